Background: an optimization exercise with open tools, aiming at small area. Do not read the settings as production practice.
Function was checked by simulation only, so behaviour that the tests miss may differ from the original.
Order is by start time. A run may have started before the one above it ended, and the first run may already hold edits.
Not every run is shown, and edits may drop behaviour that the tests do not exercise.
Power and IR drop assume default switching activity.

<file path="design/flow/design.v">
package synth_pkg;
  localparam int num_voices = 4;
  localparam int level_width = 16;
  localparam int rate_width = 16;
  localparam int sustain_width = 8;
  localparam int key_width = 7;
  localparam int tick_width = 11;
  localparam int tick_at = 1041;             
  localparam int tick_last = tick_at + 2;    
  localparam int tick_wrap = tick_last + 1 - 1041;
endpackage
`timescale 1ns/1ps
module voice_controller (
  input  logic        clock_50_000_000,
  input  logic        reset_l,
  input  logic        wb_cyc,
  input  logic        wb_stb,
  input  logic        wb_we,
  input  logic [2:0]  wb_adr,
  input  logic [15:0] wb_dat_w,
  output logic [15:0] wb_dat_r,
  output logic        wb_ack,
  input  logic [3:0]  voice_active,
  output logic [3:0]  note_on,
  output logic [3:0]  note_off,
  output logic        sample_tick,
  output logic        mix_load,
  output logic        sample_valid,
  output logic [15:0] attack_rate,
  output logic [15:0] decay_rate,
  output logic [15:0] release_rate,
  output logic        attack_ok,
  output logic        decay_ok,
  output logic        release_ok,
  output logic [7:0]  sustain_level
);
  logic                bus_req;
  logic                bus_wr;
  logic [6:0]          bus_key;
  logic                overflow;
  logic [6:0]          key_table [4];
  logic [3:0]          free_sel;
  logic [3:0]          match_sel;
  logic [2:0]          req_adr;
  logic                req_we;
  logic [3:0]          req_sel;
  logic [10:0]         tick_count;
  assign bus_req = wb_cyc & wb_stb & !wb_ack;
  assign bus_wr = bus_req & wb_we;
  assign bus_key = wb_dat_w[6:0];
  always_comb begin
    free_sel[0] = !voice_active[0];
    free_sel[1] = voice_active[0] & !voice_active[1];
    free_sel[2] = voice_active[0] & voice_active[1] & !voice_active[2];
    free_sel[3] = voice_active[0] & voice_active[1] & voice_active[2] & !voice_active[3];
  end
  always_comb begin
    logic [3:0] hit;
    for (int v = 0; v < 4; v++) hit[v] = voice_active[v] & (key_table[v] == bus_key);
    match_sel[0] = hit[0];
    match_sel[1] = !hit[0] & hit[1];
    match_sel[2] = !hit[0] & !hit[1] & hit[2];
    match_sel[3] = !hit[0] & !hit[1] & !hit[2] & hit[3];
  end
  always_ff @(posedge clock_50_000_000) begin
    req_adr <= wb_adr;
    req_we <= wb_we;
    req_sel <= !wb_we ? voice_active : (wb_adr[0] ? match_sel : free_sel);
  end
  assign note_on = {4{wb_ack & req_we & (req_adr == 3'd4)}} & req_sel;
  assign note_off = {4{wb_ack & req_we & (req_adr == 3'd5)}} & req_sel;
  always_comb begin
    wb_dat_r = '0;
    case (req_adr)
      3'd0: wb_dat_r = attack_ok ? attack_rate : 16'h0000;
      3'd1: wb_dat_r = decay_ok ? decay_rate : 16'h0000;
      3'd2: wb_dat_r[7:0] = sustain_level;
      3'd3: wb_dat_r = release_ok ? release_rate : 16'h0000;
      3'd6: begin
        wb_dat_r[3:0] = req_sel;
        wb_dat_r[8] = overflow;
      end
      default: ;
    endcase
  end
  always_ff @(posedge clock_50_000_000, negedge reset_l) begin
    if (!reset_l) begin
      wb_ack <= 1'b0;
      overflow <= 1'b0;
      sustain_level <= '0;
      attack_ok <= 1'b0;
      decay_ok <= 1'b0;
      release_ok <= 1'b0;
    end else begin
      wb_ack <= bus_req;
      if (bus_wr) begin
        case (wb_adr)
          3'd0: attack_ok <= 1'b1;
          3'd1: decay_ok <= 1'b1;
          3'd2: sustain_level <= wb_dat_w[7:0];
          3'd3: release_ok <= 1'b1;
          3'd4: if (voice_active == 4'hF) overflow <= 1'b1;
          3'd6: overflow <= 1'b0;
          default: ;
        endcase
      end
    end
  end
  always_ff @(posedge clock_50_000_000) begin
    if (bus_wr && wb_adr == 3'd0) attack_rate <= wb_dat_w;
    if (bus_wr && wb_adr == 3'd1) decay_rate <= wb_dat_w;
    if (bus_wr && wb_adr == 3'd3) release_rate <= wb_dat_w;
    for (int v = 0; v < 4; v++) begin
      if (bus_wr && wb_adr == 3'd4 && free_sel[v]) key_table[v] <= bus_key;
    end
  end
  always_ff @(posedge clock_50_000_000, negedge reset_l) begin
    if (!reset_l) begin
      tick_count <= '0;
    end else if (sample_valid) begin
      tick_count <= 11'(synth_pkg::tick_wrap);
    end else begin
      tick_count <= tick_count + 1'b1;
    end
  end
  assign sample_tick = tick_count[10] & tick_count[4] & !tick_count[1] & tick_count[0];   
  assign mix_load = tick_count[10] & tick_count[4] & tick_count[1] & !tick_count[0];      
  assign sample_valid = tick_count[10] & tick_count[4] & tick_count[1] & tick_count[0];   
endmodule
`timescale 1ns/1ps
module adsr_envelope (
  input  logic        clock_50_000_000,
  input  logic        reset_l,
  input  logic        sample_tick,
  input  logic        note_on,
  input  logic        note_off,
  input  logic [15:0] attack_rate,      
  input  logic [15:0] decay_rate,       
  input  logic [15:0] release_rate,     
  input  logic        attack_ok,
  input  logic        decay_ok,
  input  logic        release_ok,
  input  logic [7:0]  sustain_level,
  output logic        busy,
  output logic [15:0] level
);
  logic [1:0]  phase;
  logic        off;
  logic        step;
  logic        in_att, in_dec, in_rel;
  logic        add_a, sub_d, sub_r, sub;
  logic [15:0] opb;
  logic [16:0] carry;
  logic [15:0] sum;
  logic        borrow;
  logic        hi_lt, hi_eq;
  logic        sat_a, sat_d, sat_r;
  logic [15:0] level_next;
  assign off = note_off & busy;
  assign step = sample_tick & busy & !note_on & !off;
  assign in_att = step & (phase == 2'b00);
  assign in_dec = step & (phase == 2'b01);
  assign in_rel = step & (phase == 2'b11);
  assign add_a = in_att & attack_ok;
  assign sub_d = in_dec & decay_ok;
  assign sub_r = in_rel & release_ok;
  assign sub = sub_d | sub_r;
  always_comb begin
    for (int i = 0; i < 16; i++) begin
      opb[i] = (add_a & attack_rate[i]) | (sub_d & !decay_rate[i]) | (sub_r & !release_rate[i]);
    end
  end
  assign carry[0] = sub;
  always_comb begin
    for (int i = 0; i < 16; i++) begin
      sum[i] = level[i] ^ opb[i] ^ carry[i];
      carry[i+1] = (level[i] & opb[i]) | (level[i] & carry[i]) | (opb[i] & carry[i]);
    end
  end
  assign borrow = sub & !carry[16];
  assign hi_lt = sum[15:8] < sustain_level;
  assign hi_eq = sum[15:8] == sustain_level;
  assign sat_a = in_att & (carry[16] | (&sum));
  assign sat_d = in_dec & (borrow | hi_lt | (hi_eq & (sum[7:0] == 8'h00)));
  assign sat_r = in_rel & (borrow | (sum == 16'h0000));
  always_comb begin
    if (note_on | sat_r) level_next = '0;
    else if (sat_a) level_next = '1;
    else if (sat_d) level_next = {sustain_level, 8'h00};
    else level_next = sum;
  end
  always_ff @(posedge clock_50_000_000, negedge reset_l) begin
    if (!reset_l) begin
      busy <= 1'b0;
      level <= '0;
    end else begin
      level <= level_next;
      if (note_on) busy <= 1'b1;
      else if (sat_r) busy <= 1'b0;
    end
  end
  always_ff @(posedge clock_50_000_000) begin
    if (note_on) phase <= 2'b00;
    else if (off) phase <= 2'b11;
    else if (sat_a) phase <= 2'b01;
    else if (sat_d) phase <= 2'b10;
  end
endmodule
`timescale 1ns/1ps
module envelope_mixer (
  input  logic        clock_50_000_000,
  input  logic        reset_l,
  input  logic        load,
  input  logic [15:0] level0,
  input  logic [15:0] level1,
  input  logic [15:0] level2,
  input  logic [15:0] level3,
  output logic [15:0] audio_sample
);
  logic [17:0] level_sum;
  assign level_sum = 18'(level0) + 18'(level1) + 18'(level2) + 18'(level3);
  always_ff @(posedge clock_50_000_000, negedge reset_l) begin
    if (!reset_l) begin
      audio_sample <= '0;
    end else if (load) begin
      audio_sample <= level_sum[17:2];
    end
  end
endmodule
`timescale 1ns/1ps
module envelope_synth_top (
  input  logic         clock_50_000_000,
  input  logic         reset_l,
  input  logic         wb_cyc,
  input  logic         wb_stb,
  input  logic         wb_we,
  input  logic [2:0]   wb_adr,
  input  logic [15:0]  wb_dat_w,
  output logic [15:0]  wb_dat_r,
  output logic         wb_ack,
  output logic [15:0]  audio_sample,
  output logic         sample_valid
);
  logic [3:0]  voice_active;
  logic [3:0]  note_on;
  logic [3:0]  note_off;
  logic        sample_tick;
  logic        mix_load;
  logic [15:0] attack_rate;
  logic [15:0] decay_rate;
  logic [15:0] release_rate;
  logic        attack_ok;
  logic        decay_ok;
  logic        release_ok;
  logic [7:0]  sustain_level;
  logic [15:0] levels [4];
  voice_controller controller (
    .clock_50_000_000 (clock_50_000_000),
    .reset_l          (reset_l),
    .wb_cyc           (wb_cyc),
    .wb_stb           (wb_stb),
    .wb_we            (wb_we),
    .wb_adr           (wb_adr),
    .wb_dat_w         (wb_dat_w),
    .wb_dat_r         (wb_dat_r),
    .wb_ack           (wb_ack),
    .voice_active     (voice_active),
    .note_on          (note_on),
    .note_off         (note_off),
    .sample_tick      (sample_tick),
    .mix_load         (mix_load),
    .sample_valid     (sample_valid),
    .attack_rate      (attack_rate),
    .decay_rate       (decay_rate),
    .release_rate     (release_rate),
    .attack_ok        (attack_ok),
    .decay_ok         (decay_ok),
    .release_ok       (release_ok),
    .sustain_level    (sustain_level)
  );
  for (genvar v = 0; v < 4; v++) begin : voice_gen
    adsr_envelope envelope (
      .clock_50_000_000 (clock_50_000_000),
      .reset_l          (reset_l),
      .sample_tick      (sample_tick),
      .note_on          (note_on[v]),
      .note_off         (note_off[v]),
      .attack_rate      (attack_rate),
      .decay_rate       (decay_rate),
      .release_rate     (release_rate),
      .attack_ok        (attack_ok),
      .decay_ok         (decay_ok),
      .release_ok       (release_ok),
      .sustain_level    (sustain_level),
      .busy             (voice_active[v]),
      .level            (levels[v])
    );
  end
  envelope_mixer mixer (
    .clock_50_000_000 (clock_50_000_000),
    .reset_l          (reset_l),
    .load             (mix_load),
    .level0           (levels[0]),
    .level1           (levels[1]),
    .level2           (levels[2]),
    .level3           (levels[3]),
    .audio_sample     (audio_sample)
  );
endmodule
</file>
<file path="design/flow/run.sh">
#!/bin/bash
# synth_recipe.tcl (not shown) runs the flow's synth.tcl, then flattens the netlist and writes it again
# the make line also repeats each setting of config.mk as NAME=value (left out here)
make -C /OpenROAD-flow-scripts/flow DESIGN_CONFIG=/design/flow/config.mk WORK_HOME=/design/flow/orfs CLKGATE_MAP_FILE= SYNTH_SCRIPT=/design/flow/synth_recipe.tcl finish
</file>
<file path="design/flow/config.mk">
export PLATFORM = sky130hd
export DESIGN_NAME = envelope_synth_top
export DESIGN_NICKNAME = envelope_synth_top
export VERILOG_FILES = /design/flow/design.v
export SDC_FILE = /design/flow/constraint.sdc
export NUM_CORES = 4
export LEC_CHECK = 0
export CAP_MARGIN = 20
export CORE_MARGIN = 2
export CORE_UTILIZATION = 40
export SLEW_MARGIN = 20
</file>
<file path="design/flow/constraint.sdc">
create_clock -name core_clock -period 20.0 [get_ports {clock_50_000_000}]
set_input_delay 4.0000 -clock core_clock [delete_from_list [all_inputs] [get_ports {clock_50_000_000}]]
set_output_delay 4.0000 -clock core_clock [all_outputs]
set_load 0.01 [all_outputs]
</file>
==> results of run 1 <==
==> per-layer routing <==
layer  GRT usage  up-vias  wire (um)
met3     0.06425       78       3986
met5           0        -         13
met1      0.3526     5052      18380
met2      0.3814      532      18680
met4      0.1068        2       1699
li1            -     4735          -
==> how the worst max path moves through the flow <==
stage | from | end | cells after the start
final | controller.req_adr[2]$_DFF_P_ | voice_gen[3].envelope.level[13]$_DFF_PN0_ | 32
after global placement | controller.req_adr[2]$_DFF_P_ | voice_gen[3].envelope.level[13]$_DFF_PN0_ | 32
after detailed placement | controller.req_adr[2]$_DFF_P_ | voice_gen[3].envelope.level[13]$_DFF_PN0_ | 32
after CTS | controller.req_adr[2]$_DFF_P_ | voice_gen[3].envelope.level[11]$_DFF_PN0_ | 32
after global routing | controller.req_adr[2]$_DFF_P_ | voice_gen[3].envelope.level[13]$_DFF_PN0_ | 32
after floorplan | controller.req_adr[2]$_DFF_P_ | voice_gen[1].envelope.level[11]$_DFF_PN0_ | 37
==> registers in the layout, summed over array words and instances, names as in the netlist <==
name and flops:
voice_gen.envelope.level 64, controller.key_table 28, controller.attack_rate 16, controller.decay_rate 16, controller.release_rate 16, mixer.audio_sample 16, controller.tick_count 11, controller.sustain_level 8
voice_gen.envelope.phase 8, controller.req_sel 4, voice_gen.envelope.busy 4, controller.req_adr 3, controller.attack_ok 1, controller.decay_ok 1, controller.overflow 1, controller.release_ok 1
controller.req_we 1, controller.wb_ack 1
==> synthesized netlist by cell type, types with 11 or more instances <==
| library cell | count | area (um^2) |
|---|---|---|
| buf_2 | 12 | 60.06 |
| o21ai_0 | 46 | 230.2 |
| dfxtp_1 | 16 | 320.3 |
| nor3_1 | 12 | 60.06 |
| o221ai_1 | 42 | 367.9 |
| a221o_1 | 18 | 180.2 |
| nand3_1 | 12 | 60.06 |
| o21ai_1 | 13 | 65.06 |
| dfrtp_1 | 108 | 2703 |
| xnor2_1 | 44 | 385.4 |
| and3_1 | 11 | 68.82 |
| mux2i_1 | 28 | 280.3 |
| inv_1 | 117 | 439.2 |
| nor4_1 | 14 | 87.58 |
| nand2_1 | 155 | 581.8 |
| clkbuf_1 | 40 | 150.1 |
| xor2_1 | 16 | 140.1 |
| fa_1 | 81 | 1622 |
| ha_1 | 65 | 813.3 |
| nand2b_1 | 23 | 143.9 |
| nor2_1 | 56 | 210.2 |
| edfxtp_1 | 76 | 2282 |
| a21oi_1 | 98 | 490.5 |
| nand4_1 | 38 | 237.7 |
==> power by group through the flow <==
stage	Sequential (mW)	Clock (mW)	Combinational, mW
detailed placement	0.475	0	0.0845
finish	0.468	0.362	0.0859
global route	0.467	0.384	0.0932
CTS	0.466	0.368	0.0851
floorplan	0.451	0	0.0483
global placement	0.475	0	0.0835
==> critical path: cells and delay by family, from the launching register on <==
family / cells / cell delay, ns
fa+ha+maj: 17 / 6.18
simple gates: 7 / 1.92
compound gates: 4 / 1.14
flops: 1 / 0.61
buf+inv: 4 / 0.34
==> final cells by class <==
cell class / count / share of cell area
Clock buffer: 17 / 0.02868
Inverter: 117 / 0.02961
Sequential cell: 200 / 0.3577
Multi-Input combinational cell: 920 / 0.4932
Tap cell: 442 / 0.03729
Clock inverter: 15 / 0.01173
Timing Repair Buffer: 64 / 0.04184
==> cells by family after synthesis <==
logic type | synth area share
flip-flops | 0.3991
AND/OR/NAND/NOR | 0.1374
adder cells (fa/ha/maj) | 0.1832
AO/OA/AOI/OAI | 0.1634
XOR/XNOR | 0.03954
multiplexers | 0.02532
buffers and inverters | 0.05196
==> metrics.yaml, run 1 <==
worst_hold_path:
  hp-start: "mixer.audio_sample[0]$_DFFE_PN0P_"
  whs_endpoint: "mixer.audio_sample[0]$_DFFE_PN0P_"
  hp-class: "reg2reg"
  whs_path_depth: 2
finish:
  most-common-layout-cells: "nand2_1, inv_1, dfrtp_1"
  final_common_cell: "nand2_1"
  drive_above_1_share: 0.05476
  instances_no_fill: 1775
  area_growth_pct: 11.59
  final_cell_area_um2: 14830
  diodes: 0
  register_area_um2: 5305
  post-route-util: 0.4547
  fill_cells: 3087
  nets: 1490
  multiInputGateArea_um2: 7315
critical_path:
  arrival_ns: 10.67
  worstRegToRegCells: 32
  path_max_fanout: 17
  startpoint_type: "flip-flop"
  max_stage_delay_ns: 0.61
  rr_startpoint: "controller.req_adr[2]$_DFF_P_"
  reg2reg_to: "voice_gen[3].envelope.level[13]$_DFF_PN0_"
  crit_path_frequent_cell: "fa_1"
  cp.required_ns: 20.35
  slowest_stage: "dfxtp_1"
  worst-setup-path-type: "reg2reg"
  end_kind: "flip-flop"
  r2r_slack_ns: 9.68
cts:
  post_cts_resized: 0
  clk_root_buffer_cell: "clkbuf_16"
  clock_latency_ns: 0.47
  path_clk_slew_ns: 0.09
  cts_buffers: 17
  cts_hold_buf: 0
  cts_tree: "done"
  cts_setup_buffers: 0
  cts.sinks: 200
  htree_num_levels: 4
  cts_buffer_depth: 2
global_routing:
  overflow: 0
  antenna_found_initial: 2
  grt_pass1_vias: 9877
  grt_first_pass_wirelength_um: 63090
  grt_max_degree: 66
  grt_usage: 0.2549
place:
  hpwl_um: 31580
  pre_cts_slack_ns: 9.815
  dpl_cell_area_um2: 14230
  dp.cells: 1743
  gp_congestion: 0.9926
  port-buffer-count: 57
pwr:
  power_switching_mw: 0.2710
  swShare: 0.2957
  finalPower_mw: 0.9165
  p_comb_frac: 0.094
  pwr-share-seq: 0.511
  peakVddDrop_v: 0.00006536
  powerDensity_nw_per_um2: 61.79
  internal-power_mw: 0.6455
  power.share.clock: 0.395
  p_leak_nw: 6.365
logic_synthesis:
  synth_seq_area_share: 0.3991
  synth-seq-cells: 200
  synth_edf_count: 76
  syn_area_um2: 13290
  synthFlopType: "dfrtp_1"
  syn_area_per_cell_um2: 10.27
  yosys_warnings: 6
  async_flop_share: 0.5400
  syn_nets: 1464
  synth_cell_types: 73
  synthCells: 1294
sta:
  setup_viol: 0
  fmax_mhz: 96.89
  post-route-min-period_ns: 10.32
  fin_crit_sh: 0.5161
  slew_headroom: 0.3127
  final_max_slew_viol_count: 0
  final.setup.tns_ns: 0
  hold_violations: 0
  worst_pin_slew_ns: 1.023
  setup_ws_ns: 9.679
  fin_hold_ws_ns: 0.4806
  finalClockSkew_ns: 0.01851
  rsz0062_at_grt: "false"
die:
  die_h_um: 186.3
  start_util: 0.4075
  die_area_um2: 34700
  fp-row-count: 66
  ios: 58
  core_area_um2: 32620
  die_w_um: 186.3
route:
  wirelength_um: 42760
  drtIter0Drc: 1328
  first_pass_iters: 8
  ant_nets: 0
  remaining_drc_errors: 0
  via_count: 10399
  vias_per_cell: 5.859
  wl_per_cell_um: 24.09
job:
  max_cap_violations: 0
status:
  outcome: "complete, no violations"
==> run 2: changes to the inputs <==
--- a/design/flow/design.v
+++ b/design/flow/design.v
@@ -117,14 +117,12 @@
   always_ff @(posedge clock_50_000_000, negedge reset_l) begin
     if (!reset_l) begin
-      tick_count <= '0;
-    end else if (sample_valid) begin
-      tick_count <= 11'(synth_pkg::tick_wrap);
+      tick_count <= 11'h4de;
     end else begin
-      tick_count <= tick_count + 1'b1;
+      tick_count <= {tick_count[9:0], tick_count[10] ^ tick_count[8] ^ sample_valid};
     end
   end
-  assign sample_tick = tick_count[10] & tick_count[4] & !tick_count[1] & tick_count[0];   
-  assign mix_load = tick_count[10] & tick_count[4] & tick_count[1] & !tick_count[0];      
-  assign sample_valid = tick_count[10] & tick_count[4] & tick_count[1] & tick_count[0];   
+  assign sample_tick = (tick_count & 11'h3b7) == (11'h1de & 11'h3b7);
+  assign mix_load = (tick_count & 11'h76e) == (11'h3bd & 11'h76e);
+  assign sample_valid = (tick_count & 11'h6dd) == (11'h77b & 11'h6dd);
 endmodule
 `timescale 1ns/1ps
@@ -154,5 +152,4 @@
   logic [15:0] sum;
   logic        borrow;
-  logic        hi_lt, hi_eq;
   logic        sat_a, sat_d, sat_r;
   logic [15:0] level_next;
@@ -179,21 +176,30 @@
   end
   assign borrow = sub & !carry[16];
-  assign hi_lt = sum[15:8] < sustain_level;
-  assign hi_eq = sum[15:8] == sustain_level;
+  logic [9:0] cmp_c;
+  logic [8:0] cmp_x, cmp_y;
+  assign cmp_x = {sum[15:8], |sum[7:0]};
+  assign cmp_y = {sustain_level, 1'b0};
+  assign cmp_c[0] = 1'b1;
+  always_comb begin
+    for (int i = 0; i < 9; i++) begin
+      cmp_c[i+1] = (cmp_y[i] & !cmp_x[i]) | (cmp_y[i] & cmp_c[i]) | (!cmp_x[i] & cmp_c[i]);
+    end
+  end
   assign sat_a = in_att & (carry[16] | (&sum));
-  assign sat_d = in_dec & (borrow | hi_lt | (hi_eq & (sum[7:0] == 8'h00)));
+  assign sat_d = in_dec & (borrow | cmp_c[9]);
   assign sat_r = in_rel & (borrow | (sum == 16'h0000));
   always_comb begin
-    if (note_on | sat_r) level_next = '0;
+    if (note_on | sat_r | !busy) level_next = '0;
     else if (sat_a) level_next = '1;
     else if (sat_d) level_next = {sustain_level, 8'h00};
     else level_next = sum;
   end
+  always_ff @(posedge clock_50_000_000) begin
+    level <= level_next;
+  end
   always_ff @(posedge clock_50_000_000, negedge reset_l) begin
     if (!reset_l) begin
       busy <= 1'b0;
-      level <= '0;
     end else begin
-      level <= level_next;
       if (note_on) busy <= 1'b1;
       else if (sat_r) busy <= 1'b0;
@@ -218,6 +224,29 @@
   output logic [15:0] audio_sample
 );
+  logic [15:0] s1, c1;    
+  logic [16:0] s2, c2;    
+  logic [17:0] carry;
   logic [17:0] level_sum;
-  assign level_sum = 18'(level0) + 18'(level1) + 18'(level2) + 18'(level3);
+  always_comb begin
+    for (int i = 0; i < 16; i++) begin
+      s1[i] = level0[i] ^ level1[i] ^ level2[i];
+      c1[i] = (level0[i] & level1[i]) | (level0[i] & level2[i]) | (level1[i] & level2[i]);
+    end
+    s2[0] = s1[0] ^ level3[0];
+    c2[0] = s1[0] & level3[0];
+    for (int i = 1; i < 16; i++) begin
+      s2[i] = s1[i] ^ c1[i-1] ^ level3[i];
+      c2[i] = (s1[i] & c1[i-1]) | (s1[i] & level3[i]) | (c1[i-1] & level3[i]);
+    end
+    s2[16] = c1[15];
+    c2[16] = 1'b0;
+    level_sum[0] = s2[0];
+    carry[1] = 1'b0;
+    for (int i = 1; i < 17; i++) begin
+      level_sum[i] = s2[i] ^ c2[i-1] ^ carry[i];
+      carry[i+1] = (s2[i] & c2[i-1]) | (s2[i] & carry[i]) | (c2[i-1] & carry[i]);
+    end
+    level_sum[17] = carry[17];
+  end
   always_ff @(posedge clock_50_000_000, negedge reset_l) begin
     if (!reset_l) begin
--- a/design/flow/config.mk
+++ b/design/flow/config.mk
@@ -8,4 +8,5 @@
 export CAP_MARGIN = 20
 export CORE_MARGIN = 2
-export CORE_UTILIZATION = 40
+export CORE_UTILIZATION = 70
+export CTS_BUF_LIST = sky130_fd_sc_hd__clkbuf_8
 export SLEW_MARGIN = 20
==> metrics.yaml, run 2 <==
finish:
  instances_no_fill: 1357  # -24%
  area_growth_pct: 9.306
  diodes: 0  # unchanged
  final_cell_area_um2: 13010  # -12%
  most-common-layout-cells: "fa_1, nor2_1, nand2_1"
  top_register: "voice_gen.envelope.level"
  fill_cells: 1106  # -64%
  largest_reg_flops: 64  # unchanged
  top_regs: "voice_gen.envelope.level (64), controller.key_table (28)"
  post-route-util: 0.7843  # +0.3296
  nets: 1258  # -16%
  drive_above_1_share: 0.07564  # +0.02087
  final_common_cell: "fa_1"
route:
  wirelength_um: 33660  # -21%
  vias_per_cell: 6.943  # +19%
  remaining_drc_errors: 0  # unchanged
  drtIter0Drc: 1236  # -6.9%
  wl_per_cell_um: 24.81  # +3.0%
  ant_nets: 0  # unchanged
  first_pass_iters: 6  # -2
  via_count: 9421  # -9.4%
critical_path:
  reg2reg_to: "voice_gen[2].envelope.level[14]$_SDFF_PP0_"
  path_max_fanout: 24  # +7
  end_kind: "flip-flop"
  cp.required_ns: 20.34  # about the same
  slowest_stage: "a2111o_1"
  cp_num_buf_inv: 2  # -2
  cp-startpoint: "controller.tick_count[4]$_DFF_PN1_"
  crit_family: "adder cells"
  rr_startpoint: "controller.tick_count[4]$_DFF_PN1_"
  startpoint_type: "flip-flop"
  r2r_slack_ns: 9.48  # -0.20 ns
  arrival_ns: 10.86  # +0.19 ns
  worstRegToRegCells: 29  # -9.4%
  worst-setup-path-type: "reg2reg"
  crit_path_frequent_cell: "fa_1"
  max_stage_delay_ns: 0.75  # +0.14 ns
logic_synthesis:
  syn_area_per_cell_um2: 10.80  # +5.1%
  yosysTopAreaCellShare: 0.1918  # -0.01153
  synth_commonest_cells: "fa_1, nor2_1, nand2_1"
  syn_nets: 1236  # -16%
  synth_cell_types: 68  # -6.8%
  synth_seq_area_share: 0.4197  # +0.02053
  yosys_warnings: 6  # unchanged
  synth_edf_count: 76  # unchanged
  yosysMostFrequentCell: "fa_1"
  yosys.area.top_type: "edfxtp_1"
  async_flop_share: 0.2200  # -0.3200
  synth-seq-cells: 200  # unchanged
  yosys-top-cells-area: "edfxtp_1, fa_1, dfxtp_1"
  synthFlopType: "dfxtp_1"
  synthCells: 1102  # -15%
  syn_area_um2: 11900  # -10%
sta:
  fin_crit_sh: 0.5262  # +0.01010
  setup_ws_ns: 9.477  # -0.2019 ns
  worst_pin_slew_ns: 1.109  # +0.08555 ns
  hold_violations: 0  # unchanged
  finalClockSkew_ns: 0.01891  # +0.0003951 ns
  fin_hold_ws_ns: 0.3804  # -0.1001 ns
  setup_viol: 0  # unchanged
  fmax_mhz: 95.03  # -1.9%
  final_max_slew_viol_count: 0  # unchanged
  post-route-min-period_ns: 10.52  # +0.2019 ns
  rsz0062_at_grt: "false"
  slew_headroom: 0.2578  # -0.05491
  final.setup.tns_ns: 0  # unchanged
job:
  max_cap_violations: 0  # unchanged
cts:
  cts_tree: "done"
  htree_num_levels: 4  # unchanged
  cts_hold_buf: 0  # unchanged
  post_cts_resized: 0  # unchanged
  cts_buffers: 17  # unchanged
  cts_setup_buffers: 0  # unchanged
  path_clk_slew_ns: 0.11  # +0.02 ns
  cts_buffer_depth: 2  # unchanged
  clock_latency_ns: 0.50  # +0.03 ns
  clk_root_buffer_cell: "clkbuf_8"
  cts.sinks: 200  # unchanged
place:
  port-buffer-count: 57  # unchanged
  dp.cells: 1325  # -24%
  pre_cts_slack_ns: 9.536  # -0.2786 ns
  hpwl_um: 25960  # -18%
  dpl_cell_area_um2: 12600  # -11%
  gp_congestion: 0.9733  # -1.9%
global_routing:
  grt_pass1_vias: 9329  # -5.5%
  grt_usage: 0.3895  # +0.1346
  grt_max_degree: 45  # -32%
  antenna_found_initial: 0  # -2
  grt_first_pass_wirelength_um: 52300  # -17%
  overflow: 0  # unchanged
die:
  fp-row-count: 47  # -29%
  die_h_um: 134.4  # -28%
  die_area_um2: 18060  # -48%
  die_w_um: 134.4  # -28%
  core_area_um2: 16580  # -49%
  start_util: 0.7175  # +0.3100
  ios: 58  # unchanged
pwr:
  p_leak_nw: 4.695  # -26%
  powerDensity_nw_per_um2: 59.63  # -3.5%
  peakVddDrop_v: 0.00007020  # +7.4%
  finalPower_mw: 0.7755  # -15%
worst_hold_path:
  hp-class: "reg2reg"
  whs_endpoint: "controller.tick_count[2]$_DFF_PN1_"
  whs_path_depth: 0  # -2
  hp-start: "controller.tick_count[1]$_DFF_PN1_"
status:
  outcome: "complete, no violations"
## run 2: cell families (layout without fill, tap and decap cells)
group / Yosys count / count (layout) / share of synthesized area
DFF: 200 / 200 / 0.4197
muxes: 22 / 22 / 0.02082
buffers and inverters: 148 / 183 / 0.04932
adders and majority gates: 110 / 110 / 0.1851
AOI/OAI and AO/OA: 273 / 273 / 0.1669
and+or+nand+nor: 320 / 320 / 0.1369
xor gates and xnor gates: 29 / 29 / 0.02135
## run 2: layout make-up
type,count,area [um^2],area share
clock buffer,18,247.7,0.01905
inverter,81,304.0,0.02338
multi-input combinational,754,6369,0.4897
tap,220,275.3,0.02116
clock inverter,14,151.4,0.01164
timing repair buffer,70,665.6,0.05118
sequential,200,4994,0.3839
## run 2: metal layers
layer | GRT usage | routed length, um
met3 | 0.09033 | 4229
met4 | 0.1608 | 1268
met2 | 0.5986 | 15250
met1 | 0.5420 | 12920
met5 | 0 | 0
## run 2: worst register-to-register path, delay by kind of cell, from the launching register on
kind | cells | cell delay (ns)
AOI/OAI and AO/OA | 4 | 1.47
adders and majority gates | 16 | 6.12
buffers and inverters | 2 | 0.16
DFF | 1 | 0.55
and+or+nand+nor | 7 | 2.07
## run 2: power by group
| group | total (mW) | switching (mW) | internal [mW] |
|---|---|---|---|
| registers | 0.460 | 0.0295 | 0.431 |
| clock network | 0.258 | 0.161 | 0.0971 |
| logic | 0.0575 | 0.0329 | 0.0246 |
## run 2: how the worst max path moves through the flow
stage	to	slack (ns)	cells past startpoint
6_report	voice_gen[2].envelope.level[14]$_SDFF_PP0_	9.48	29
4_1_cts	voice_gen[2].envelope.level[14]$_SDFF_PP0_	9.51	29
2_1_floorplan	voice_gen[2].envelope.level[10]$_SDFF_PP0_	10.70	33
5_1_grt	voice_gen[1].envelope.level[14]$_SDFF_PP0_	8.96	30
3_3_place_gp	voice_gen[2].envelope.level[14]$_SDFF_PP0_	9.72	29
3_5_place_dp	voice_gen[2].envelope.level[14]$_SDFF_PP0_	9.54	29
==> run 3: changes to the inputs <==
==> design/flow/flow/run.sh (new file) <==
#!/bin/bash
set -euo pipefail
here=$(pwd)

{
  echo "proc abc {args} {"
  echo "  set i [lsearch -exact \$args -script]"
  echo "  if {\$i >= 0} { set args [lreplace \$args [expr {\$i + 1}] [expr {\$i + 1}] $here/flow/abc_area.script] }"
  echo "  yosys abc {*}\$args"
  echo "}"
  cat synth_recipe.tcl
} > own_synth.tcl

sed -e "s|SYNTH_SCRIPT=[^ ]*|SYNTH_SCRIPT=$here/own_synth.tcl|" standard.sh > own_standard.sh
grep -q "SYNTH_SCRIPT=$here/own_synth.tcl" own_standard.sh

export BUFFER_PORTS_ARGS="-buffer_cell sky130_fd_sc_hd__buf_1"
export CTS_ARGS="-sink_clustering_enable -repair_clock_nets -dont_use_dummy_load -buf_list sky130_fd_sc_hd__clkbuf_8"

bash own_standard.sh > make.log 2>&1
==> design/flow/flow/abc_area.script (new file) <==
strash
dch
map -a
topo
==> design/flow/standard.sh (new file) <==
#!/bin/bash
# synth_recipe.tcl (not shown) runs the flow's synth.tcl, then flattens the netlist and writes it again
# the make line also repeats each setting of config.mk as NAME=value (left out here)
make -C /OpenROAD-flow-scripts/flow DESIGN_CONFIG=/design/flow/config.mk WORK_HOME=/design/flow/orfs CLKGATE_MAP_FILE= SYNTH_SCRIPT=/design/flow/synth_recipe.tcl "${@:-finish}"
--- a/design/flow/config.mk
+++ b/design/flow/config.mk
@@ -8,5 +8,4 @@
 export CAP_MARGIN = 20
 export CORE_MARGIN = 2
-export CORE_UTILIZATION = 70
-export CTS_BUF_LIST = sky130_fd_sc_hd__clkbuf_8
+export CORE_UTILIZATION = 60
 export SLEW_MARGIN = 20
removed: design/flow/run.sh
==> metrics.yaml, run 3 <==
status:
  outcome: "complete, no violations"
die:
  die_area_um2: 20270  # +12%
  fp-row-count: 50  # +6.4%
  core_area_um2: 18770  # +13%
  start_util: 0.6120  # -0.1055
  die_w_um: 142.4  # +5.9%
  die_h_um: 142.4  # +5.9%
  ios: 58  # unchanged
finish:
  largest_reg_flops: 64  # unchanged
  top_register: "voice_gen.envelope.level"
  final_common_cell: "clkinv_1"
  most-common-layout-cells: "clkinv_1, a21oi_1, nand2_1"
  top_regs: "voice_gen.envelope.level (64), controller.key_table (28)"
  diodes: 0  # unchanged
  area_growth_pct: 7.527
  nets: 1367  # +8.7%
  instances_no_fill: 1465  # +8.0%
  drive_above_1_share: 0.05361  # -0.02202
global_routing:
  antenna_found_initial: 0  # unchanged
  grt_busiest_layer: "met2"
  grt_pass1_vias: 8945  # -4.1%
  overflow: 0  # unchanged
  grt_usage: 0.3504  # -0.03908
  grt_first_pass_wirelength_um: 52380  # +0.17%
  grtUsageMet2: 0.5416  # -0.05707
  grt_max_degree: 45  # unchanged
  use_met1: 0.5026  # -0.03939
  grt.met3_usage: 0.07167  # -0.01866
sta:
  finalClockSkew_ns: 0.05138  # +0.03247 ns
  post-route-min-period_ns: 11.25  # +0.7307 ns
  setup_viol: 0  # unchanged
  final_max_slew_viol_count: 0  # unchanged
  hold_violations: 0  # unchanged
  final.setup.tns_ns: 0  # unchanged
  rsz0062_at_grt: "false"
  fin_hold_ws_ns: 0.3766  # -0.003848 ns
  fmax_mhz: 88.86  # -6.5%
  worst_pin_slew_ns: 1.082  # -0.02612 ns
  setup_ws_ns: 8.746  # -0.7307 ns
  fin_crit_sh: 0.5627  # +0.03653
  slew_headroom: 0.2728  # +0.01499
cts:
  cts_tree: "done"
  cts_buffer_depth: 2  # unchanged
  htree_num_levels: 4  # unchanged
  clock_latency_ns: 0.48  # -0.02 ns
  cts_buffers: 17  # unchanged
  cts.sinks: 200  # unchanged
  path_clk_slew_ns: 0.10  # about the same
  cts_setup_buffers: 0  # unchanged
  clk_root_buffer_cell: "clkbuf_8"
  cts_hold_buf: 0  # unchanged
  post_cts_resized: 0  # unchanged
logic_synthesis:
  syn_area_per_cell_um2: 10.04  # -7.0%
  synth_commonest_cells: "clkinv_1, a21oi_1, nand2_1"
  syn_nets: 1278  # +3.4%
  synth_cell_types: 34  # -50%
  synthFlopType: "dfxtp_1"
  yosys_warnings: 6  # unchanged
  yosysMostFrequentCell: "clkinv_1"
  yosys.area.top_type: "edfxtp_1"
  yosys-top-cells-area: "edfxtp_1, fa_1, dfxtp_1"
  synth-seq-cells: 200  # unchanged
  synth_seq_area_share: 0.4347  # +0.01509
  synth_edf_count: 76  # unchanged
  yosysTopAreaCellShare: 0.1987  # +0.006895
  async_flop_share: 0.2200  # unchanged
  syn_area_um2: 11490  # -3.5%
  synthCells: 1144  # +3.8%
route:
  vias_per_cell: 6.497  # -6.4%
  via_count: 9518  # +1.0%
  remaining_drc_errors: 0  # unchanged
  ant_nets: 0  # unchanged
  wirelength_um: 34500  # +2.5%
  wl_per_cell_um: 23.55  # -5.1%
  drtIter0Drc: 1100  # -11%
  first_pass_iters: 6  # unchanged
job:
  max_cap_violations: 0  # unchanged
critical_path:
  crit_path_frequent_cell: "fa_1"
  cp.required_ns: 20.38  # +0.04 ns
  max_stage_delay_ns: 0.84  # +0.09 ns
  end_kind: "flip-flop"
  slowest_stage: "nand4_1"
  path_max_fanout: 17  # -29%
  worst-setup-path-type: "reg2reg"
  startpoint_type: "flip-flop"
  arrival_ns: 11.63  # +0.77 ns
pwr:
  peakVddDrop_v: 0.00005249  # -25%
  finalPower_mw: 0.7138  # -8.0%
  p_leak_nw: 4.238  # -9.7%
  powerDensity_nw_per_um2: 57.80  # -3.1%
place:
  pre_cts_slack_ns: 8.923  # -0.6128 ns
  port-buffer-count: 57  # unchanged
  hpwl_um: 26830  # +3.3%
  dp.cells: 1448  # +9.3%
  gp_congestion: 1.031  # +5.9%
worst_hold_path:
  hp-class: "reg2reg"
## run 3: changes by cell type after synthesis, sizes merged, moves of 17 or more
cell    previous run  this run
buf               17         0
a21oi             66       145
clkbuf            50         0
nor3              29        11
a311oi            31         0
clkinv             0       183
o22ai             28        61
xnor2             29         4
a211oi            31         3
nand2             82       115
inv               81         0
o221ai            12        37
## run 3: per-layer routing
layer / share of wire / vias up / routed length, um
li1: - / 4242 / -
met5: 0 / - / 0
met1: 0.40 / 4594 / 13920
met4: 0.032 / 0 / 1109
met2: 0.45 / 592 / 15450
met3: 0.12 / 90 / 4015
## run 3: area by class of cell
| cell class | instances | area, um^2 |
|---|---|---|
| Clock buffer | 17 | 234.0 |
| Timing Repair Buffer | 70 | 312.8 |
| Sequential cell | 200 | 4994 |
| Fill cell | 1574 | 6417 |
| Inverter | 183 | 686.9 |
| Tap cell | 234 | 292.8 |
| Multi-Input combinational cell | 761 | 5831 |
## run 3: worst paths after layout
path	start	end	slack, ns	cells after the start
max in group asynchronous	reset_l	controller.sustain_level[4]$_DFFE_PN0P_	15.91	2
min	controller.tick_count[1]$_DFF_PN1_	controller.tick_count[2]$_DFF_PN1_	0.38	0
min in group asynchronous	reset_l	controller.tick_count[9]$_DFF_PN0_	3.63	2
min reg2reg	controller.tick_count[1]$_DFF_PN1_	controller.tick_count[2]$_DFF_PN1_	0.38	0
max reg2reg	controller.tick_count[2]$_DFF_PN1_	voice_gen[1].envelope.level[4]$_SDFF_PP0_	8.75	29
max	controller.tick_count[2]$_DFF_PN1_	voice_gen[1].envelope.level[4]$_SDFF_PP0_	8.75	29
## run 3: per-stage QoR
step                utilization  cell area, um^2
detailed placement       0.6456            12120
global placement         0.6456            12120
finish                   0.6581            12350
global route             0.6581            12350
floorplan                     -            11490
CTS                      0.6581            12350
## run 3: kinds of logic after synthesis
| logic type | Yosys count | share of synthesized area |
|---|---|---|
| xor+xnor | 10 | 0.007625 |
| compound gates | 327 | 0.1775 |
| simple gates | 298 | 0.1130 |
| fa+ha+maj | 110 | 0.1917 |
| flops | 200 | 0.4348 |
| buf+inv | 183 | 0.05980 |
| mux | 16 | 0.01569 |
## run 3: critical path: cells and delay by family, from the launching register on
family / cells / cell delay, ns
flip-flops: 1 / 0.56
buffers and inverters: 3 / 0.25
adder cells (fa/ha/maj): 16 / 5.92
AND/OR/NAND/NOR: 7 / 2.95
AO/OA/AOI/OAI: 3 / 1.48
## run 3: where the power goes
group          switching [mW]  leakage [nW]  internal (mW)
combinational          0.0370          2.22         0.0151
sequential             0.0292          1.89          0.432
clock                   0.125         0.122         0.0755
total                   0.191          4.24          0.523
==> run 4: changes to the inputs <==
--- a/design/flow/design.v
+++ b/design/flow/design.v
@@ -28,6 +28,6 @@
   output logic        sample_valid,
   output logic [15:0] attack_rate,
-  output logic [15:0] decay_rate,
-  output logic [15:0] release_rate,
+  output logic [15:0] decay_rate_n,     
+  output logic [15:0] release_rate_n,   
   output logic        attack_ok,
   output logic        decay_ok,
@@ -74,7 +74,7 @@
     case (req_adr)
       3'd0: wb_dat_r = attack_ok ? attack_rate : 16'h0000;
-      3'd1: wb_dat_r = decay_ok ? decay_rate : 16'h0000;
+      3'd1: wb_dat_r = decay_ok ? ~decay_rate_n : 16'h0000;
       3'd2: wb_dat_r[7:0] = sustain_level;
-      3'd3: wb_dat_r = release_ok ? release_rate : 16'h0000;
+      3'd3: wb_dat_r = release_ok ? ~release_rate_n : 16'h0000;
       3'd6: begin
         wb_dat_r[3:0] = req_sel;
@@ -109,6 +109,6 @@
   always_ff @(posedge clock_50_000_000) begin
     if (bus_wr && wb_adr == 3'd0) attack_rate <= wb_dat_w;
-    if (bus_wr && wb_adr == 3'd1) decay_rate <= wb_dat_w;
-    if (bus_wr && wb_adr == 3'd3) release_rate <= wb_dat_w;
+    if (bus_wr && wb_adr == 3'd1) decay_rate_n <= ~wb_dat_w;
+    if (bus_wr && wb_adr == 3'd3) release_rate_n <= ~wb_dat_w;
     for (int v = 0; v < 4; v++) begin
       if (bus_wr && wb_adr == 3'd4 && free_sel[v]) key_table[v] <= bus_key;
@@ -134,6 +134,6 @@
   input  logic        note_off,
   input  logic [15:0] attack_rate,      
-  input  logic [15:0] decay_rate,       
-  input  logic [15:0] release_rate,     
+  input  logic [15:0] decay_rate_n,     
+  input  logic [15:0] release_rate_n,   
   input  logic        attack_ok,
   input  logic        decay_ok,
@@ -141,5 +141,5 @@
   input  logic [7:0]  sustain_level,
   output logic        busy,
-  output logic [15:0] level
+  output logic [15:0] level_n
 );
   logic [1:0]  phase;
@@ -148,10 +148,11 @@
   logic        in_att, in_dec, in_rel;
   logic        add_a, sub_d, sub_r, sub;
-  logic [15:0] opb;
-  logic [16:0] carry;
+  logic [15:0] opb_n;
+  logic [16:0] carry_n;
+  logic [15:0] sum_n;
   logic [15:0] sum;
   logic        borrow;
   logic        sat_a, sat_d, sat_r;
-  logic [15:0] level_next;
+  logic [15:0] level_next_n;
   assign off = note_off & busy;
   assign step = sample_tick & busy & !note_on & !off;
@@ -165,15 +166,16 @@
   always_comb begin
     for (int i = 0; i < 16; i++) begin
-      opb[i] = (add_a & attack_rate[i]) | (sub_d & !decay_rate[i]) | (sub_r & !release_rate[i]);
+      opb_n[i] = !((add_a & attack_rate[i]) | (sub_d & decay_rate_n[i]) | (sub_r & release_rate_n[i]));
     end
   end
-  assign carry[0] = sub;
+  assign carry_n[0] = !sub;
   always_comb begin
     for (int i = 0; i < 16; i++) begin
-      sum[i] = level[i] ^ opb[i] ^ carry[i];
-      carry[i+1] = (level[i] & opb[i]) | (level[i] & carry[i]) | (opb[i] & carry[i]);
+      sum_n[i] = level_n[i] ^ opb_n[i] ^ carry_n[i];
+      carry_n[i+1] = (level_n[i] & opb_n[i]) | (level_n[i] & carry_n[i]) | (opb_n[i] & carry_n[i]);
     end
   end
-  assign borrow = sub & !carry[16];
+  assign sum = ~sum_n;
+  assign borrow = sub & carry_n[16];
   logic [9:0] cmp_c;
   logic [8:0] cmp_x, cmp_y;
@@ -186,15 +188,15 @@
     end
   end
-  assign sat_a = in_att & (carry[16] | (&sum));
+  assign sat_a = in_att & (!carry_n[16] | (&sum));
   assign sat_d = in_dec & (borrow | cmp_c[9]);
   assign sat_r = in_rel & (borrow | (sum == 16'h0000));
   always_comb begin
-    if (note_on | sat_r | !busy) level_next = '0;
-    else if (sat_a) level_next = '1;
-    else if (sat_d) level_next = {sustain_level, 8'h00};
-    else level_next = sum;
+    if (note_on | sat_r | !busy) level_next_n = '1;
+    else if (sat_a) level_next_n = '0;
+    else if (sat_d) level_next_n = {~sustain_level, 8'hFF};
+    else level_next_n = sum_n;
   end
   always_ff @(posedge clock_50_000_000) begin
-    level <= level_next;
+    level_n <= level_next_n;
   end
   always_ff @(posedge clock_50_000_000, negedge reset_l) begin
@@ -218,34 +220,34 @@
   input  logic        reset_l,
   input  logic        load,
-  input  logic [15:0] level0,
-  input  logic [15:0] level1,
-  input  logic [15:0] level2,
-  input  logic [15:0] level3,
+  input  logic [15:0] level0_n,
+  input  logic [15:0] level1_n,
+  input  logic [15:0] level2_n,
+  input  logic [15:0] level3_n,
   output logic [15:0] audio_sample
 );
-  logic [15:0] s1, c1;    
-  logic [16:0] s2, c2;    
-  logic [17:0] carry;
-  logic [17:0] level_sum;
+  logic [15:0] s1_n, c1_n;    
+  logic [16:0] s2_n, c2_n;    
+  logic [17:0] carry_n;
+  logic [17:0] sum_n;
   always_comb begin
     for (int i = 0; i < 16; i++) begin
-      s1[i] = level0[i] ^ level1[i] ^ level2[i];
-      c1[i] = (level0[i] & level1[i]) | (level0[i] & level2[i]) | (level1[i] & level2[i]);
+      s1_n[i] = level0_n[i] ^ level1_n[i] ^ level2_n[i];
+      c1_n[i] = (level0_n[i] & level1_n[i]) | (level0_n[i] & level2_n[i]) | (level1_n[i] & level2_n[i]);
     end
-    s2[0] = s1[0] ^ level3[0];
-    c2[0] = s1[0] & level3[0];
+    s2_n[0] = !(s1_n[0] ^ level3_n[0]);
+    c2_n[0] = s1_n[0] | level3_n[0];
     for (int i = 1; i < 16; i++) begin
-      s2[i] = s1[i] ^ c1[i-1] ^ level3[i];
-      c2[i] = (s1[i] & c1[i-1]) | (s1[i] & level3[i]) | (c1[i-1] & level3[i]);
+      s2_n[i] = s1_n[i] ^ c1_n[i-1] ^ level3_n[i];
+      c2_n[i] = (s1_n[i] & c1_n[i-1]) | (s1_n[i] & level3_n[i]) | (c1_n[i-1] & level3_n[i]);
     end
-    s2[16] = c1[15];
-    c2[16] = 1'b0;
-    level_sum[0] = s2[0];
-    carry[1] = 1'b0;
+    s2_n[16] = c1_n[15];
+    c2_n[16] = 1'b1;
+    sum_n[0] = s2_n[0];
+    carry_n[1] = 1'b1;
     for (int i = 1; i < 17; i++) begin
-      level_sum[i] = s2[i] ^ c2[i-1] ^ carry[i];
-      carry[i+1] = (s2[i] & c2[i-1]) | (s2[i] & carry[i]) | (c2[i-1] & carry[i]);
+      sum_n[i] = s2_n[i] ^ c2_n[i-1] ^ carry_n[i];
+      carry_n[i+1] = (s2_n[i] & c2_n[i-1]) | (s2_n[i] & carry_n[i]) | (c2_n[i-1] & carry_n[i]);
     end
-    level_sum[17] = carry[17];
+    sum_n[17] = carry_n[17];
   end
   always_ff @(posedge clock_50_000_000, negedge reset_l) begin
@@ -253,5 +255,5 @@
       audio_sample <= '0;
     end else if (load) begin
-      audio_sample <= level_sum[17:2];
+      audio_sample <= ~sum_n[17:2];
     end
   end
@@ -277,11 +279,11 @@
   logic        mix_load;
   logic [15:0] attack_rate;
-  logic [15:0] decay_rate;
-  logic [15:0] release_rate;
+  logic [15:0] decay_rate_n;
+  logic [15:0] release_rate_n;
   logic        attack_ok;
   logic        decay_ok;
   logic        release_ok;
   logic [7:0]  sustain_level;
-  logic [15:0] levels [4];
+  logic [15:0] levels [4];       
   voice_controller controller (
     .clock_50_000_000 (clock_50_000_000),
@@ -301,6 +303,6 @@
     .sample_valid     (sample_valid),
     .attack_rate      (attack_rate),
-    .decay_rate       (decay_rate),
-    .release_rate     (release_rate),
+    .decay_rate_n     (decay_rate_n),
+    .release_rate_n   (release_rate_n),
     .attack_ok        (attack_ok),
     .decay_ok         (decay_ok),
@@ -316,6 +318,6 @@
       .note_off         (note_off[v]),
       .attack_rate      (attack_rate),
-      .decay_rate       (decay_rate),
-      .release_rate     (release_rate),
+      .decay_rate_n     (decay_rate_n),
+      .release_rate_n   (release_rate_n),
       .attack_ok        (attack_ok),
       .decay_ok         (decay_ok),
@@ -323,5 +325,5 @@
       .sustain_level    (sustain_level),
       .busy             (voice_active[v]),
-      .level            (levels[v])
+      .level_n          (levels[v])
     );
   end
@@ -330,8 +332,8 @@
     .reset_l          (reset_l),
     .load             (mix_load),
-    .level0           (levels[0]),
-    .level1           (levels[1]),
-    .level2           (levels[2]),
-    .level3           (levels[3]),
+    .level0_n         (levels[0]),
+    .level1_n         (levels[1]),
+    .level2_n         (levels[2]),
+    .level3_n         (levels[3]),
     .audio_sample     (audio_sample)
   );
==> design/flow/flow/run.sh (replaced) <==
#!/bin/bash
set -euo pipefail
here=$(pwd)

cat > own_synth_pre.tcl <<EOT
proc abc {args} {
  set i [lsearch -exact \$args -script]
  if {\$i >= 0} { set args [lreplace \$args [expr {\$i + 1}] [expr {\$i + 1}] $here/flow/abc_area.script] }
  yosys abc {*}\$args
}
proc extract_fa {args} {
  yosys extract_fa {*}\$args
  yosys write_json $here/fa_pre.json
  exec python3 $here/flow/fa_polarity.py $here/fa_pre.json $here/fa_flip.txt \$::env(DESIGN_NAME) 2>> $here/fa_polarity.log
  set f [open $here/fa_flip.txt]
  set names [split [string trim [read \$f]] "\n"]
  close \$f
  if {[llength \$names] > 0} {
    set sel {}
    foreach n \$names { lappend sel "\$::env(DESIGN_NAME)/\$n" }
    yosys chtype -set \\\$__fa_flip {*}\$sel
    yosys techmap -map $here/flow/fa_flip_map.v
  }
}
EOT
cat own_synth_pre.tcl synth_recipe.tcl > own_synth.tcl

sed -e "s|SYNTH_SCRIPT=[^ ]*|SYNTH_SCRIPT=$here/own_synth.tcl|" standard.sh > own_standard.sh
grep -q "SYNTH_SCRIPT=$here/own_synth.tcl" own_standard.sh

export BUFFER_PORTS_ARGS="-buffer_cell sky130_fd_sc_hd__buf_1"
export CTS_ARGS="-sink_clustering_enable -repair_clock_nets -dont_use_dummy_load -buf_list sky130_fd_sc_hd__clkbuf_8"

bash own_standard.sh > make.log 2>&1
==> design/flow/flow/abc_area.script (replaced) <==
strash
dch -f
amap -A 20
topo
==> design/flow/flow/fa_flip_map.v (new file) <==
(* techmap_celltype = "$__fa_flip" *)
module _fa_flip (A, B, C, X, Y);
  parameter WIDTH = 1;
  input [WIDTH-1:0] A, B, C;
  output [WIDTH-1:0] X, Y;
  wire [WIDTH-1:0] xn, yn;
  \$fa #(.WIDTH(WIDTH)) _TECHMAP_REPLACE_ (.A(~A), .B(~B), .C(~C), .X(xn), .Y(yn));
  assign X = ~xn;
  assign Y = ~yn;
endmodule
==> design/flow/flow/fa_polarity.py (new file) <==
#!/usr/bin/env python3
"""Choose, for each $fa cell left by extract_fa, whether to build it on inverted
signals (a full adder of inverted inputs gives inverted outputs), so that as few
inverters as possible end up between flip-flops, full adders and ports, where ABC
cannot absorb them. Reads yosys JSON, writes the names of the cells to flip."""
import json, sys

FLOP_PREFIX = ('$_DFF', '$_SDFF', '$_DFFE', '$_SDFFE', '$_SDFFCE', '$_ALDFF', '$_DFFSR', '$_DFFSRE', '$dff', '$adff', '$dffe', '$adffe', '$sdff')

def main(src, dst, top):
    d = json.load(open(src))
    mod = d['modules'][top]
    cells = mod['cells']
    driver = {}   # bit -> (cell, port)
    loads = {}    # bit -> [(cell, port)]
    for cn, c in cells.items():
        for p, bits in c['connections'].items():
            dirn = c['port_directions'].get(p, 'input')
            for i, b in enumerate(bits):
                if isinstance(b, str):
                    continue
                if dirn == 'output':
                    driver[b] = (cn, p)
                else:
                    loads.setdefault(b, []).append((cn, p))
    portbits = set()
    for pn, p in mod['ports'].items():
        for b in p['bits']:
            if not isinstance(b, str):
                portbits.add(b)
    fas = [cn for cn, c in cells.items() if c['type'] == '$fa']
    for cn in fas:
        assert int(cells[cn]['parameters'].get('WIDTH', '1'), 2) == 1, cn

    def kind(cn):
        t = cells[cn]['type']
        if t == '$fa':
            return 'fa'
        if t.startswith(FLOP_PREFIX):
            return 'ff'
        return 'logic'

    # input side: for each fa input pin, walk back through $_NOT_ cells
    edges = []
    for cn in fas:
        for p in ('A', 'B', 'C'):
            b = cells[cn]['connections'][p][0]
            if isinstance(b, str):
                continue
            k = 0
            while b in driver and cells[driver[b][0]]['type'] == '$_NOT_':
                k += 1
                b = cells[driver[b][0]]['connections']['A'][0]
                if isinstance(b, str):
                    break
            if isinstance(b, str):
                continue
            if b in driver:
                rc, rp = driver[b]
                kd = kind(rc)
                if kd == 'logic':
                    continue
                edges.append((cn, rc if kd == 'fa' else None, k & 1))
            elif b in portbits:
                edges.append((cn, None, k & 1))
    # output side: fa outputs that reach flip-flop data pins or ports through $_NOT_ only
    for cn in fas:
        for p in ('X', 'Y'):
            b0 = cells[cn]['connections'][p][0]
            stack = [(b0, 0)]
            while stack:
                b, k = stack.pop()
                if b in portbits:
                    edges.append((cn, None, k & 1))
                for lc, lp in loads.get(b, []):
                    t = cells[lc]['type']
                    if t == '$_NOT_':
                        stack.append((cells[lc]['connections']['Y'][0], k + 1))
                    elif kind(lc) == 'ff' and lp == 'D':
                        edges.append((cn, None, k & 1))
    flip = {cn: 0 for cn in fas}
    def cost():
        return sum((par ^ flip[a] ^ (flip[r] if r else 0)) for a, r, par in edges)
    adj = {cn: [] for cn in fas}
    for e in edges:
        adj[e[0]].append(e)
        if e[1]:
            adj[e[1]].append(e)
    def local(cn):
        return sum((par ^ flip[a] ^ (flip[r] if r else 0)) for a, r, par in adj[cn])
    start = cost()
    improved = True
    while improved:
        improved = False
        for cn in fas:
            before = local(cn)
            flip[cn] ^= 1
            if local(cn) < before:
                improved = True
            else:
                flip[cn] ^= 1
    sys.stderr.write('fa_polarity: %d full adders, %d hard edges, inverters %d -> %d, flipping %d\n'
                     % (len(fas), len(edges), start, cost(), sum(flip.values())))
    with open(dst, 'w') as f:
        for cn in fas:
            if flip[cn]:
                f.write(cn + '\n')

if __name__ == '__main__':
    main(sys.argv[1], sys.argv[2], sys.argv[3])
==> metrics.yaml, run 4 <==
cts:
  cts_tree: "done"
  htree_num_levels: 4  # unchanged
  clk_root_buffer_cell: "clkbuf_8"
  path_clk_slew_ns: 0.11  # about the same
  clock_latency_ns: 0.48  # about the same
  cts_buffer_depth: 2  # unchanged
  cts_buffers: 17  # unchanged
  cts_setup_buffers: 0  # unchanged
  cts_hold_buf: 0  # unchanged
  cts.sinks: 200  # unchanged
  post_cts_resized: 0  # unchanged
finish:
  final_common_cell: "nor2_1"
  most-common-layout-cells: "nor2_1, fa_1, dfxtp_1"
  multiInputGateArea_um2: 5853  # +0.39%
  fill_cells: 1453  # -7.7%
  largest_reg_flops: 64  # unchanged
  diodes: 0  # unchanged
  area_growth_pct: 8.626
  top_regs: "voice_gen.envelope.level_n (64), controller.key_table (28)"
  drive_above_1_share: 0.05327  # -0.0003439
  top_register: "voice_gen.envelope.level_n"
  register_area_um2: 4994  # unchanged
  nets: 1206  # -12%
logic_synthesis:
  syn_nets: 1111  # -13%
  synth_edf_count: 76  # unchanged
  async_flop_share: 0.2200  # unchanged
  syn_area_per_cell_um2: 11.25  # +12%
  synth_commonest_cells: "nor2_1, fa_1, dfxtp_1"
  yosysMostFrequentCell: "nor2_1"
  synth-seq-cells: 200  # unchanged
  yosys-top-cells-area: "edfxtp_1, fa_1, dfxtp_1"
  synthCells: 977  # -15%
  yosys.area.top_type: "edfxtp_1"
  synthFlopType: "dfxtp_1"
  yosys_warnings: 6  # unchanged
  syn_area_um2: 11000  # -4.3%
  yosysTopAreaCellShare: 0.2076  # +0.008863
  synth_seq_area_share: 0.4541  # +0.01939
  synth_cell_types: 46  # +35%
pwr:
  pwr-share-seq: 0.641  # -0.006
  p_leak_nw: 3.656  # -14%
  internal-power_mw: 0.5189  # -0.77%
  swShare: 0.2629  # -0.004524
  powerDensity_nw_per_um2: 58.94  # +2.0%
  power.share.clock: 0.284  # +0.004
  peakVddDrop_v: 0.00007005  # +33%
  p_comb_frac: 0.075  # +0.002
  power_switching_mw: 0.1850  # -3.0%
critical_path:
  r2r_slack_ns: 7.67  # -1.08 ns
  startpoint_type: "flip-flop"
  arrival_ns: 12.64  # +1.01 ns
  cp.required_ns: 20.31  # -0.07 ns
  worst-setup-path-type: "reg2reg"
  path_max_fanout: 17  # unchanged
  crit_path_frequent_cell: "fa_1"
  end_kind: "flip-flop"
  max_stage_delay_ns: 0.80  # -0.04 ns
  slowest_stage: "nor2_1"
die:
  fp-row-count: 49  # -2.0%
  core_area_um2: 17960  # -4.3%
  ios: 58  # unchanged
  die_w_um: 139.4  # -2.1%
  die_h_um: 139.4  # -2.1%
  start_util: 0.6121  # about the same
  die_area_um2: 19430  # -4.1%
global_routing:
  grt_max_degree: 45  # unchanged
  grt_usage: 0.3512  # +0.0007680
  grt_first_pass_wirelength_um: 51390  # -1.9%
  antenna_found_initial: 0  # unchanged
  grt_pass1_vias: 8853  # -1.0%
  overflow: 0  # unchanged
sta:
  worst_pin_slew_ns: 1.133  # +0.05061 ns
  slew_headroom: 0.2446  # -0.02819
  fin_hold_ws_ns: 0.3873  # +0.01072 ns
  hold_violations: 0  # unchanged
  fmax_mhz: 81.10  # -8.7%
  final_max_slew_viol_count: 0  # unchanged
  fin_crit_sh: 0.6165  # +0.05383
  post-route-min-period_ns: 12.33  # +1.077 ns
  final.setup.tns_ns: 0  # unchanged
  rsz0062_at_grt: "false"
  setup_viol: 0  # unchanged
  finalClockSkew_ns: 0.04026  # -0.01112 ns
place:
  port-buffer-count: 57  # unchanged
  gp_congestion: 0.9993  # -3.1%
  hpwl_um: 25630  # -4.5%
route:
  vias_per_cell: 6.972  # +7.3%
  first_pass_iters: 13  # +7
  drtIter0Drc: 1689  # +54%
  via_count: 9057  # -4.8%
  ant_nets: 0  # unchanged
  wl_per_cell_um: 25.68  # +9.1%
  wirelength_um: 33360  # -3.3%
  remaining_drc_errors: 0  # unchanged
status:
  outcome: "complete, no violations"
job:
  max_cap_violations: 0  # unchanged
worst_hold_path:
  hp-class: "reg2reg"
-- run 4: area by class of cell --
| cell class | count | area share |
|---|---|---|
| Inverter | 59 | 0.01854 |
| Sequential cell | 200 | 0.4181 |
| Multi-Input combinational cell | 718 | 0.4900 |
| Clock buffer | 17 | 0.01959 |
| Tap cell | 229 | 0.02399 |
| Timing Repair Buffer | 76 | 0.02975 |
-- run 4: path summary, 6_finish.rpt --
check / startpoint / end / cells past startpoint
max reg2reg: controller.tick_count[2]$_DFF_PN1_ / voice_gen[3].envelope.level_n[12]$_SDFF_PP1_ / 29
min in group asynchronous: reset_l / mixer.audio_sample[12]$_DFFE_PN0N_ / 2
min reg2reg: controller.tick_count[2]$_DFF_PN1_ / controller.tick_count[3]$_DFF_PN1_ / 0
max in group asynchronous: reset_l / controller.sustain_level[7]$_DFFE_PN0P_ / 2
max: controller.tick_count[2]$_DFF_PN1_ / voice_gen[3].envelope.level_n[12]$_SDFF_PP1_ / 29
min: controller.tick_count[2]$_DFF_PN1_ / controller.tick_count[3]$_DFF_PN1_ / 0
-- run 4: stage by stage --
step	util	power, mW	instances	setup WS, ns	instance area (um^2)
after global placement	0.6505	0.5089	1281	7.664	11690
after CTS	0.6640	0.7017	1298	7.569	11930
after floorplan	-	0.4756	977	7.573	11000
after global routing	0.6649	0.7212	1299	7.171	11940
after detailed placement	0.6510	0.5098	1281	7.602	11690
final	0.6649	0.7040	1299	7.669	11940
-- run 4: logic make-up after synthesis --
logic type / count (synthesis) / share of synthesized area
and+or+nand+nor: 325 / 0.1378
adders and majority gates: 110 / 0.2003
buffers and inverters: 59 / 0.02014
DFF: 200 / 0.4541
AOI/OAI and AO/OA: 283 / 0.1876
-- run 4: layer usage --
layer	part of all wire	global-route usage	wire [um]	vias to the layer above
met5	0	0	0	-
met4	0.027	0.09516	894	0
met2	0.46	0.5599	15470	572
met1	0.39	0.4875	12880	4453
li1	-	-	-	3954
met3	0.12	0.08706	4120	78
-- run 4: worst max-delay path, delay by kind of cell (launching register included) --
family | cells | cell delay (ns)
adder cells (fa/ha/maj) | 16 | 7.13
AND/OR/NAND/NOR | 7 | 3.23
AO/OA/AOI/OAI | 4 | 0.62
buffers and inverters | 2 | 0.60
flip-flops | 1 | 0.56
-- run 4: power groups by stage --
| stage | combinational, mW | sequential (mW) | clock (mW) |
|---|---|---|---|
| floorplan | 0.0263 | 0.449 | 0 |
| global placement | 0.0504 | 0.459 | 0 |
| detailed placement | 0.0510 | 0.459 | 0 |
| CTS | 0.0510 | 0.450 | 0.201 |
| global route | 0.0558 | 0.451 | 0.214 |
| finish | 0.0526 | 0.451 | 0.200 |
==> run 5: changes to the inputs <==
--- a/design/flow/design.v
+++ b/design/flow/design.v
@@ -169,6 +169,6 @@
     end
   end
-  assign carry_n[0] = !sub;
   always_comb begin
+    carry_n[0] = !sub;
     for (int i = 0; i < 16; i++) begin
       sum_n[i] = level_n[i] ^ opb_n[i] ^ carry_n[i];
@@ -182,6 +182,6 @@
   assign cmp_x = {sum[15:8], |sum[7:0]};
   assign cmp_y = {sustain_level, 1'b0};
-  assign cmp_c[0] = 1'b1;
   always_comb begin
+    cmp_c[0] = 1'b1;
     for (int i = 0; i < 9; i++) begin
       cmp_c[i+1] = (cmp_y[i] & !cmp_x[i]) | (cmp_y[i] & cmp_c[i]) | (!cmp_x[i] & cmp_c[i]);
==> metrics.yaml, run 5 <==
cts:
  cts_buffers: 17  # unchanged
  path_clk_slew_ns: 0.11  # about the same
  cts_buffer_depth: 2  # unchanged
  cts.sinks: 200  # unchanged
  clk_root_buffer_cell: "clkbuf_8"
  htree_num_levels: 4  # unchanged
  post_cts_resized: 0  # unchanged
  cts_tree: "done"
  cts_hold_buf: 0  # unchanged
  cts_setup_buffers: 0  # unchanged
  clock_latency_ns: 0.48  # about the same
finish:
  diodes: 0  # unchanged
  top_register: "voice_gen.envelope.level_n"
  final_common_cell: "nor2_1"
  instances_no_fill: 1299  # unchanged
  area_growth_pct: 8.626  # unchanged
  largest_reg_flops: 64  # unchanged
  drive_above_1_share: 0.05327  # unchanged
  post-route-util: 0.6649  # unchanged
  most-common-layout-cells: "nor2_1, fa_1, dfxtp_1"
  nets: 1206  # unchanged
  top_regs: "voice_gen.envelope.level_n (64), controller.key_table (28)"
sta:
  hold_violations: 0  # unchanged
  finalClockSkew_ns: 0.04026  # unchanged
  final.setup.tns_ns: 0  # unchanged
  worst_pin_slew_ns: 1.133  # unchanged
  final_max_slew_viol_count: 0  # unchanged
  fin_crit_sh: 0.6165  # unchanged
  setup_viol: 0  # unchanged
  post-route-min-period_ns: 12.33  # unchanged
  rsz0062_at_grt: "false"
  fmax_mhz: 81.10  # unchanged
  slew_headroom: 0.2446  # unchanged
logic_synthesis:
  synth_seq_area_share: 0.4541  # unchanged
  synth_edf_count: 76  # unchanged
  yosys-top-cells-area: "edfxtp_1, fa_1, dfxtp_1"
  synthCells: 977  # unchanged
  syn_area_um2: 11000  # unchanged
  synth-seq-cells: 200  # unchanged
  yosysMostFrequentCell: "nor2_1"
  yosysTopAreaCellShare: 0.2076  # unchanged
  synth_cell_types: 46  # unchanged
  synthFlopType: "dfxtp_1"
  syn_nets: 1111  # unchanged
  synth_commonest_cells: "nor2_1, fa_1, dfxtp_1"
  yosys_warnings: 6  # unchanged
  syn_area_per_cell_um2: 11.25  # unchanged
  yosys.area.top_type: "edfxtp_1"
  async_flop_share: 0.2200  # unchanged
critical_path:
  cp.required_ns: 20.31  # about the same
  crit_family: "adder cells"
  end_kind: "flip-flop"
  cp-startpoint: "controller.tick_count[2]$_DFF_PN1_"
  arrival_ns: 12.64  # about the same
  path_max_fanout: 17  # unchanged
  max_stage_delay_ns: 0.80  # about the same
  cp_num_buf_inv: 2  # unchanged
  rr_startpoint: "controller.tick_count[2]$_DFF_PN1_"
  worstRegToRegCells: 29  # unchanged
  crit_path_frequent_cell: "fa_1"
  startpoint_type: "flip-flop"
  worst-setup-path-type: "reg2reg"
  slowest_stage: "nor2_1"
  cp.depth: 29  # unchanged
global_routing:
  overflow: 0  # unchanged
  grt_first_pass_wirelength_um: 51390  # unchanged
  grt_max_degree: 45  # unchanged
  grt_pass1_vias: 8853  # unchanged
  grt_usage: 0.3512  # unchanged
  antenna_found_initial: 0  # unchanged
job:
  max_cap_violations: 0  # unchanged
place:
  dp.cells: 1281  # unchanged
  gp_congestion: 0.9993  # unchanged
  hpwl_um: 25630  # unchanged
  port-buffer-count: 57  # unchanged
die:
  start_util: 0.6121  # unchanged
  fp-row-count: 49  # unchanged
  die_w_um: 139.4  # unchanged
  die_h_um: 139.4  # unchanged
  core_area_um2: 17960  # unchanged
  ios: 58  # unchanged
  die_area_um2: 19430  # unchanged
route:
  drtIter0Drc: 1689  # unchanged
  remaining_drc_errors: 0  # unchanged
  wl_met1_um: 12880  # unchanged
  vias_per_cell: 6.972  # unchanged
  ant_nets: 0  # unchanged
  highest_layer: "met4"
  route.met2.wl_um: 15470  # unchanged
  via_count: 9057  # unchanged
  first_pass_iters: 13  # unchanged
  wirelength_um: 33360  # unchanged
  wl_per_cell_um: 25.68  # unchanged
  route.met3.wl_um: 4120  # unchanged
pwr:
  p_comb_frac: 0.075  # about the same
  powerDensity_nw_per_um2: 58.94  # unchanged
  internal-power_mw: 0.5189  # unchanged
  p_leak_nw: 3.656  # unchanged
  peakVddDrop_v: 0.00007005  # unchanged
  power.share.clock: 0.284  # about the same
  swShare: 0.2629  # unchanged
  power_switching_mw: 0.1850  # unchanged
  pwr-share-seq: 0.641  # about the same
worst_hold_path:
  whs_path_depth: 0  # unchanged
  hp-start: "controller.tick_count[2]$_DFF_PN1_"
  hp-class: "reg2reg"
status:
  outcome: "complete, no violations"
## run 5: cell counts after synthesis
No cell type changed its count.
## run 5: layout make-up
class	instances	area, um^2
multi-input cells	718	5853
flip-flops and latches	200	4994
clock buffers	17	234.0
repair buffers	76	355.3
fillers	1453	6020
inverters	59	221.5
well taps	229	286.5
## run 5: power by group through the flow
stage | sequential (mW) | combinational, mW | clock, mW
global route | 0.451 | 0.0558 | 0.214
detailed placement | 0.459 | 0.0510 | 0
floorplan | 0.449 | 0.0263 | 0
CTS | 0.450 | 0.0510 | 0.201
global placement | 0.459 | 0.0504 | 0
finish | 0.451 | 0.0526 | 0.200
## run 5: cell families (layout without fill, tap and decap cells)
logic type / Yosys count / after routing / synth area share
compound gates: 283 / 283 / 0.1876
simple gates: 325 / 325 / 0.1378
flops: 200 / 200 / 0.4541
buf+inv: 59 / 152 / 0.02014
fa+ha+maj: 110 / 110 / 0.2003
## run 5: per-stage QoR
step	area [um^2]	power (mW)	hold WS [ns]	setup slack, ns
final	11940	0.7040	0.3873	7.669
after global routing	11940	0.7212	0.3947	7.171
after CTS	11930	0.7017	0.3876	7.569
after detailed placement	11690	0.5098	0.3719	7.602
after global placement	11690	0.5089	0.3643	7.664
after floorplan	11000	0.4756	0.3606	7.573
## run 5: final timing paths
check | to | slack (ns)
worst max-delay path | voice_gen[3].envelope.level_n[12]$_SDFF_PP1_ | 7.67
min in group asynchronous | mixer.audio_sample[12]$_DFFE_PN0N_ | 3.60
max in group asynchronous | controller.sustain_level[7]$_DFFE_PN0P_ | 15.95
worst max register to register | voice_gen[3].envelope.level_n[12]$_SDFF_PP1_ | 7.67
worst min register to register | controller.tick_count[3]$_DFF_PN1_ | 0.39
worst min-delay path | controller.tick_count[3]$_DFF_PN1_ | 0.39
## run 5: routing by layer
metal,GRT usage,vias to the layer above
li1,-,3954
met1,0.4875,4453
met2,0.5599,572
met3,0.08706,78
met4,0.09516,0
met5,0,-

[port drivers added, routing unchanged]
How much do the figures lean on ideal ports? The routed layouts below were timed once more, with nothing changed but the port constraints. Step 1 (the two cells are an assumption about what drives the block):
set clk [get_ports {clock_50_000_000}]
set_driving_cell -lib_cell sky130_fd_sc_hd__clkbuf_16 $clk
set_driving_cell -lib_cell sky130_fd_sc_hd__buf_2 [delete_from_list [all_inputs] $clk]
Step 2 also shifts input and output timing later by t, the mid clock arrival at the registers, as if the neighbouring blocks saw the same clock. a / b / c = no drivers / after step 1 / after step 2; a / b = the first two.
run | shift t [ns] | setup slack, ns | worst hold slack (ns) | worst data-port slew with drivers (ns) | cell pins on the clock port's net
run 1 | 0.510 | 9.679 / 9.679 / 9.679 | 0.481 / 0.481 / 0.481 | 0.03 | 1
run 2 | 0.532 | 9.477 / 9.477 / 9.477 | 0.380 / 0.380 / 0.380 | 0.04 | 1
run 3 | 0.506 | 8.746 / 8.746 / 8.746 | 0.377 / 0.377 / 0.377 | 0.03 | 1
run 4 | 0.506 | 7.669 / 7.669 / 7.669 | 0.387 / 0.387 / 0.387 | 0.04 | 1
run 5 | 0.506 | 7.669 / 7.669 / 7.669 | 0.387 / 0.387 / 0.387 | 0.04 | 1
After both steps setup and hold are still met in every run listed.
